Background: an optimization exercise with open tools, aiming at small area. Do not read the settings as production practice.
Only simulation tests tie the RTL to the original design; equivalence was not proved.
Runs are listed by start time; runs that overlapped did not see each other's results, and the first one shown may already differ from the original design.
Some runs may be left out. An edit can pass the tests and still lose a function that they never use.
Power figures rest on the tool's default switching activity, not on a simulated workload.

`design.v`:
```
module bitline_integrator #(
    parameter int unsigned COLS       = 32,
    parameter int unsigned DATA_WIDTH = 4,
    parameter int unsigned ACC_WIDTH  = 12,
    parameter int unsigned WIN_WIDTH  = 10
) (
    input  logic                       clk,
    input  logic                       rst_n,
    input  logic                       start,
    input  logic                       abort,
    input  logic [WIN_WIDTH-1:0]       window_len,
    input  logic                       sample_valid,
    input  logic [COLS*DATA_WIDTH-1:0] samples,
    output logic                       busy,
    output logic                       out_valid,
    input  logic                       out_ready,
    output logic [COLS*ACC_WIDTH-1:0]  out_sums,
    output logic [COLS-1:0]            out_sat,
    output logic                       sample_dropped
);
    logic                       busy_q, done_q, dropped_q;
    logic [WIN_WIDTH-1:0]       left_q;      
    logic [COLS*ACC_WIDTH-1:0]  sums_q;
    logic [COLS-1:0]            sat_q;
    logic start_ok, take, last_sample, clr;
    assign start_ok    = start && !busy_q && (!done_q || out_ready);
    assign take        = busy_q && sample_valid;
    assign last_sample = (left_q == WIN_WIDTH'(1));
    assign clr         = start_ok;
    always_ff @(posedge clk or negedge rst_n) begin
        if (!rst_n) begin
            busy_q    <= 1'b0;
            done_q    <= 1'b0;
            dropped_q <= 1'b0;
        end else begin
            dropped_q <= sample_valid && !busy_q;
            if (abort) begin
                busy_q <= 1'b0;
                done_q <= 1'b0;
            end else if (start_ok) begin
                busy_q <= (window_len != '0);
                done_q <= (window_len == '0);
            end else if (take && last_sample) begin
                busy_q <= 1'b0;
                done_q <= 1'b1;
            end else if (done_q && out_ready) begin
                done_q <= 1'b0;
            end
        end
    end
    always_ff @(posedge clk) begin
        if (start_ok)  left_q <= window_len;
        else if (take) left_q <= left_q - 1'b1;
    end
    for (genvar c = 0; c < COLS; c++) begin : g_col
        logic [ACC_WIDTH-1:0]  q, s;
        logic [ACC_WIDTH:0]    cy;
        logic [DATA_WIDTH-1:0] x;
        assign q     = sums_q[c*ACC_WIDTH +: ACC_WIDTH];
        assign x     = samples[c*DATA_WIDTH +: DATA_WIDTH] & {DATA_WIDTH{take}};
        assign cy[0] = 1'b0;
        for (genvar i = 0; i < ACC_WIDTH; i++) begin : g_bit
            if (i < DATA_WIDTH) begin : g_fa
                assign s[i]    = q[i] ^ x[i] ^ cy[i];
                assign cy[i+1] = (q[i] & x[i]) | (cy[i] & (q[i] ^ x[i]));
            end else begin : g_ha
                assign s[i]    = q[i] ^ cy[i];
                assign cy[i+1] = q[i] & cy[i];
            end
        end
        always_ff @(posedge clk) begin
            sums_q[c*ACC_WIDTH +: ACC_WIDTH] <= clr ? '0 : (s | {ACC_WIDTH{cy[ACC_WIDTH]}});
            sat_q[c] <= !clr && (sat_q[c] || cy[ACC_WIDTH]);
        end
    end
    assign busy           = busy_q;
    assign out_valid      = done_q;
    assign out_sums       = sums_q;
    assign out_sat        = sat_q;
    assign sample_dropped = dropped_q;
endmodule
```
`run.sh`:
```
#!/bin/bash
# synth_recipe.tcl (not shown) runs the flow's synth.tcl, then flattens the netlist and writes it again
# the make line also repeats each setting of config.mk as NAME=value (left out here)
make -C /OpenROAD-flow-scripts/flow DESIGN_CONFIG=/design/flow/config.mk WORK_HOME=/design/flow/orfs CLKGATE_MAP_FILE= SYNTH_SCRIPT=/design/flow/synth_recipe.tcl finish
```
`config.mk`:
```
export PLATFORM = sky130hd
export DESIGN_NAME = bitline_integrator
export DESIGN_NICKNAME = bitline_integrator
export VERILOG_FILES = /design/flow/design.v
export SDC_FILE = /design/flow/constraint.sdc
export NUM_CORES = 4
export LEC_CHECK = 0
export CAP_MARGIN = 20
export CORE_MARGIN = 2
export CORE_UTILIZATION = 40
export SLEW_MARGIN = 20
```
`constraint.sdc`:
```
create_clock -name core_clock -period 4.0 [get_ports {clk}]
set_input_delay 0.8000 -clock core_clock [delete_from_list [all_inputs] [get_ports {clk}]]
set_output_delay 0.8000 -clock core_clock [all_outputs]
set_load 0.01 [all_outputs]
```
==> results.sh, run 1 <==
export IMPL_max_cap_violations=0
export IMPL_hold_class="in -> async"
export IMPL_numCtsBuffers=48
export IMPL_synth_main_ff_cell="dfxtp_1"
export IMPL_gpl_final_weighted_congestion=0.874
export IMPL_critPathArrivalTime_ns=4.34
export IMPL_grt_pass1_wl_mm=89.6
export IMPL_clkSinkCount=429
export IMPL_syn_avg_cell_area_um2=9.37
export IMPL_drive_above_1_share_pct=12.1
export IMPL_finalCriticalPeriod_ns=3.83
export IMPL_start_util_pct=40.7
export IMPL_track_usage_pct=23.7
export IMPL_leakage_uw=0.0124
export IMPL_async_flop_share_pct=0.699
export IMPL_slew_headroom_pct=58.3
export IMPL_placed_area_um2=26100
export IMPL_hold_viol_final=0
export IMPL_die_h_um=222
export IMPL_met3WireLength_mm=5.67
export IMPL_drt_pass1_iterations=5
export IMPL_fillers=4028
export IMPL_drcViolationCount=0
export IMPL_outcome="complete, no violations"
export IMPL_fin_crit_sh_pct=95.7
export IMPL_grt_start_max_net_pins=102
export IMPL_final_area_um2=28200
export IMPL_synth_edf_count=10
export IMPL_dp_hpwl_mm=46.3
export IMPL_top_layer_used="met5"
export IMPL_utilization_pct=60.4
export IMPL_power_per_cell_area_nw_per_um2=384
export IMPL_wl_met1_mm=23.4
export IMPL_syn_nets=2529
export IMPL_dieArea_um2=49300
export IMPL_drt_antenna_violating_nets=0
export IMPL_drv_slew=0
export IMPL_cts_root_buf="clkbuf_16"
export IMPL_route_met2_wl_mm=28.9
export IMPL_clock_path_buffers=3
export IMPL_cp_required_ns=4.51
export IMPL_endpoint_kind="register"
export IMPL_first_iter_violations=679
export IMPL_grt_pass1_vias=15600
export IMPL_cp_max_fo=5
export IMPL_final_nets=3172
export IMPL_ios=563
export IMPL_ys_ff_latch=429
export IMPL_io_buffer_count=562
export IMPL_startpoint_type="register"
export IMPL_fp_coreArea_um2=46800
export IMPL_yosysUniqueCellTypes=39
export IMPL_max_freq_ghz=0.261
export IMPL_critPathKind="reg -> reg"
export IMPL_rsz0062_at_grt="true"
export IMPL_wl_mm=60.0
export IMPL_skew_ns=0.0108
export IMPL_vias_per_cell=4.68
export IMPL_setup_viol=0
export IMPL_die_w_um=222
export IMPL_num_rows=79
export IMPL_ir_drop_mv=0.294
export IMPL_h_tree_depth=2
export IMPL_clk_pin_slew_ns=0.06
export IMPL_gr_total_overflow=0
export IMPL_netlist_area_um2=19000
export IMPL_tightest_slew_ns=0.624
export IMPL_vias=15500
export IMPL_finalPower_uw=10800
export IMPL_timing_reg2reg_setup_slack_ns=0.17
export IMPL_areaGrowthSynthToFinish_pct=48.3
export IMPL_routedWlPerCell_um=18.1
export IMPL_instances_no_fill=3314
export IMPL_ys_warn_count=1
export IMPL_netlist_instances=2031
export IMPL_cts_tree="done"
export IMPL_synth_yosys_seq_area_share_pct=45.7
export IMPL_dp_cells=3214
export IMPL_antenna_found_initial=6
export IMPL_clock_latency_ns=0.57
-- where the power goes --
part	switching [µW]	internal (µW)
Combinational	936	945
Sequential	175	4580
Clock	1740	2450
Total	2850	7980
-- layout make-up --
class,instances,area [µm²],share of cell area (%)
multi-input cells,1340,9660,34.2
repair buffers,692,7020,24.9
diodes,5,12.5,0.0443
flip-flops and latches,429,8700,30.8
well taps,607,759,2.69
clock inverters,2,10.0,0.0355
inverters,163,612,2.17
clock buffers,76,1450,5.13
-- metrics by stage --
stage | setup WS [ns] | hold slack [ns] | setup TNS, ns
floorplan | -0.0928 | 0.504 | -8.19
detailed placement | -0.578 | 0.461 | -171.66
finish | 0.171 | 0.410 | 0
global route | -0.0265 | 0.386 | -0.287
CTS | 0.00395 | 0.370 | 0
global placement | -0.551 | 0.449 | -151.05
-- synth_stat cells (2+ instances only) --
cell | n | area [µm²]
nor2b_1 | 2 | 12.5
and2_1 | 33 | 206
nor2_1 | 642 | 2410
nor3_1 | 7 | 35.0
a21oi_1 | 98 | 490
edfxtp_1 | 10 | 300
xnor2_1 | 2 | 17.5
nor4_1 | 3 | 18.8
nand2_1 | 131 | 492
nand3_1 | 2 | 10.0
o31a_1 | 2 | 17.5
o21ai_1 | 4 | 20.0
o31ai_1 | 2 | 15.0
or3_1 | 5 | 31.3
a31oi_1 | 5 | 31.3
or4_4 | 2 | 22.5
buf_1 | 38 | 143
inv_1 | 163 | 612
nand2b_1 | 2 | 12.5
dfxtp_1 | 416 | 8330
or4_1 | 2 | 15.0
ha_1 | 258 | 3230
and3_1 | 32 | 200
clkbuf_1 | 58 | 218
dfrtp_1 | 3 | 75.1
fa_1 | 96 | 1920
-- worst max-delay path, stage by stage (launching register included) --
cell and delay, ns:
dfrtp_2 0.38, buf_12 0.13, buf_12 0.13, buf_4 0.12, and3_4 0.17, ha_1 0.14, inv_1 0.06, fa_2 0.36
fa_2 0.35, fa_2 0.34, inv_1 0.06, ha_1 0.14, ha_2 0.16, ha_1 0.14, ha_2 0.16, ha_2 0.16
ha_2 0.16, ha_2 0.17, and2_4 0.15, buf_6 0.11, nor2_1 0.04, nor2_1 0.10
-- cells in the final DEF, fill, tap and decap left out, types with 31 or more instances in the layout --
cell type and instances:
inv_1 163, fa_2 62, a21oi_1 94, clkbuf_16 52, clkdlybuf4s50_1 561, ha_1 225, nand2_1 130, nor2_1 642
fa_1 34, dfxtp_1 416, buf_4 89, ha_2 31
-- registers in the layout, indices dropped and copies added (netlist names) --
name and cells:
sat_q 32, left_q 10, done_q 1, sums_q 384, busy_q 1, dropped_q 1
-- cells by family after synthesis --
logic type      synth area share (%)
fa+ha+maj                       27.1
xor+xnor                      0.0921
buf+inv                         5.31
simple gates                    18.5
mux                           0.0592
compound gates                  3.20
flops                           45.7
-- worst paths after layout --
| kind | start | end | cells after the start |
|---|---|---|---|
| min in group core_clock | sat_q[8] | sat_q[8] | 2 |
| max | busy_q | sums_q[293] | 21 |
| max in group asynchronous | rst_n | busy_q | 1 |
| max reg2reg | busy_q | sums_q[293] | 21 |
| min reg2reg | sat_q[8] | sat_q[8] | 2 |
| min | rst_n | dropped_q | 1 |
-- timing repair --
action                     in CTS  in global routing
pin swaps                       0                  7
hold buffers                    0                  0
setup endpoints to repair      41                347
setup buffers                   5                  6
hold endpoints to repair        0                  0
cloned                          1                  5
gates resized for setup         3                141
-- per-layer routing --
metal | GRT usage, % | vias to the layer above
li1 | - | 7669
met2 | 40.1 | 444
met5 | 0 | -
met1 | 26.5 | 7282
met4 | 8.87 | 2
met3 | 9.94 | 97
==> run 2: changes to the inputs <==
==> flow/run.sh (new file) <==
#!/bin/bash
# Standard layout, with the port buffers made from the smallest buffer cell.
set -euo pipefail
bash standard.sh BUFFER_PORTS_ARGS="-buffer_cell sky130_fd_sc_hd__buf_1" finish > standard_flow.log 2>&1
==> standard.sh (new file) <==
#!/bin/bash
# synth_recipe.tcl (not shown) runs the flow's synth.tcl, then flattens the netlist and writes it again
# the make line also repeats each setting of config.mk as NAME=value (left out here)
make -C /OpenROAD-flow-scripts/flow DESIGN_CONFIG=/design/flow/config.mk WORK_HOME=/design/flow/orfs CLKGATE_MAP_FILE= SYNTH_SCRIPT=/design/flow/synth_recipe.tcl "${@:-finish}"
removed: run.sh
==> results.sh, run 2 <==
export IMPL_outcome="complete, no violations"
export IMPL_drt_pass1_iterations=5
export IMPL_largestRegisters="sums_q: 384 flops, sat_q: 32 flops, left_q: 10 flops"
export IMPL_io_buffer_count=562
export IMPL_utilization_pct=53.5
export IMPL_syn_avg_cell_area_um2=9.37
export IMPL_netlist_instances=2031
export IMPL_startpoint_type="register"
export IMPL_cts_root_buf="clkbuf_16"
export IMPL_yosys_top_cells_area="dfxtp_1, ha_1, nor2_1, fa_1, inv_1"
export IMPL_clock_path_buffers=3
export IMPL_drv_slew=0
export IMPL_ys_warn_count=1
export IMPL_cts_tree="done"
export IMPL_syn_nets=2529
export IMPL_finalCriticalPeriod_ns=3.86
export IMPL_yosysUniqueCellTypes=39
export IMPL_synth_main_ff_cell="dfxtp_1"
export IMPL_critPathKind="reg -> reg"
export IMPL_async_flop_share_pct=0.699
export IMPL_synth_common_cells="nor2_1, dfxtp_1, ha_1, inv_1, nand2_1"
export IMPL_numCtsBuffers=49
export IMPL_dp_slack_ns=-0.644
export IMPL_grt_pass1_vias=15500
export IMPL_crit_chain="buf_12 > buf_12 > and3_1 > ha_1 > inv_1 > fa_2 > fa_2 > fa_1 > inv_1 > ha_1 > ha_1 > ha_1 > ha_1 > ha_1 > ha_1 > ha_2 > buf_4 > nand2_1 > a21oi_1"
export IMPL_h_tree_depth=2
export IMPL_cp_num_buf_inv=5
export IMPL_skew_ns=0.0184
export IMPL_vias=15700
export IMPL_finalHoldWorstSlack_ns=0.0486
export IMPL_critPathArrivalTime_ns=4.35
export IMPL_leakage_uw=0.0113
export IMPL_antenna_found_initial=6
export IMPL_critPathTopFamily="adder cells"
export IMPL_placed_area_um2=22600
export IMPL_clkSinkCount=429
export IMPL_vias_per_cell=4.71
export IMPL_cp_max_fo=13
export IMPL_hold_viol_final=0
export IMPL_max_freq_ghz=0.259
export IMPL_synth_top_area_share_pct=43.8
export IMPL_hold_class="in -> async"
export IMPL_tightest_slew_ns=0.694
export IMPL_rsz0062_at_grt="true"
export IMPL_drcViolationCount=0
export IMPL_largest_reg_flops=384
export IMPL_die_w_um=222
export IMPL_drive_above_1_share_pct=12.2
export IMPL_ff2ff_path_depth=19
export IMPL_fin_tns_setup_ns=0
export IMPL_grt_start_max_net_pins=84
export IMPL_netlist_area_um2=19000
export IMPL_crit_top_cell="ha_1"
export IMPL_num_rows=79
export IMPL_ys_ff_latch=429
export IMPL_mostFrequentLayoutCells="nor2_1, buf_1, dfxtp_1"
export IMPL_wl_mm=56.9
export IMPL_fp_coreArea_um2=46800
export IMPL_die_h_um=222
export IMPL_fin_ws_ns=0.142
export IMPL_slowest_delay_ns=0.40
export IMPL_cp_required_ns=4.50
export IMPL_synth_top_cell_by_area="dfxtp_1"
export IMPL_dp_hpwl_mm=43.6
export IMPL_endpoint_kind="register"
export IMPL_track_usage_pct=21.9
export IMPL_clk_pin_slew_ns=0.06
export IMPL_postCtsHoldBufs=0
export IMPL_synth_edf_count=10
export IMPL_regMostFlops="sums_q"
export IMPL_slew_headroom_pct=53.6
export IMPL_synth_yosys_seq_area_share_pct=45.7
export IMPL_ir_drop_mv=0.312
export IMPL_ios=563
export IMPL_max_cap_violations=0
export IMPL_cp_depth=19
export IMPL_power_per_cell_area_nw_per_um2=438
export IMPL_routedWlPerCell_um=17.1
export IMPL_setup_viol=0
export IMPL_gpl_final_weighted_congestion=0.863
export IMPL_gr_total_overflow=0
export IMPL_start_util_pct=40.7
export IMPL_clock_latency_ns=0.58
export IMPL_grt_pass1_wl_mm=84.7
export IMPL_fin_crit_sh_pct=96.4
export IMPL_final_common_cell="nor2_1"
export IMPL_first_iter_violations=637
export IMPL_slowest_stage="fa_1"
export IMPL_synth_most_common_cell="nor2_1"
export IMPL_dieArea_um2=49300
export IMPL_final_nets=3174
export IMPL_areaGrowthSynthToFinish_pct=31.5
export IMPL_drt_antenna_violating_nets=0
export IMPL_final_area_um2=25000
-- run 2: cell counts after synthesis --
Identical to the previous run, type by type.
-- run 2: logic make-up (layout without fill, tap and decap cells) --
| kind of cell | after synthesis | in the layout | synth area share [%] |
|---|---|---|---|
| simple gates | 869 | 870 | 18.5 |
| xor+xnor | 2 | 2 | 0.0921 |
| compound gates | 114 | 114 | 3.20 |
| mux | 1 | 1 | 0.0592 |
| flops | 429 | 429 | 45.7 |
| buf+inv | 262 | 942 | 5.31 |
| other cells | 0 | 4 | 0 |
| fa+ha+maj | 354 | 354 | 27.1 |
-- run 2: path summary, 6_finish.rpt --
check,slack [ns],end,from
setup / recovery,0.14,sums_q[339],busy_q
hold / removal,0.05,done_q,rst_n
setup reg to reg,0.14,sums_q[339],busy_q
hold reg to reg,0.46,sat_q[19],sat_q[19]
max in group asynchronous,3.76,busy_q,rst_n
min in group core_clock,0.46,sat_q[19],sat_q[19]
-- run 2: area by class of cell --
type	count	area, µm²
Fill cell	4367	21700
Multi-Input combinational cell	1341	9650
Sequential cell	429	8700
Timing Repair Buffer	692	3590
Clock buffer	71	1420
Tap cell	607	759
Inverter	163	612
Clock inverter	16	264
Antenna cell	4	10.0
-- run 2: worst register-to-register path: stages, from the launching register on --
cell and delay [ns]:
dfrtp_2 0.39, buf_12 0.15, buf_12 0.15, and3_1 0.19, ha_1 0.18, inv_1 0.07
fa_2 0.38, fa_2 0.37, fa_1 0.40, inv_1 0.07, ha_1 0.15, ha_1 0.14
ha_1 0.15, ha_1 0.15, ha_1 0.14, ha_1 0.15, ha_2 0.20, buf_4 0.12
nand2_1 0.09, a21oi_1 0.16
-- run 2: power breakdown --
| part | total, µW | leakage [µW] | internal [µW] | switching, µW |
|---|---|---|---|---|
| Combinational | 1500 | 0.00695 | 568 | 932 |
| Sequential | 4760 | 0.00350 | 4580 | 178 |
| Clock | 4690 | 0.000831 | 2910 | 1790 |
| Total | 11000 | 0.0113 | 8060 | 2900 |
-- run 2: per-stage QoR --
step,instances,power [µW]
after floorplan,2031,5630
after global placement,3208,6190
after CTS,3299,11000
after detailed placement,3208,6240
after global routing,3321,11500
final,3323,11000
-- run 2: routing by layer --
metal  track usage (%)  share of wire [%]  vias up
li1                  -                  -     7694
met1              24.6                 39     7392
met2              37.9                 48      462
met3              7.29                8.0      117
met4              9.33                4.2        2
met5                 0              0.023        -
-- run 2: what timing repair did --
item                                    CTS  global route
cloned                                    0             9
endpoints found under the setup margin   46           370
resized for setup                         3           142
pin swaps                                 0            10
endpoints found under the hold margin     0             0
setup buffers                             4            10
==> run 3: changes to the inputs <==
--- a/config.mk
+++ b/config.mk
@@ -10,2 +10,4 @@
 export CORE_UTILIZATION = 40
+export CTS_CLUSTER_DIAMETER = 150
+export CTS_CLUSTER_SIZE = 30
 export SLEW_MARGIN = 20
==> results.sh, run 3 <==
export IMPL_outcome="complete, no violations"
export IMPL_grt_pass1_wl_mm=84.1
export IMPL_yosysUniqueCellTypes=39
export IMPL_setup_viol=0
export IMPL_syn_nets=2529
export IMPL_synth_most_common_cell="nor2_1"
export IMPL_first_iter_violations=682
export IMPL_numCtsBuffers=18
export IMPL_vias_per_cell=4.74
export IMPL_endpoint_kind="register"
export IMPL_drive_above_1_share_pct=10.5
export IMPL_fin_crit_sh_pct=95.3
export IMPL_p_sw_share_pct=29.2
export IMPL_yosys_top_cells_area="dfxtp_1, ha_1, nor2_1, fa_1, inv_1"
export IMPL_synth_top_area_share_pct=43.8
export IMPL_finalPower_uw=8530
export IMPL_cts_tree="done"
export IMPL_die_h_um=222
export IMPL_pwr_share_comb_pct=17.5
export IMPL_ys_ff_latch=429
export IMPL_cp_required_ns=4.49
export IMPL_hold_viol_final=0
export IMPL_syn_avg_cell_area_um2=9.37
export IMPL_gpl_final_weighted_congestion=0.863
export IMPL_leakage_uw=0.0107
export IMPL_slew_headroom_pct=53.4
export IMPL_ys_warn_count=1
export IMPL_critPathKind="in -> reg"
export IMPL_clkSinkCount=429
export IMPL_timing_reg2reg_setup_slack_ns=0.19
export IMPL_synth_yosys_seq_area_share_pct=45.7
export IMPL_wl_mm=55.5
export IMPL_drcViolationCount=0
export IMPL_async_flop_share_pct=0.699
export IMPL_h_tree_depth=1
export IMPL_rsz0062_at_grt="true"
export IMPL_fin_ws_ns=0.186
export IMPL_largestRegisters="sums_q: 384 flops, sat_q: 32 flops, left_q: 10 flops"
export IMPL_gr_total_overflow=0
export IMPL_seqPwrFrac_pct=55.8
export IMPL_fp_coreArea_um2=46800
export IMPL_ios=563
export IMPL_final_nets=3145
export IMPL_startpoint_type="input pin"
export IMPL_clk_pin_slew_ns=0.12
export IMPL_critPathArrivalTime_ns=4.30
export IMPL_power_per_cell_area_nw_per_um2=358
export IMPL_antenna_found_initial=4
export IMPL_synth_common_cells="nor2_1, dfxtp_1, ha_1, inv_1, nand2_1"
export IMPL_start_util_pct=40.7
export IMPL_largest_reg_flops=384
export IMPL_final_common_cell="nor2_1"
export IMPL_netlist_area_um2=19000
export IMPL_finalCriticalPeriod_ns=3.81
export IMPL_hold_class="in -> async"
export IMPL_die_w_um=222
export IMPL_synth_main_ff_cell="dfxtp_1"
export IMPL_synth_edf_count=10
export IMPL_dp_slack_ns=-0.644
export IMPL_tightest_slew_ns=0.697
export IMPL_final_area_um2=23800
export IMPL_ff2ff_path_depth=19
export IMPL_cts_root_buf="clkbuf_16"
export IMPL_r2r_start="busy_q"
export IMPL_drt_antenna_violating_nets=0
export IMPL_io_buffer_count=562
export IMPL_clock_latency_ns=0.55
export IMPL_grt_pass1_vias=15200
export IMPL_p_int_uw=6040
export IMPL_drv_slew=0
export IMPL_track_usage_pct=21.6
export IMPL_max_cap_violations=0
export IMPL_regMostFlops="sums_q"
export IMPL_routedWlPerCell_um=17.0
export IMPL_dieArea_um2=49300
export IMPL_finalHoldWorstSlack_ns=0.0487
export IMPL_num_rows=79
export IMPL_areaGrowthSynthToFinish_pct=25.3
export IMPL_cp_max_fo=6
export IMPL_clkPwrFrac_pct=26.8
export IMPL_dp_hpwl_mm=43.6
export IMPL_ir_drop_mv=0.376
export IMPL_netlist_instances=2031
export IMPL_r2r_end="sums_q[301]"
export IMPL_clock_path_buffers=3
export IMPL_drt_pass1_iterations=5
export IMPL_mostFrequentLayoutCells="nor2_1, buf_1, dfxtp_1"
export IMPL_vias=15400
export IMPL_placed_area_um2=22600
export IMPL_p_sw_uw=2490
export IMPL_skew_ns=0.0279
export IMPL_synth_top_cell_by_area="dfxtp_1"
export IMPL_fillers=4505
export IMPL_grt_start_max_net_pins=84
export IMPL_max_freq_ghz=0.262
export IMPL_postCtsHoldBufs=0
export IMPL_fin_tns_setup_ns=0
[run 3: cell counts after synthesis]
Identical to the previous run, type by type.
[run 3: worst max path at each step]
stage	startpoint	end	slack, ns	depth (start not counted)
after floorplan	sample_valid	sat_q[3]	-0.09	19
after global placement	sample_valid	sat_q[30]	-0.57	21
after detailed placement	sample_valid	sums_q[379]	-0.64	20
after CTS	busy_q	sums_q[214]	0.0003	19
after global routing	busy_q	sat_q[3]	-0.05	19
final	sample_valid	sums_q[373]	0.19	21
[run 3: critical path, stage by stage]
cell      delay [ns]
clkbuf_4        0.15
buf_12          0.13
buf_12          0.10
buf_4           0.11
and3_1          0.15
ha_1            0.14
inv_1           0.07
fa_2            0.37
fa_2            0.37
fa_2            0.38
inv_1           0.07
ha_1            0.14
ha_2            0.17
ha_1            0.14
ha_1            0.15
ha_1            0.14
ha_1            0.15
ha_1            0.16
buf_4           0.11
nand2_1         0.12
a21oi_1         0.17
[run 3: stage by stage]
stage               utilization [%]  instances
finish                         51.0       3260
global route                   51.0       3258
CTS                            49.8       3243
detailed placement             48.3       3208
global placement               48.3       3208
floorplan                         -       2031
[run 3: kinds of logic after synthesis]
group | share of synthesized area [%]
fa+ha+maj | 27.1
simple gates | 18.5
flops | 45.7
buf+inv | 5.31
mux | 0.0592
compound gates | 3.20
xor+xnor | 0.0921
[run 3: timing repair]
item | in CTS | in global routing
cloned | 2 | 8
endpoints found under the setup margin | 61 | 378
resized for setup | 4 | 139
setup buffers | 10 | 5
pin swaps | 0 | 10
[run 3: layout make-up]
class	count	area (µm²)	share of cell area (%)
clock buffers	22	487	2.04
clock inverters	1	30.0	0.126
well taps	607	759	3.19
repair buffers	693	3600	15.1
multi-input cells	1342	9640	40.4
flip-flops and latches	429	8700	36.5
inverters	163	612	2.57
diodes	3	7.51	0.0315
[run 3: metal layers]
metal / vias up / GRT usage, % / part of all wire [%]
met4: 2 / 6.91 / 3.3
met3: 85 / 6.29 / 7.7
met5: - / 0 / 0.025
met2: 415 / 38.2 / 49
li1: 7590 / - / -
met1: 7348 / 25.2 / 40
[run 3: power groups by stage]
stage                     registers (µW)  clock network [µW]  logic [µW]
after CTS                           4760                2370        1440
after floorplan                     4940                   0         685
after detailed placement            4850                   0        1390
final                               4760                2280        1490
after global placement              4840                   0        1340
after global routing                4790                2510        1670
==> run 4: changes to the inputs <==
--- a/design.v
+++ b/design.v
@@ -1 +1,14 @@
+module bli_fa (input logic a, b, c, output logic s, co);
+    assign {co, s} = a + b + c;
+endmodule
+module bli_ha (input logic a, b, output logic s, co);
+    assign {co, s} = a + b;
+endmodule
+module bli_dbit (input logic s, ovf, nclr, output logic d);
+    assign d = nclr && (s || ovf);
+endmodule
+module bli_skip (input logic [7:0] hi, input logic c4, output logic c8, ovf);
+    assign c8  = c4 && (&hi[3:0]);
+    assign ovf = c4 && (&hi);
+endmodule
 module bitline_integrator #(
@@ -22,5 +35,5 @@
     logic [WIN_WIDTH-1:0]       left_q;      
-    logic [COLS*ACC_WIDTH-1:0]  sums_q;
-    logic [COLS-1:0]            sat_q;
-    logic start_ok, take, last_sample, clr;
+    logic [COLS*ACC_WIDTH-1:0]  sums_q, sums_d;
+    logic [COLS-1:0]            sat_q, sat_d;
+    logic start_ok, take, last_sample, nclr;
     assign start_ok    = start && !busy_q && (!done_q || out_ready);
@@ -28,3 +41,3 @@
     assign last_sample = (left_q == WIN_WIDTH'(1));
-    assign clr         = start_ok;
+    assign nclr        = !start_ok;
     always_ff @(posedge clk or negedge rst_n) begin
@@ -56,20 +69,28 @@
         logic [ACC_WIDTH-1:0]  q, s;
-        logic [ACC_WIDTH:0]    cy;
+        logic [ACC_WIDTH-1:0]  cy;
         logic [DATA_WIDTH-1:0] x;
-        assign q     = sums_q[c*ACC_WIDTH +: ACC_WIDTH];
-        assign x     = samples[c*DATA_WIDTH +: DATA_WIDTH] & {DATA_WIDTH{take}};
-        assign cy[0] = 1'b0;
-        for (genvar i = 0; i < ACC_WIDTH; i++) begin : g_bit
-            if (i < DATA_WIDTH) begin : g_fa
-                assign s[i]    = q[i] ^ x[i] ^ cy[i];
-                assign cy[i+1] = (q[i] & x[i]) | (cy[i] & (q[i] ^ x[i]));
-            end else begin : g_ha
-                assign s[i]    = q[i] ^ cy[i];
-                assign cy[i+1] = q[i] & cy[i];
-            end
+        logic                  ovf;
+        assign q = sums_q[c*ACC_WIDTH +: ACC_WIDTH];
+        assign x = samples[c*DATA_WIDTH +: DATA_WIDTH] & {DATA_WIDTH{take}};
+        bli_ha u_b0 (.a(q[0]), .b(x[0]), .s(s[0]), .co(cy[1]));
+        for (genvar i = 1; i < DATA_WIDTH; i++) begin : g_fa
+            bli_fa u (.a(q[i]), .b(x[i]), .c(cy[i]), .s(s[i]), .co(cy[i+1]));
         end
-        always_ff @(posedge clk) begin
-            sums_q[c*ACC_WIDTH +: ACC_WIDTH] <= clr ? '0 : (s | {ACC_WIDTH{cy[ACC_WIDTH]}});
-            sat_q[c] <= !clr && (sat_q[c] || cy[ACC_WIDTH]);
+        for (genvar i = 4; i < 7; i++) begin : g_ha_lo
+            bli_ha u (.a(q[i]), .b(cy[i]), .s(s[i]), .co(cy[i+1]));
         end
+        assign s[7] = q[7] ^ cy[7];
+        for (genvar i = 8; i < 11; i++) begin : g_ha_hi
+            bli_ha u (.a(q[i]), .b(cy[i]), .s(s[i]), .co(cy[i+1]));
+        end
+        assign s[11] = q[11] ^ cy[11];
+        bli_skip u_skip (.hi(q[11:4]), .c4(cy[4]), .c8(cy[8]), .ovf(ovf));
+        for (genvar i = 0; i < ACC_WIDTH; i++) begin : g_d
+            bli_dbit u (.s(s[i]), .ovf(ovf), .nclr(nclr), .d(sums_d[c*ACC_WIDTH+i]));
+        end
+        bli_dbit u_sat (.s(sat_q[c]), .ovf(ovf), .nclr(nclr), .d(sat_d[c]));
+    end
+    always_ff @(posedge clk) begin
+        sums_q <= sums_d;
+        sat_q  <= sat_d;
     end
--- a/config.mk
+++ b/config.mk
@@ -13 +13,2 @@
 export SLEW_MARGIN = 20
+export SYNTH_HIERARCHICAL = 1
==> results.sh, run 4 <==
export IMPL_numCtsBuffers=18
export IMPL_final_nets=2639
export IMPL_wl_mm=52.1
export IMPL_tightest_slew_ns=1.10
export IMPL_finalCriticalPeriod_ns=3.57
export IMPL_cp_required_ns=4.45
export IMPL_drive_above_1_share_pct=4.64
export IMPL_drt_pass1_iterations=4
export IMPL_skew_ns=0.0251
export IMPL_ys_warn_count=7
export IMPL_startpoint_type="register"
export IMPL_h_tree_depth=1
export IMPL_r2r_end="sums_q[191]"
export IMPL_placed_area_um2=22500
export IMPL_netlist_area_um2=19500
export IMPL_clkSinkCount=429
export IMPL_synth_main_ff_cell="dfxtp_1"
export IMPL_synth_top_area_share_pct=42.7
export IMPL_areaGrowthSynthToFinish_pct=17.7
export IMPL_power_per_cell_area_nw_per_um2=351
export IMPL_gpl_final_weighted_congestion=0.880
export IMPL_synth_top_cell_by_area="dfxtp_1"
export IMPL_timing_reg2reg_setup_slack_ns=0.43
export IMPL_ys_ff_latch=429
export IMPL_slew_headroom_pct=26.3
export IMPL_post_cts_setup_buffers=0
export IMPL_hold_viol_final=0
export IMPL_synthSimpleGateAreaFrac_pct=10.7
export IMPL_track_usage_pct=20.1
export IMPL_synth_compound_area_share_pct=16.6
export IMPL_gr_total_overflow=0
export IMPL_outcome="complete, no violations"
export IMPL_synth_xor_area_share_pct=2.96
export IMPL_dp_hpwl_mm=40.0
export IMPL_yosysUniqueCellTypes=40
export IMPL_synth_edf_count=10
export IMPL_crit_end="sums_q[191]"
export IMPL_grt_pass1_vias=14400
export IMPL_final_common_cell="buf_1"
export IMPL_clock_path_buffers=3
export IMPL_synth_adder_area_share_pct=24.3
export IMPL_hold_class="reg -> reg"
export IMPL_synth_comb_area_leader="adder cells"
export IMPL_syn_avg_cell_area_um2=12.1
export IMPL_async_flop_share_pct=0.699
export IMPL_drv_slew=0
export IMPL_max_freq_ghz=0.280
export IMPL_max_cap_violations=0
export IMPL_dieArea_um2=50600
export IMPL_routedWlPerCell_um=18.7
export IMPL_r2r_start="busy_q"
export IMPL_regMostFlops="sums_q"
export IMPL_largest_reg_flops=384
export IMPL_ios=563
export IMPL_critPathArrivalTime_ns=4.02
export IMPL_startpoint="busy_q"
export IMPL_fin_tns_setup_ns=0
export IMPL_vias_per_cell=5.15
export IMPL_first_iter_violations=665
export IMPL_fin_crit_sh_pct=89.2
export IMPL_largestRegisters="sums_q: 384 flops, sat_q: 32 flops, left_q: 10 flops"
export IMPL_grt_pass1_wl_mm=80.8
export IMPL_drcViolationCount=0
export IMPL_synth_common_cells="o21a_1, dfxtp_1, ha_1, and3_1, fa_1"
export IMPL_ir_drop_mv=0.286
export IMPL_leakage_uw=0.0107
export IMPL_clk_pin_slew_ns=0.11
export IMPL_mostFrequentLayoutCells="buf_1, o21a_1, dfxtp_1"
export IMPL_ff2ff_path_depth=13
export IMPL_netlist_instances=1611
export IMPL_synth_yosys_seq_area_share_pct=44.6
export IMPL_rsz0062_at_grt="false"
export IMPL_clock_latency_ns=0.55
export IMPL_drt_antenna_violating_nets=0
export IMPL_syn_nets=2077
export IMPL_endpoint_kind="register"
export IMPL_synth_most_common_cell="o21a_1"
export IMPL_die_w_um=225
export IMPL_start_util_pct=40.7
export IMPL_yosys_top_cells_area="dfxtp_1, o21a_1, ha_1, fa_1, and3_1"
export IMPL_fp_coreArea_um2=47900
export IMPL_final_area_um2=23000
export IMPL_critPathKind="reg -> reg"
export IMPL_setup_viol=0
export IMPL_cp_max_fo=60
export IMPL_grt_start_max_net_pins=220
export IMPL_num_rows=80
export IMPL_antenna_found_initial=2
export IMPL_synthMuxAreaShare_pct=0.0577
export IMPL_cts_tree="done"
export IMPL_cts_root_buf="clkbuf_16"
export IMPL_die_h_um=225
export IMPL_finalPower_uw=8070
export IMPL_io_buffer_count=562
export IMPL_vias=14400
-- run 4: worst min-delay path by stage --
stage | from | end | slack [ns] | cells after the start
after floorplan | rst_n | busy_q | 0.50 | 0
after global placement | sat_q[26] | sat_q[26] | 0.43 | 1
after detailed placement | sat_q[25] | sat_q[25] | 0.44 | 1
after CTS | abort | done_q | 0.45 | 2
after global routing | sat_q[23] | sat_q[23] | 0.47 | 1
final | sat_q[23] | sat_q[23] | 0.46 | 1
-- run 4: per-stage QoR --
step / util [%] / cells / setup WS [ns] / hold WS, ns
2_1_floorplan: - / 1611 / 0.277 / 0.495
3_3_place_gp: 46.8 / 2767 / 0.113 / 0.434
3_5_place_dp: 46.8 / 2767 / 0.0445 / 0.440
4_1_cts: 47.9 / 2790 / 0.423 / 0.448
5_1_grt: 47.9 / 2791 / 0.323 / 0.468
6_report: 47.9 / 2792 / 0.431 / 0.459
-- run 4: layer usage --
layer  up-vias  GRT usage [%]  wire length, µm
li1       6952              -                -
met1      6998           24.0            21100
met2       357           35.0            25200
met3        67           5.88             4320
met4         2           5.62             1410
met5         -              0               11
-- run 4: cell type report --
| cell class | instances | area, µm² |
|---|---|---|
| fillers | 4550 | 25000 |
| multi-input cells | 1146 | 10700 |
| flip-flops and latches | 429 | 8710 |
| repair buffers | 574 | 2280 |
| well taps | 615 | 769 |
| clock buffers | 21 | 483 |
| clock inverters | 1 | 30.0 |
| inverters | 4 | 27.5 |
| diodes | 2 | 5.00 |
-- run 4: per-module statistics from Yosys, one instance, submodules excluded --
module / cells / flip-flops and latches / times used / cell area (µm²)
bli_dbit: 1 / 0 / 416 / 7.51
bitline_integrator: 715 / 429 / 1 / 10600
bli_fa: 1 / 0 / 96 / 20.0
bli_ha: 1 / 0 / 224 / 12.5
bli_skip: 5 / 0 / 32 / 33.8
-- run 4: power breakdown --
group | internal [µW] | switching, µW | leakage, µW | total [µW]
Clock | 884 | 1370 | 0.000248 | 2250
Combinational | 437 | 638 | 0.00693 | 1080
Sequential | 4530 | 208 | 0.00350 | 4740
-- run 4: cells by family after synthesis --
| family | after synthesis |
|---|---|
| compound gates | 434 |
| xor+xnor | 66 |
| fa+ha+maj | 322 |
| buf+inv | 36 |
| flops | 429 |
| mux | 1 |
| simple gates | 323 |
-- run 4: timing repair --
action                                 4_1_cts  5_1_grt
gates resized for setup                      0        0
hold buffers                                 1        0
endpoints found under the hold margin        3        0
-- run 4: worst max-delay path, cell delays in order, from the launching register on --
cell	delay (ns)
dfrtp_4	0.56
buf_12	0.20
and3_1	0.20
ha_1	0.18
fa_1	0.39
fa_1	0.40
fa_1	0.42
nand3_2	0.11
nor2_1	0.05
ha_1	0.19
ha_1	0.19
ha_1	0.19
xor2_1	0.16
o21a_1	0.17
==> run 5: changes to the inputs <==
--- a/design.v
+++ b/design.v
@@ -9,5 +9,21 @@
 endmodule
-module bli_skip (input logic [7:0] hi, input logic c4, output logic c8, ovf);
-    assign c8  = c4 && (&hi[3:0]);
-    assign ovf = c4 && (&hi);
+module bli_xnor (input logic a, b, output logic y);
+    assign y = ~(a ^ b);
+endmodule
+module bli_xor (input logic a, b, output logic y);
+    assign y = a ^ b;
+endmodule
+module bli_nand (input logic a, b, output logic y);
+    assign y = ~(a & b);
+endmodule
+module bli_andn (input logic a, bn, output logic y);
+    assign y = a & ~bn;
+endmodule
+module bli_dbitn (input logic ns, novf, clr, output logic d);
+    assign d = ~((ns & novf) | clr);
+endmodule
+module bli_skip (input logic [7:0] hi, input logic c4, output logic c8, ovf, novf);
+    assign c8   = c4 && (&hi[3:0]);
+    assign ovf  = c4 && (&hi);
+    assign novf = !(c4 && (&hi));
 endmodule
@@ -78,12 +94,18 @@
         end
-        for (genvar i = 4; i < 7; i++) begin : g_ha_lo
-            bli_ha u (.a(q[i]), .b(cy[i]), .s(s[i]), .co(cy[i+1]));
+        logic [ACC_WIDTH-1:0] ns, ncy;
+        logic                 novf;
+        bli_skip u_skip (.hi(q[11:4]), .c4(cy[4]), .c8(cy[8]), .ovf(ovf), .novf(novf));
+        for (genvar b = 4; b < ACC_WIDTH; b += 4) begin : g_blk
+            bli_xnor u_s0 (.a(q[b]),   .b(cy[b]),    .y(ns[b]));
+            bli_nand u_c0 (.a(q[b]),   .b(cy[b]),    .y(ncy[b+1]));
+            bli_xor  u_s1 (.a(q[b+1]), .b(ncy[b+1]), .y(ns[b+1]));
+            bli_andn u_c1 (.a(q[b+1]), .bn(ncy[b+1]), .y(cy[b+2]));
+            bli_xnor u_s2 (.a(q[b+2]), .b(cy[b+2]),  .y(ns[b+2]));
+            bli_nand u_c2 (.a(q[b+2]), .b(cy[b+2]),  .y(ncy[b+3]));
+            bli_xor  u_s3 (.a(q[b+3]), .b(ncy[b+3]), .y(ns[b+3]));
         end
-        assign s[7] = q[7] ^ cy[7];
-        for (genvar i = 8; i < 11; i++) begin : g_ha_hi
-            bli_ha u (.a(q[i]), .b(cy[i]), .s(s[i]), .co(cy[i+1]));
+        for (genvar i = DATA_WIDTH; i < ACC_WIDTH; i++) begin : g_dn
+            bli_dbitn u (.ns(ns[i]), .novf(novf), .clr(start_ok), .d(sums_d[c*ACC_WIDTH+i]));
         end
-        assign s[11] = q[11] ^ cy[11];
-        bli_skip u_skip (.hi(q[11:4]), .c4(cy[4]), .c8(cy[8]), .ovf(ovf));
-        for (genvar i = 0; i < ACC_WIDTH; i++) begin : g_d
+        for (genvar i = 0; i < DATA_WIDTH; i++) begin : g_d
             bli_dbit u (.s(s[i]), .ovf(ovf), .nclr(nclr), .d(sums_d[c*ACC_WIDTH+i]));
==> flow/run.sh (replaced) <==
#!/bin/bash
# Standard layout with three changes: the port buffers are made from the
# smallest buffer cell, every combinational cell from synthesis starts at its
# smallest drive strength (the repair steps size up where needed), and cells
# off the critical paths are sized down again after global routing.
set -euo pipefail
bash standard.sh \
  BUFFER_PORTS_ARGS="-buffer_cell sky130_fd_sc_hd__buf_1" \
  PRE_FLOORPLAN_TCL="$PWD/flow/downsize.tcl" \
  RECOVER_POWER=100 \
  finish > standard_flow.log 2>&1
==> flow/downsize.tcl (new file) <==
# Give every combinational cell from synthesis its smallest drive strength;
# the flow's own repair steps size up again wherever timing, slew or load need it.
set n_resized 0
set saved 0.0
foreach inst [[ord::get_db_block] getInsts] {
  set master [$inst getMaster]
  set name [$master getName]
  if { ![regexp {^(sky130_fd_sc_hd__[a-z0-9]+)_([0-9]+)$} $name -> base drive] } { continue }
  if { [$master isSequential] } { continue }
  if { [regexp {__(df|edf|sdf|dl|clk|conb|tap|fill|decap|diode)} $base] } { continue }
  set cur [get_lib_cells $name]
  set best $cur
  set best_area [get_property $cur area]
  foreach cand [get_lib_cells ${base}_*] {
    set cname [get_property $cand name]
    if { ![regexp "^${base}_\[0-9\]+\$" $cname] } { continue }
    if { [get_property $cand dont_use] } { continue }
    set a [get_property $cand area]
    if { $a < $best_area } { set best $cand; set best_area $a }
  }
  if { $best != $cur } {
    set saved [expr { $saved + [get_property $cur area] - $best_area }]
    replace_cell [get_cells [$inst getName]] $best
    incr n_resized
  }
}
puts "downsize: $n_resized cells set to their smallest drive, [format %.1f $saved] um2 less"
==> results.sh, run 5 <==
export IMPL_ir_drop_mv=0.360
export IMPL_mostFrequentLayoutCells="buf_1, dfxtp_1, a21oi_1"
export IMPL_clkSinkCount=429
export IMPL_track_usage_pct=21.3
export IMPL_timing_reg2reg_setup_slack_ns=0.53
export IMPL_p_sw_uw=2250
export IMPL_cts_tree="done"
export IMPL_max_freq_ghz=0.288
export IMPL_fp_coreArea_um2=46600
export IMPL_syn_nets=2107
export IMPL_cp_max_fo=192
export IMPL_seqPwrFrac_pct=58.7
export IMPL_final_nets=2668
export IMPL_netlist_instances=1833
export IMPL_routedWlPerCell_um=18.1
export IMPL_dp_cells=2981
export IMPL_ys_warn_count=7
export IMPL_ios=563
export IMPL_hold_class="in -> async"
export IMPL_largestRegisters="sums_q: 384 flops, sat_q: 32 flops, left_q: 10 flops"
export IMPL_pwr_share_comb_pct=13.1
export IMPL_leakage_uw=0.00799
export IMPL_endpoint_kind="register"
export IMPL_finalHoldWorstSlack_ns=0.0411
export IMPL_skew_ns=0.0309
export IMPL_dieArea_um2=49000
export IMPL_rsz0062_at_grt="false"
export IMPL_post_cts_resized=0
export IMPL_grt_pass1_vias=15300
export IMPL_clock_latency_ns=0.56
export IMPL_outcome="finished with violations"
export IMPL_antenna_found_initial=1
export IMPL_cp_required_ns=4.35
export IMPL_ff2ff_path_depth=5
export IMPL_drt_pass1_iterations=5
export IMPL_instances_no_fill=3008
export IMPL_die_w_um=221
export IMPL_slew_headroom_pct=-2.26
export IMPL_start_util_pct=40.6
export IMPL_drv_slew=91
export IMPL_clk_pin_slew_ns=0.12
export IMPL_final_common_cell="buf_1"
export IMPL_cts_root_buf="clkbuf_16"
export IMPL_wl_mm=54.4
export IMPL_drive_above_1_share_pct=1.50
export IMPL_startpoint="busy_q"
export IMPL_postCtsHoldBufs=0
export IMPL_clock_path_buffers=3
export IMPL_grt_start_max_net_pins=193
export IMPL_dp_hpwl_mm=41.2
export IMPL_tightest_slew_ns=1.53
export IMPL_startpoint_type="register"
export IMPL_so_faults="slew limit"
export IMPL_h_tree_depth=1
export IMPL_post_cts_setup_buffers=0
export IMPL_max_cap_violations=0
export IMPL_p_int_uw=5840
export IMPL_critPathKind="reg -> reg"
export IMPL_regMostFlops="sums_q"
export IMPL_num_rows=79
export IMPL_fin_crit_sh_pct=86.8
export IMPL_gpl_final_weighted_congestion=0.880
export IMPL_clkPwrFrac_pct=28.2
export IMPL_vias_per_cell=5.12
export IMPL_vias=15400
export IMPL_grt_pass1_wl_mm=85.1
export IMPL_hold_viol_final=0
export IMPL_die_h_um=221
export IMPL_numCtsBuffers=18
export IMPL_first_iter_violations=617
export IMPL_r2r_end="sums_q[347]"
export IMPL_drt_antenna_violating_nets=0
export IMPL_drcViolationCount=0
export IMPL_largest_reg_flops=384
export IMPL_setup_viol=0
export IMPL_p_sw_share_pct=27.8
export IMPL_crit_end="sums_q[347]"
export IMPL_gr_total_overflow=0
export IMPL_r2r_start="busy_q"
export IMPL_fillers=4506
export IMPL_io_buffer_count=562
export IMPL_power_per_cell_area_nw_per_um2=362
export IMPL_critPathArrivalTime_ns=3.82
export IMPL_finalCriticalPeriod_ns=3.47
run 5: layout make-up:
cell class	instances	area (µm²)	area share [%]
multi-input cells	1369	10100	45.1
well taps	607	759	3.40
clock inverters	1	30.0	0.134
flip-flops and latches	429	8710	39.0
inverters	4	16.3	0.0728
diodes	4	10.0	0.0448
repair buffers	572	2240	10.0
clock buffers	22	487	2.18
run 5: worst min-delay path by stage:
stage,start,end,slack [ns],depth (start not counted)
5_1_grt,rst_n,busy_q,0.008,1
4_1_cts,rst_n,busy_q,0.01,1
3_5_place_dp,sat_q[9],sat_q[9],0.44,1
6_report,rst_n,busy_q,0.04,1
2_1_floorplan,rst_n,busy_q,0.50,0
3_3_place_gp,sat_q[1],sat_q[1],0.43,1
run 5: stage by stage:
stage          setup WS [ns]  utilization [%]  instance area [µm²]  power (µW)  setup TNS [ns]
6_report               0.528             48.0                22300        8090               0
5_1_grt                0.217             48.0                22300        8500               0
4_1_cts                0.545             48.0                22400        8230               0
3_5_place_dp           0.336             46.9                21800        5930               0
3_3_place_gp           0.396             46.9                21800        5900               0
2_1_floorplan         -0.972                -                18900        5440         -121.48
run 5: critical path, cell delays in order, from the launching register on:
cell	delay (ns)
dfrtp_4	0.67
nor2b_1	0.51
nand2_8	0.47
clkinvlp_2	0.26
buf_6	0.97
a21oi_1	0.08
run 5: power by group through the flow:
stage,registers [µW],clock network (µW),logic (µW)
final,4750,2290,1060
after global routing,4790,2520,1180
after CTS,4760,2380,1090
after floorplan,4910,0,526
after global placement,4840,0,1060
after detailed placement,4850,0,1080
run 5: per-layer routing:
metal / up-vias / GRT usage (%) / wire length [µm]
li1: 7485 / - / -
met1: 7439 / 25.3 / 22000
met2: 401 / 36.7 / 26700
met3: 80 / 6.16 / 3990
met4: 0 / 7.64 / 1770
met5: - / 0 / 0
==> run 6: changes to the inputs <==
==> flow/run.sh (replaced) <==
#!/bin/bash
# Standard layout with these changes: the port buffers are made from the
# smallest buffer cell; every combinational cell from synthesis starts at its
# smallest drive strength (the repair steps size up where needed); the clock
# tree uses no dummy loads; cells off the critical paths are sized down again
# after global routing.
set -euo pipefail
bash standard.sh \
  BUFFER_PORTS_ARGS="-buffer_cell sky130_fd_sc_hd__buf_1" \
  PRE_FLOORPLAN_TCL="$PWD/flow/downsize.tcl" \
  CTS_ARGS="-sink_clustering_enable -repair_clock_nets -dont_use_dummy_load -sink_clustering_size 25 -sink_clustering_max_diameter 100" \
  RECOVER_POWER=100 \
  finish > standard_flow.log 2>&1
--- a/config.mk
+++ b/config.mk
@@ -10,5 +10,5 @@
 export CORE_UTILIZATION = 40
-export CTS_CLUSTER_DIAMETER = 150
-export CTS_CLUSTER_SIZE = 30
-export SLEW_MARGIN = 20
+export CTS_CLUSTER_DIAMETER = 100
+export CTS_CLUSTER_SIZE = 25
+export SLEW_MARGIN = 50
 export SYNTH_HIERARCHICAL = 1
==> results.sh, run 6 <==
export IMPL_drt_pass1_iterations=5
export IMPL_postCtsHoldBufs=0
export IMPL_cts_tree="done"
export IMPL_cp_required_ns=4.39
export IMPL_fin_ws_ns=0.382
export IMPL_routedWlPerCell_um=18.2
export IMPL_syn_nets=2107
export IMPL_grt_pass1_wl_mm=86.0
export IMPL_ir_drop_mv=0.317
export IMPL_fillers=4540
export IMPL_track_usage_pct=21.6
export IMPL_rsz0062_at_grt="false"
export IMPL_ff2ff_path_depth=6
export IMPL_clock_latency_ns=0.56
export IMPL_r2r_start="busy_q"
export IMPL_gr_total_overflow=0
export IMPL_clkSinkCount=429
export IMPL_timing_reg2reg_setup_slack_ns=0.38
export IMPL_critPathArrivalTime_ns=4.00
export IMPL_vias_per_cell=5.12
export IMPL_netlist_instances=1833
export IMPL_tightest_slew_ns=1.30
export IMPL_drcViolationCount=0
export IMPL_die_h_um=221
export IMPL_startpoint="busy_q"
export IMPL_mostFrequentLayoutCells="buf_1, dfxtp_1, a21oi_1"
export IMPL_num_rows=79
export IMPL_wl_mm=54.7
export IMPL_drt_antenna_violating_nets=0
export IMPL_vias=15400
export IMPL_grt_pass1_vias=15500
export IMPL_max_cap_violations=0
export IMPL_cp_max_fo=114
export IMPL_h_tree_depth=1
export IMPL_max_freq_ghz=0.276
export IMPL_dp_slack_ns=0.365
export IMPL_clock_path_buffers=3
export IMPL_slew_headroom_pct=13.5
export IMPL_numCtsBuffers=23
export IMPL_power_per_cell_area_nw_per_um2=368
export IMPL_first_iter_violations=690
export IMPL_start_util_pct=40.6
export IMPL_post_cts_resized=0
export IMPL_post_cts_setup_buffers=0
export IMPL_finalCriticalPeriod_ns=3.62
export IMPL_ys_warn_count=7
export IMPL_gpl_final_weighted_congestion=0.880
export IMPL_fp_coreArea_um2=46600
export IMPL_io_buffer_count=562
export IMPL_cts_root_buf="clkbuf_16"
export IMPL_regMostFlops="sums_q"
export IMPL_endpoint_kind="register"
export IMPL_clk_pin_slew_ns=0.11
export IMPL_drv_slew=0
export IMPL_hold_viol_final=0
export IMPL_skew_ns=0.0488
export IMPL_r2r_end="sums_q[139]"
export IMPL_fin_crit_sh_pct=90.4
export IMPL_final_nets=2674
export IMPL_hold_class="in -> async"
export IMPL_dieArea_um2=49000
export IMPL_outcome="complete, no violations"
export IMPL_startpoint_type="register"
export IMPL_final_common_cell="buf_1"
export IMPL_dp_hpwl_mm=41.4
export IMPL_grt_start_max_net_pins=115
export IMPL_critPathKind="reg -> reg"
export IMPL_finalPower_uw=8240
export IMPL_antenna_found_initial=2
export IMPL_largest_reg_flops=384
export IMPL_drive_above_1_share_pct=1.67
export IMPL_largestRegisters="sums_q: 384 flops, sat_q: 32 flops, left_q: 10 flops"
export IMPL_ios=563
export IMPL_die_w_um=221
export IMPL_setup_viol=0
export IMPL_leakage_uw=0.00803
[run 6: metrics by stage]
| stage | std cells | instance area [µm²] | TNS [ns] | util (%) | hold WS, ns |
|---|---|---|---|---|---|
| after detailed placement | 2982 | 21900 | 0 | 47.0 | 0.440 |
| final | 3006 | 22400 | 0 | 48.1 | 0.0372 |
| after floorplan | 1833 | 18900 | -121.48 | - | 0.495 |
| after CTS | 3005 | 22400 | 0 | 48.2 | 0.0147 |
| after global placement | 2981 | 21800 | 0 | 46.9 | 0.432 |
| after global routing | 3006 | 22400 | 0 | 48.1 | 0.0239 |
[run 6: area by class of cell]
cell class / instances / area [µm²] / share of cell area, %
Multi-Input combinational cell: 1369 / 10100 / 45.0
Timing Repair Buffer: 573 / 2250 / 10.1
Sequential cell: 429 / 8710 / 38.9
Clock buffer: 23 / 576 / 2.57
Inverter: 4 / 16.3 / 0.0726
Tap cell: 607 / 759 / 3.39
Antenna cell: 1 / 2.50 / 0.0112
[run 6: worst max-delay path: stages (launching register included)]
cell and delay, ns:
dfrtp_4 0.67, nor2b_1 0.53, nand2_8 0.46, clkinvlp_2 0.27, buf_6 0.48, buf_6 0.73, a21oi_1 0.10
[run 6: worst max path at each step]
stage / cells after the start / end / slack, ns
5_1_grt: 6 / sums_q[114] / 0.20
4_1_cts: 13 / sums_q[347] / 0.59
2_1_floorplan: 4 / left_q[6] / -0.97
6_report: 6 / sums_q[139] / 0.38
3_3_place_gp: 14 / sums_q[179] / 0.40
3_5_place_dp: 14 / sums_q[95] / 0.37
[run 6: per-layer routing]
layer  vias to the layer above  GRT usage (%)  share of wire (%)
met4                         2           8.49                3.9
li1                       7468              -                  -
met2                       402           36.5                 48
met3                        96           5.26                6.7
met1                      7411           26.5                 41
met5                         -              0              0.024
[run 6: power breakdown]
group	total, µW	switching, µW	leakage (µW)	internal (µW)
clock network	2430	1400	0.000283	1030
registers	4740	213	0.00350	4530
logic	1070	643	0.00424	424
==> run 7: changes to the inputs <==
--- a/design.v
+++ b/design.v
@@ -80,4 +80,4 @@
     always_ff @(posedge clk) begin
-        if (start_ok)  left_q <= window_len;
-        else if (take) left_q <= left_q - 1'b1;
+        if (!busy_q) left_q <= window_len;
+        else         left_q <= left_q - WIN_WIDTH'(take);
     end
@@ -87,6 +87,10 @@
         logic [DATA_WIDTH-1:0] x;
-        logic                  ovf;
+        logic                  ovf, novf;
+        logic [ACC_WIDTH-1:0]  ns, ncy;
         assign q = sums_q[c*ACC_WIDTH +: ACC_WIDTH];
         assign x = samples[c*DATA_WIDTH +: DATA_WIDTH] & {DATA_WIDTH{take}};
-        bli_ha u_b0 (.a(q[0]), .b(x[0]), .s(s[0]), .co(cy[1]));
+        logic nx0;
+        bli_nand u_x0 (.a(samples[c*DATA_WIDTH]), .b(take), .y(nx0));
+        bli_xor  u_s0 (.a(q[0]), .b(nx0), .y(ns[0]));
+        bli_andn u_c0 (.a(q[0]), .bn(nx0), .y(cy[1]));
         for (genvar i = 1; i < DATA_WIDTH; i++) begin : g_fa
@@ -94,4 +98,2 @@
         end
-        logic [ACC_WIDTH-1:0] ns, ncy;
-        logic                 novf;
         bli_skip u_skip (.hi(q[11:4]), .c4(cy[4]), .c8(cy[8]), .ovf(ovf), .novf(novf));
@@ -109,3 +111,4 @@
         end
-        for (genvar i = 0; i < DATA_WIDTH; i++) begin : g_d
+        bli_dbitn u_d0 (.ns(ns[0]), .novf(novf), .clr(start_ok), .d(sums_d[c*ACC_WIDTH]));
+        for (genvar i = 1; i < DATA_WIDTH; i++) begin : g_d
             bli_dbit u (.s(s[i]), .ovf(ovf), .nclr(nclr), .d(sums_d[c*ACC_WIDTH+i]));
--- a/flow/run.sh
+++ b/flow/run.sh
@@ -4,4 +4,3 @@
 # smallest drive strength (the repair steps size up where needed); the clock
-# tree uses no dummy loads; cells off the critical paths are sized down again
-# after global routing.
+# tree uses no dummy loads.
 set -euo pipefail
@@ -11,3 +10,2 @@
   CTS_ARGS="-sink_clustering_enable -repair_clock_nets -dont_use_dummy_load -sink_clustering_size 25 -sink_clustering_max_diameter 100" \
-  RECOVER_POWER=100 \
   finish > standard_flow.log 2>&1
--- a/config.mk
+++ b/config.mk
@@ -9,3 +9,3 @@
 export CORE_MARGIN = 2
-export CORE_UTILIZATION = 40
+export CORE_UTILIZATION = 65
 export CTS_CLUSTER_DIAMETER = 100
==> results.sh, run 7 <==
export IMPL_clkSinkCount=429
export IMPL_netlist_instances=1859
export IMPL_cp_required_ns=4.39
export IMPL_syn_nets=2101
export IMPL_slew_headroom_pct=53.7
export IMPL_tightest_slew_ns=0.694
export IMPL_finalHoldWorstSlack_ns=0.108
export IMPL_critPathKind="reg -> reg"
export IMPL_grt_pass1_wl_mm=83.2
export IMPL_dieArea_um2=30100
export IMPL_routedWlPerCell_um=19.0
export IMPL_track_usage_pct=34.5
export IMPL_drcViolationCount=0
export IMPL_numCtsBuffers=21
export IMPL_mostFrequentLayoutCells="buf_1, dfxtp_1, a21oi_1"
export IMPL_fin_crit_sh_pct=83.5
export IMPL_postCtsHoldBufs=0
export IMPL_max_freq_ghz=0.299
export IMPL_ir_drop_mv=0.304
export IMPL_ios=563
export IMPL_io_buffer_count=562
export IMPL_hold_viol_final=0
export IMPL_fp_coreArea_um2=28500
export IMPL_finalCriticalPeriod_ns=3.34
export IMPL_drt_pass1_iterations=7
export IMPL_setup_viol=0
export IMPL_hold_class="in -> async"
export IMPL_instances_no_fill=2825
export IMPL_multi_input_area_um2=9990
export IMPL_endpoint_kind="register"
export IMPL_clock_path_buffers=3
export IMPL_power_per_cell_area_nw_per_um2=379
export IMPL_rsz0062_at_grt="false"
export IMPL_gr_total_overflow=0
export IMPL_critPathArrivalTime_ns=3.73
export IMPL_wl_mm=53.6
export IMPL_fin_tns_setup_ns=0
export IMPL_ys_warn_count=7
export IMPL_startpoint_type="register"
export IMPL_die_h_um=174
export IMPL_max_cap_violations=0
export IMPL_skew_ns=0.0568
export IMPL_regMostFlops="sums_q"
export IMPL_outcome="complete, no violations"
export IMPL_cts_root_buf="clkbuf_16"
export IMPL_largest_reg_flops=384
export IMPL_critPathTopFamily="adder cells"
export IMPL_grt_start_max_net_pins=168
export IMPL_leakage_uw=0.00761
export IMPL_drive_above_1_share_pct=1.61
export IMPL_final_common_cell="buf_1"
export IMPL_vias=16000
export IMPL_gpl_final_weighted_congestion=0.940
export IMPL_post_cts_setup_buffers=0
export IMPL_cts_tree="done"
export IMPL_grt_pass1_vias=15600
export IMPL_drv_slew=0
export IMPL_fillers=2181
export IMPL_clk_pin_slew_ns=0.10
export IMPL_seq_area_um2=8610
export IMPL_die_w_um=174
export IMPL_clock_latency_ns=0.54
export IMPL_dp_hpwl_mm=40.3
export IMPL_cp_num_buf_inv=1
export IMPL_start_util_pct=65.6
export IMPL_first_iter_violations=818
export IMPL_h_tree_depth=1
export IMPL_crit_chain="and2_2 > buf_4 > nand2_1 > nor2b_1 > fa_1 > fa_1 > fa_1 > nand3_1 > nor2_1 > nand2_1 > nor2b_1 > nand2_1 > xor2_1 > a21oi_1"
export IMPL_num_rows=62
export IMPL_finalPower_uw=8310
export IMPL_slowest_stage="dfrtp_4"
export IMPL_final_nets=2673
export IMPL_largestRegisters="sums_q: 384 flops, sat_q: 32 flops, left_q: 10 flops"
export IMPL_antenna_found_initial=11
export IMPL_dp_cells=2791
export IMPL_post_cts_resized=0
export IMPL_cp_max_fo=15
export IMPL_vias_per_cell=5.66
export IMPL_drt_antenna_violating_nets=0
export IMPL_slowest_delay_ns=0.52
run 7: final timing paths:
path / endpoint / from / cells past startpoint / slack [ns]
setup reg to reg: sums_q[59] / busy_q / 14 / 0.66
min in group core_clock: sat_q[16] / sat_q[16] / 1 / 0.46
hold reg to reg: sat_q[16] / sat_q[16] / 1 / 0.46
setup / recovery: sums_q[59] / busy_q / 14 / 0.66
max in group asynchronous: busy_q / rst_n / 1 / 3.64
hold / removal: dropped_q / rst_n / 1 / 0.11
run 7: metal layers:
layer	up-vias	routed length, µm	GRT usage [%]
met5	-	0	0
met4	0	3130	18.0
met3	148	4210	8.29
met2	578	26000	58.6
met1	7759	20300	40.7
li1	7517	-	-
run 7: final cells by class:
type                       instances  share of cell area (%)
timing repair buffer             572                    10.3
antenna                           12                   0.137
inverter                           7                   0.143
sequential                       429                    39.2
multi-input combinational       1400                    45.5
clock buffer                      21                    2.40
tap                              384                    2.19
run 7: report_power, final:
part / internal [µW] / switching (µW) / total, µW / leakage [µW]
sequential: 4550 / 256 / 4810 / 0.00349
combinational: 488 / 745 / 1230 / 0.00386
clock: 943 / 1320 / 2270 / 0.000259
total: 5980 / 2320 / 8310 / 0.00761
run 7: metrics by stage:
| step | setup slack (ns) | util [%] | area [µm²] |
|---|---|---|---|
| after floorplan | -7.09 | - | 18700 |
| after global placement | 0.381 | 75.0 | 21300 |
| after detailed placement | 0.212 | 75.0 | 21300 |
| after CTS | 0.642 | 76.8 | 21900 |
| after global routing | 0.481 | 77.0 | 21900 |
| final | 0.660 | 77.0 | 21900 |
==> run 8: changes to the inputs <==
--- a/design.v
+++ b/design.v
@@ -24,6 +24,5 @@
 endmodule
-module bli_skip (input logic [7:0] hi, input logic c4, output logic c8, ovf, novf);
-    assign c8   = c4 && (&hi[3:0]);
-    assign ovf  = c4 && (&hi);
-    assign novf = !(c4 && (&hi));
+module bli_ovf (input logic q, nc, output logic ovf, novf);
+    assign ovf  = q & ~nc;
+    assign novf = ~(q & ~nc);
 endmodule
@@ -98,4 +97,3 @@
         end
-        bli_skip u_skip (.hi(q[11:4]), .c4(cy[4]), .c8(cy[8]), .ovf(ovf), .novf(novf));
-        for (genvar b = 4; b < ACC_WIDTH; b += 4) begin : g_blk
+        for (genvar b = DATA_WIDTH; b < ACC_WIDTH; b += 2) begin : g_up
             bli_xnor u_s0 (.a(q[b]),   .b(cy[b]),    .y(ns[b]));
@@ -103,7 +101,7 @@
             bli_xor  u_s1 (.a(q[b+1]), .b(ncy[b+1]), .y(ns[b+1]));
-            bli_andn u_c1 (.a(q[b+1]), .bn(ncy[b+1]), .y(cy[b+2]));
-            bli_xnor u_s2 (.a(q[b+2]), .b(cy[b+2]),  .y(ns[b+2]));
-            bli_nand u_c2 (.a(q[b+2]), .b(cy[b+2]),  .y(ncy[b+3]));
-            bli_xor  u_s3 (.a(q[b+3]), .b(ncy[b+3]), .y(ns[b+3]));
+            if (b + 2 < ACC_WIDTH) begin : g_c1
+                bli_andn u_c1 (.a(q[b+1]), .bn(ncy[b+1]), .y(cy[b+2]));
+            end
         end
+        bli_ovf u_ovf (.q(q[ACC_WIDTH-1]), .nc(ncy[ACC_WIDTH-1]), .ovf(ovf), .novf(novf));
         for (genvar i = DATA_WIDTH; i < ACC_WIDTH; i++) begin : g_dn
--- a/flow/run.sh
+++ b/flow/run.sh
@@ -9,3 +9,3 @@
   PRE_FLOORPLAN_TCL="$PWD/flow/downsize.tcl" \
-  CTS_ARGS="-sink_clustering_enable -repair_clock_nets -dont_use_dummy_load -sink_clustering_size 25 -sink_clustering_max_diameter 100" \
+  CTS_ARGS="-sink_clustering_enable -repair_clock_nets -dont_use_dummy_load -sink_clustering_size 30 -sink_clustering_max_diameter 100" \
   finish > standard_flow.log 2>&1
--- a/config.mk
+++ b/config.mk
@@ -11,3 +11,3 @@
 export CTS_CLUSTER_DIAMETER = 100
-export CTS_CLUSTER_SIZE = 25
+export CTS_CLUSTER_SIZE = 30
 export SLEW_MARGIN = 50
==> results.sh, run 8 <==
export IMPL_fin_crit_sh_pct=92.5
export IMPL_fillers=2061
export IMPL_gpl_final_weighted_congestion=0.884
export IMPL_post_cts_setup_buffers=0
export IMPL_top_usage_layer="met2"
export IMPL_multi_input_area_um2=9630
export IMPL_grt_start_max_net_pins=148
export IMPL_routedWlPerCell_um=19.3
export IMPL_grt_use_met3_pct=8.86
export IMPL_skew_ns=0.0540
export IMPL_grt_pass1_vias=14700
export IMPL_critPathArrivalTime_ns=4.04
export IMPL_drt_pass1_iterations=5
export IMPL_startpoint="busy_q"
export IMPL_outcome="complete, no violations"
export IMPL_clock_latency_ns=0.54
export IMPL_track_usage_pct=33.9
export IMPL_grt_pass1_wl_mm=78.3
export IMPL_cp_required_ns=4.34
export IMPL_cp_num_buf_inv=1
export IMPL_power_per_cell_area_nw_per_um2=378
export IMPL_leakage_uw=0.00765
export IMPL_vias=15100
export IMPL_p_int_uw=5860
export IMPL_rsz0062_at_grt="false"
export IMPL_r2r_end="sums_q[282]"
export IMPL_use_met1_pct=38.9
export IMPL_numCtsBuffers=18
export IMPL_drcViolationCount=0
export IMPL_largest_reg_flops=384
export IMPL_start_util_pct=66.0
export IMPL_postCtsHoldBufs=0
export IMPL_timing_reg2reg_setup_slack_ns=0.30
export IMPL_dp_hpwl_mm=40.1
export IMPL_post_cts_resized=0
export IMPL_startpoint_type="register"
export IMPL_largestRegisters="sums_q: 384 flops, sat_q: 32 flops, left_q: 10 flops"
export IMPL_die_h_um=172
export IMPL_slew_headroom_pct=55.5
export IMPL_cts_tree="done"
export IMPL_endpoint_kind="register"
export IMPL_critPathTopFamily="simple AND/OR/NAND/NOR gates"
export IMPL_h_tree_depth=1
export IMPL_wl_mm=52.7
export IMPL_final_common_cell="buf_1"
export IMPL_max_freq_ghz=0.270
export IMPL_setup_viol=0
export IMPL_clkSinkCount=429
export IMPL_seq_area_um2=8610
export IMPL_hold_class="in -> async"
export IMPL_finalCriticalPeriod_ns=3.70
export IMPL_drive_above_1_share_pct=1.84
export IMPL_critPathKind="reg -> reg"
export IMPL_vias_per_cell=5.51
export IMPL_max_cap_violations=0
export IMPL_p_sw_share_pct=28.1
export IMPL_finalHoldWorstSlack_ns=0.0886
export IMPL_regMostFlops="sums_q"
export IMPL_syn_nets=2005
export IMPL_drv_slew=0
export IMPL_grtUsageMet2_pct=58.2
export IMPL_ios=563
export IMPL_pwr_share_comb_pct=15.3
export IMPL_cp_max_fo=21
export IMPL_die_w_um=172
export IMPL_io_buffer_count=562
export IMPL_instances_no_fill=2733
export IMPL_cts_root_buf="clkbuf_16"
export IMPL_fp_coreArea_um2=27800
export IMPL_clk_pin_slew_ns=0.12
export IMPL_dieArea_um2=29500
export IMPL_hold_viol_final=0
export IMPL_tightest_slew_ns=0.668
export IMPL_slowest_stage="dfrtp_4"
export IMPL_ff2ff_path_depth=16
export IMPL_cp_depth=16
export IMPL_netlist_instances=1763
export IMPL_slowest_delay_ns=0.55
export IMPL_ys_warn_count=7
export IMPL_drt_antenna_violating_nets=0
export IMPL_clock_path_buffers=3
export IMPL_clkPwrFrac_pct=25.7
export IMPL_ir_drop_mv=0.323
export IMPL_crit_chain="and2_2 > buf_12 > nand2_1 > nor2b_1 > fa_1 > fa_1 > fa_1 > nand2_1 > nor2b_1 > nand2_1 > nor2b_1 > nand2_1 > nor2b_1 > nand2_1 > nand2b_1 > a21oi_1"
export IMPL_mostFrequentLayoutCells="buf_1, dfxtp_1, a21oi_1"
export IMPL_p_sw_uw=2290
export IMPL_seqPwrFrac_pct=59.0
export IMPL_dp_cells=2697
export IMPL_antenna_found_initial=15
export IMPL_r2r_start="busy_q"
export IMPL_crit_top_cell="nand2_1"
export IMPL_num_rows=61
export IMPL_crit_end="sums_q[282]"
export IMPL_gr_total_overflow=0
export IMPL_final_nets=2581
export IMPL_first_iter_violations=872
-- run 8: worst register-to-register path, cell delays in order, from the launching register on --
cell and delay, ns:
dfrtp_4 0.55, and2_2 0.24, buf_12 0.18, nand2_1 0.14, nor2b_1 0.07, fa_1 0.39
fa_1 0.40, fa_1 0.41, nand2_1 0.11, nor2b_1 0.07, nand2_1 0.09, nor2b_1 0.07
nand2_1 0.10, nor2b_1 0.08, nand2_1 0.12, nand2b_1 0.37, a21oi_1 0.12
-- run 8: how the worst min path moves through the flow --
stage	from	end	slack (ns)
after global placement	sat_q[28]	sat_q[28]	0.43
after CTS	rst_n	dropped_q	0.08
final	rst_n	dropped_q	0.09
after floorplan	left_q[8]	left_q[8]	0.46
after global routing	rst_n	dropped_q	0.07
after detailed placement	sat_q[6]	sat_q[6]	0.44
-- run 8: metal layers --
metal / wire (µm) / vias up / share of wire [%]
met5: 0 / - / 0
met4: 3260 / 0 / 6.2
met3: 4410 / 157 / 8.4
met2: 25600 / 553 / 49
met1: 19500 / 7285 / 37
li1: - / 7077 / -
-- run 8: layout make-up --
cell class,instances,area share [%]
well taps,378,2.19
flip-flops and latches,429,39.9
inverters,7,0.145
multi-input cells,1304,44.7
clock buffers,18,2.09
diodes,18,0.209
repair buffers,579,10.8
-- run 8: power by group through the flow --
| stage | combinational, µW | sequential, µW | clock [µW] |
|---|---|---|---|
| detailed placement | 1230 | 4910 | 0 |
| finish | 1240 | 4810 | 2090 |
| global placement | 1180 | 4890 | 0 |
| floorplan | 597 | 4990 | 0 |
| CTS | 1240 | 4810 | 2130 |
| global route | 1360 | 4860 | 2280 |
-- run 8: metrics by stage --
stage	setup TNS, ns	power (µW)	worst slack [ns]	util [%]	cell area (µm²)
6_report	0	8150	0.299	77.6	21600
3_5_place_dp	-0.196	6140	-0.0218	75.8	21100
5_1_grt	0	8500	0.130	77.6	21600
4_1_cts	0	8180	0.351	77.4	21500
2_1_floorplan	-1579.18	5580	-7.09	-	18300
3_3_place_gp	0	6080	0.0941	75.8	21100
==> run 9: changes to the inputs <==
--- a/design.v
+++ b/design.v
@@ -2,5 +2,2 @@
     assign {co, s} = a + b + c;
-endmodule
-module bli_ha (input logic a, b, output logic s, co);
-    assign {co, s} = a + b;
 endmodule
@@ -24,5 +21,4 @@
 endmodule
-module bli_ovf (input logic q, nc, output logic ovf, novf);
-    assign ovf  = q & ~nc;
-    assign novf = ~(q & ~nc);
+module bli_inv (input logic a, output logic y);
+    assign y = ~a;
 endmodule
@@ -105,3 +101,4 @@
         end
-        bli_ovf u_ovf (.q(q[ACC_WIDTH-1]), .nc(ncy[ACC_WIDTH-1]), .ovf(ovf), .novf(novf));
+        bli_andn u_ovf  (.a(q[ACC_WIDTH-1]), .bn(ncy[ACC_WIDTH-1]), .y(ovf));
+        bli_inv  u_novf (.a(ovf), .y(novf));
         for (genvar i = DATA_WIDTH; i < ACC_WIDTH; i++) begin : g_dn
--- a/config.mk
+++ b/config.mk
@@ -9,6 +9,6 @@
 export CORE_MARGIN = 2
-export CORE_UTILIZATION = 65
+export CORE_UTILIZATION = 72
 export CTS_CLUSTER_DIAMETER = 100
 export CTS_CLUSTER_SIZE = 30
-export SLEW_MARGIN = 50
+export SLEW_MARGIN = 35
 export SYNTH_HIERARCHICAL = 1
==> results.sh, run 9 <==
export IMPL_clk_pin_slew_ns=0.11
export IMPL_dp_slack_ns=-0.168
export IMPL_utilization_pct=85.4
export IMPL_antenna_found_initial=13
export IMPL_cp_depth=17
export IMPL_ios=563
export IMPL_post_cts_setup_buffers=0
export IMPL_slowest_stage="dfrtp_4"
export IMPL_regMostFlops="sums_q"
export IMPL_grt_pass1_vias=15200
export IMPL_power_per_cell_area_nw_per_um2=382
export IMPL_slowest_delay_ns=0.47
export IMPL_gpl_final_weighted_congestion=0.933
export IMPL_numCtsBuffers=18
export IMPL_final_common_cell="buf_1"
export IMPL_syn_nets=2005
export IMPL_hold_viol_final=0
export IMPL_io_buffer_count=562
export IMPL_cp_max_fo=22
export IMPL_fin_ws_ns=0.264
export IMPL_setup_viol=0
export IMPL_skew_ns=0.0531
export IMPL_cts_tree="done"
export IMPL_vias=15400
export IMPL_grt_pass1_wl_mm=81.6
export IMPL_crit_top_cell="nand2_1"
export IMPL_clkSinkCount=429
export IMPL_clock_path_buffers=3
export IMPL_cts_root_buf="clkbuf_16"
export IMPL_vias_per_cell=5.75
export IMPL_ys_warn_count=7
export IMPL_start_util_pct=72.9
export IMPL_outcome="complete, no violations"
export IMPL_h_tree_depth=1
export IMPL_p_sw_uw=2310
export IMPL_leakage_uw=0.00759
export IMPL_drt_pass1_iterations=5
export IMPL_grt_start_max_net_pins=192
export IMPL_critPathTopFamily="simple AND/OR/NAND/NOR gates"
export IMPL_p_sw_share_pct=28.3
export IMPL_hold_class="in -> async"
export IMPL_cp_required_ns=4.44
export IMPL_wl_mm=54.6
export IMPL_gr_total_overflow=0
export IMPL_mostFrequentLayoutCells="buf_1, dfxtp_1, a21oi_1"
export IMPL_timing_reg2reg_setup_slack_ns=0.26
export IMPL_clkPwrFrac_pct=25.7
export IMPL_drt_antenna_violating_nets=0
export IMPL_final_nets=2575
export IMPL_critPathKind="reg -> reg"
export IMPL_fp_coreArea_um2=25000
export IMPL_endpoint_kind="register"
export IMPL_pwr_share_comb_pct=15.4
export IMPL_cp_num_buf_inv=2
export IMPL_clock_latency_ns=0.53
export IMPL_drv_slew=0
export IMPL_fin_tns_setup_ns=0
export IMPL_ir_drop_mv=0.363
export IMPL_dp_hpwl_mm=40.8
export IMPL_critPathArrivalTime_ns=4.18
export IMPL_dieArea_um2=26600
export IMPL_max_cap_violations=0
export IMPL_max_freq_ghz=0.268
export IMPL_ff2ff_path_depth=17
export IMPL_die_w_um=163
export IMPL_finalCriticalPeriod_ns=3.74
export IMPL_p_int_uw=5860
export IMPL_tightest_slew_ns=0.824
export IMPL_largestRegisters="sums_q: 384 flops, sat_q: 32 flops, left_q: 10 flops"
export IMPL_fillers=1503
export IMPL_fin_crit_sh_pct=93.4
export IMPL_drcViolationCount=0
export IMPL_finalPower_uw=8170
export IMPL_drive_above_1_share_pct=2.02
export IMPL_netlist_instances=1763
export IMPL_crit_chain="and2_2 > buf_12 > nand2_1 > nor2b_1 > fa_1 > fa_1 > fa_1 > nand2_1 > nor2b_1 > nand2_1 > nor2b_1 > nand2_1 > nor2b_1 > nand2_1 > nor2b_2 > inv_1 > a21oi_1"
export IMPL_track_usage_pct=39.3
export IMPL_seqPwrFrac_pct=58.9
export IMPL_largest_reg_flops=384
export IMPL_finalHoldWorstSlack_ns=0.111
export IMPL_slew_headroom_pct=45.1
export IMPL_num_rows=58
export IMPL_startpoint_type="register"
export IMPL_first_iter_violations=1082
export IMPL_routedWlPerCell_um=20.4
export IMPL_die_h_um=163
==> run 9: worst paths after layout <==
path                       startpoint     endpoint
setup / recovery               busy_q  sums_q[102]
hold / removal                  rst_n    dropped_q
setup reg to reg               busy_q  sums_q[102]
hold reg to reg              sat_q[4]     sat_q[4]
max in group asynchronous       rst_n       busy_q
min in group core_clock      sat_q[4]     sat_q[4]
==> run 9: worst reg2reg max path: stages (launching register included) <==
cell,delay [ns]
dfrtp_4,0.47
and2_2,0.20
buf_12,0.21
nand2_1,0.11
nor2b_1,0.17
fa_1,0.23
fa_1,0.19
fa_1,0.23
nand2_1,0.10
nor2b_1,0.28
nand2_1,0.15
nor2b_1,0.21
nand2_1,0.12
nor2b_1,0.22
nand2_1,0.13
nor2b_2,0.25
inv_1,0.21
a21oi_1,0.19
==> run 9: routing by layer <==
metal  track usage (%)  vias to the layer above  wire length [µm]
met1              43.1                     7436             19100
li1                  -                     7025                 -
met3              12.4                      242              4920
met4              25.6                        0              4110
met5                 0                        -                 0
met2              65.8                      714             26500
==> run 9: metrics by stage <==
step           instance area [µm²]  cells
2_1_floorplan                18300   1763
3_3_place_gp                 20800   2643
3_5_place_dp                 20800   2643
4_1_cts                      21300   2661
5_1_grt                      21400   2674
6_report                     21400   2680
==> run 9: area by class of cell <==
type                       instances  area [µm²]  area share, %
antenna                           19        47.5          0.222
clock buffer                      18         450           2.11
inverter                          39         149          0.697
multi-input combinational       1272        9450           44.2
sequential                       429        8610           40.3
tap                              330         413           1.93
timing repair buffer             573        2250           10.5
==> run 9: power groups by stage <==
stage / Combinational (µW) / Clock (µW) / Sequential (µW)
after CTS: 1240 / 2110 / 4810
after floorplan: 597 / 0 / 4990
after detailed placement: 1230 / 0 / 4900
after global routing: 1370 / 2250 / 4860
after global placement: 1180 / 0 / 4880
final: 1260 / 2100 / 4810
==> run 9: timing repair <==
action                                  4_1_cts  5_1_grt
endpoints found under the setup margin        0       58
resized for setup                             0       11
hold buffers                                  0        0

separate check: timing with driven ports:
In the flow no input, the clock included, has a driving cell. The finished layouts below were timed again as built, in two steps. Step 1, drivers: a clkbuf_16 drives clk and a buf_2 each remaining input, both assumed. Step 2 times the ports against the registers' clock, not the clock port: input delays grow and output delays shrink by t, the midpoint of the rising clock arrivals with the driver on. a / b / c = ideal ports / drivers / drivers and shift; a / b = the first two.
run	t (ns)	setup slack, ns	worst hold slack (ns)	worst setup path at the end
run 1	0.628	0.171 / 0.159 / -0.469	0.410 / 0.380 / 0.466	input to register
run 2	0.627	0.142 / 0.142 / -0.444	0.049 / 0.016 / 0.465	input to register
run 3	0.597	0.186 / 0.191 / -0.387	0.049 / 0.014 / 0.477	input to register
run 4	0.595	0.431 / 0.431 / 0.004	0.459 / 0.459 / 0.459	input to register
run 5	0.597	0.528 / 0.528 / 0.268	0.041 / 0.009 / 0.464	input to register
run 6	0.589	0.382 / 0.382 / 0.171	0.037 / 0.008 / 0.458	input to register
run 7	0.565	0.660 / 0.660 / 0.218	0.108 / 0.110 / 0.464	input to register
run 8	0.565	0.299 / 0.299 / -0.105	0.089 / 0.056 / 0.454	input to register
run 9	0.559	0.264 / 0.264 / -0.254	0.111 / 0.092 / 0.465	input to register
Met with ideal ports but missed after step 2: setup timing in 5 of these runs. The setup slack of run 1, which loses most, moves by -0.012 ns with the drivers and by -0.640 ns with both steps.
